Background: an optimization exercise with open tools, aiming at a short achievable clock period and few clock cycles. Do not read the settings as production practice.
Where RTL was checked, it was by simulation tests only, not by an equivalence proof against the original.
Runs are listed by start time; runs that overlapped did not see each other's results, and the first one shown may already differ from the original design.
Not every run is shown, and edits may drop behaviour that the tests do not exercise.
Function not checked in runs 2 and 3: the RTL went through the layout flow alone.

==> flow/design.v <==
package path_types_pkg;
    typedef logic [10-1:0] node_idx_t;
    typedef logic [24-1:0] path_count_t;
    typedef logic [$clog2(32)-1:0] queue_ptr_t;
    typedef logic [5-1:0] succ_cnt_t;
endpackage
package path_ctrl_pkg;
    typedef enum logic [2:0] {
        IDLE      = 3'd0,
        POP       = 3'd1,
        WAIT_LIST = 3'd2,
        PUSH      = 3'd3,
        FINISHED  = 3'd4
    } walk_state_t;
    typedef enum logic [1:0] {
        BASE_SEED  = 2'd0,
        BASE_END   = 2'd1,
        BASE_MATCH = 2'd2,
        BASE_NEW   = 2'd3
    } add_base_t;
endpackage
`timescale 1ns/10ps
module count_accumulator (
    input  logic        clk,
    input  logic        rst_n,
    input  logic        end_load,
    input  logic        end_add,
    input  path_types_pkg::node_idx_t   end_node,
    input  path_types_pkg::node_idx_t   next_node_idx,
    input  path_ctrl_pkg::add_base_t   add_base,
    input  path_types_pkg::path_count_t match_count,
    input  path_types_pkg::path_count_t popped_count,
    output path_types_pkg::path_count_t sum,
    output logic        end_hit,
    output path_types_pkg::path_count_t path_count
);
    path_types_pkg::node_idx_t   end_idx;
    path_types_pkg::path_count_t end_count;
    path_types_pkg::path_count_t base;
    path_types_pkg::path_count_t addend;
    always_comb begin
        case (add_base)
            path_ctrl_pkg::BASE_END:   base = end_count;
            path_ctrl_pkg::BASE_MATCH: base = match_count;
            default:    base = '0;
        endcase
    end
    assign addend = (add_base == path_ctrl_pkg::BASE_SEED) ? path_types_pkg::path_count_t'(1) : popped_count;
    assign sum    = base + addend;
    assign end_hit    = (next_node_idx == end_idx);
    assign path_count = end_count;
    always_ff @(posedge clk or negedge rst_n) begin
        if (!rst_n) begin
            end_idx   <= '0;
            end_count <= '0;
        end else if (end_load) begin
            end_idx   <= end_node;
            end_count <= '0;
        end else if (end_add) begin
            end_count <= sum;
        end
    end
endmodule
`timescale 1ns/10ps
module node_queue (
    input  logic        clk,
    input  logic        rst_n,
    input  logic        push,
    input  logic        pop,
    input  logic        update,
    input  logic        clear,
    input  logic        seed_idx_sel,
    input  path_types_pkg::node_idx_t   start_node,
    input  path_types_pkg::node_idx_t   next_node_idx,
    input  path_types_pkg::path_count_t sum,
    output logic        empty,
    output logic        match,
    output path_types_pkg::node_idx_t   head_idx,
    output path_types_pkg::path_count_t match_count,
    output path_types_pkg::path_count_t popped_count
);
    path_types_pkg::node_idx_t   idx_mem   [32];
    path_types_pkg::path_count_t count_mem [32];
    logic [32-1:0] valid;
    path_types_pkg::queue_ptr_t wr_ptr;
    path_types_pkg::queue_ptr_t rd_ptr;
    path_types_pkg::queue_ptr_t wr_slot;
    path_types_pkg::queue_ptr_t prev_rd_ptr;
    path_types_pkg::queue_ptr_t match_ptr;
    path_types_pkg::node_idx_t  wr_idx;
    assign wr_slot = clear ? '0 : wr_ptr;
    assign wr_idx  = seed_idx_sel ? start_node : next_node_idx;
    assign prev_rd_ptr  = rd_ptr - 1'b1;
    assign popped_count = count_mem[prev_rd_ptr];
    assign head_idx = idx_mem[rd_ptr];
    assign empty    = (wr_ptr == rd_ptr) && !valid[rd_ptr];
    always_comb begin
        match     = 1'b0;
        match_ptr = '0;
        for (int i = 0; i < 32; i++) begin
            if (valid[i] && (idx_mem[i] == next_node_idx)) begin
                match     = 1'b1;
                match_ptr = path_types_pkg::queue_ptr_t'(i);
            end
        end
    end
    assign match_count = count_mem[match_ptr];
    always_ff @(posedge clk or negedge rst_n) begin
        if (!rst_n) begin
            wr_ptr <= '0;
            rd_ptr <= '0;
            valid  <= '0;
        end else begin
            if (clear) begin
                wr_ptr <= '0;
                rd_ptr <= '0;
                valid  <= '0;
            end
            if (push) begin
                valid[wr_slot] <= 1'b1;
                wr_ptr         <= wr_slot + 1'b1;
            end else if (pop) begin
                valid[rd_ptr] <= 1'b0;
                rd_ptr        <= rd_ptr + 1'b1;
            end
        end
    end
    always_ff @(posedge clk) begin
        if (push) begin
            idx_mem[wr_slot]   <= wr_idx;
            count_mem[wr_slot] <= sum;
        end else if (update) begin
            count_mem[match_ptr] <= sum;
        end
    end
endmodule
`timescale 1ns/10ps
module path_count_ctrl (
    input  logic      clk,
    input  logic      rst_n,
    input  logic      start_run,
    input  path_types_pkg::succ_cnt_t next_node_counter,
    input  logic      empty,
    input  logic      match,
    input  logic      end_hit,
    input  path_types_pkg::node_idx_t head_idx,
    output logic      push,
    output logic      pop,
    output logic      update,
    output logic      seed_idx_sel,
    output logic      clear,
    output logic      end_load,
    output logic      end_add,
    output path_ctrl_pkg::add_base_t add_base,
    output path_types_pkg::node_idx_t node_idx,
    output logic      rd_next_node,
    output logic      done
);
    path_ctrl_pkg::walk_state_t state;
    path_ctrl_pkg::walk_state_t state_next;
    path_types_pkg::node_idx_t   node_idx_next;
    logic        rd_next_node_next;
    logic        done_next;
    always_ff @(posedge clk or negedge rst_n) begin
        if (!rst_n) begin
            state        <= path_ctrl_pkg::IDLE;
            node_idx     <= '0;
            rd_next_node <= 1'b0;
            done         <= 1'b0;
        end else begin
            state        <= state_next;
            node_idx     <= node_idx_next;
            rd_next_node <= rd_next_node_next;
            done         <= done_next;
        end
    end
    always_comb begin
        state_next        = state;
        push              = 1'b0;
        pop               = 1'b0;
        update            = 1'b0;
        seed_idx_sel      = 1'b0;
        clear             = 1'b0;
        end_load          = 1'b0;
        end_add           = 1'b0;
        add_base          = path_ctrl_pkg::BASE_NEW;
        node_idx_next     = node_idx;
        rd_next_node_next = 1'b0;
        done_next         = done;
        case (state)
            path_ctrl_pkg::IDLE: begin
                if (start_run) begin
                    clear        = 1'b1;
                    push         = 1'b1;
                    seed_idx_sel = 1'b1;
                    add_base     = path_ctrl_pkg::BASE_SEED;
                    end_load     = 1'b1;
                    state_next   = path_ctrl_pkg::POP;
                end
            end
            path_ctrl_pkg::POP: begin
                if (empty) begin
                    done_next  = 1'b1;
                    state_next = path_ctrl_pkg::FINISHED;
                end else begin
                    pop               = 1'b1;
                    node_idx_next     = head_idx;
                    rd_next_node_next = 1'b1;
                    state_next        = path_ctrl_pkg::WAIT_LIST;
                end
            end
            path_ctrl_pkg::WAIT_LIST: begin
                state_next = path_ctrl_pkg::PUSH;
            end
            path_ctrl_pkg::PUSH: begin
                if (next_node_counter == path_types_pkg::succ_cnt_t'(0)) begin
                    state_next = path_ctrl_pkg::POP;
                end else if (end_hit) begin
                    end_add  = 1'b1;
                    add_base = path_ctrl_pkg::BASE_END;
                end else if (match) begin
                    update   = 1'b1;
                    add_base = path_ctrl_pkg::BASE_MATCH;
                end else begin
                    push     = 1'b1;
                    add_base = path_ctrl_pkg::BASE_NEW;
                end
                if (next_node_counter == path_types_pkg::succ_cnt_t'(1)) begin
                    state_next = path_ctrl_pkg::POP;
                end
            end
            path_ctrl_pkg::FINISHED: begin
                if (!start_run) begin
                    done_next  = 1'b0;
                    state_next = path_ctrl_pkg::IDLE;
                end
            end
            default: begin
                state_next = path_ctrl_pkg::IDLE;
            end
        endcase
    end
endmodule
`timescale 1ns/10ps
module path_count_top (
    input  logic        clk,
    input  logic        rst_n,
    input  logic        start_run,
    input  path_types_pkg::node_idx_t   start_node,
    input  path_types_pkg::node_idx_t   end_node,
    input  path_types_pkg::node_idx_t   next_node_idx,
    input  path_types_pkg::succ_cnt_t   next_node_counter,
    output path_types_pkg::node_idx_t   node_idx,
    output logic        rd_next_node,
    output logic        done,
    output path_types_pkg::path_count_t path_count
);
    logic        push;
    logic        pop;
    logic        update;
    logic        seed_idx_sel;
    logic        clear;
    logic        end_load;
    logic        end_add;
    path_ctrl_pkg::add_base_t   add_base;
    logic        empty;
    logic        match;
    path_types_pkg::node_idx_t   head_idx;
    path_types_pkg::path_count_t match_count;
    path_types_pkg::path_count_t popped_count;
    path_types_pkg::path_count_t sum;
    logic        end_hit;
    path_count_ctrl u_ctrl (
        .clk               (clk),
        .rst_n             (rst_n),
        .start_run         (start_run),
        .next_node_counter (next_node_counter),
        .empty             (empty),
        .match             (match),
        .end_hit           (end_hit),
        .head_idx          (head_idx),
        .push              (push),
        .pop               (pop),
        .update            (update),
        .seed_idx_sel      (seed_idx_sel),
        .clear             (clear),
        .end_load          (end_load),
        .end_add           (end_add),
        .add_base          (add_base),
        .node_idx          (node_idx),
        .rd_next_node      (rd_next_node),
        .done              (done)
    );
    node_queue u_queue (
        .clk           (clk),
        .rst_n         (rst_n),
        .push          (push),
        .pop           (pop),
        .update        (update),
        .clear         (clear),
        .seed_idx_sel  (seed_idx_sel),
        .start_node    (start_node),
        .next_node_idx (next_node_idx),
        .sum           (sum),
        .empty         (empty),
        .match         (match),
        .head_idx      (head_idx),
        .match_count   (match_count),
        .popped_count  (popped_count)
    );
    count_accumulator u_accum (
        .clk           (clk),
        .rst_n         (rst_n),
        .end_load      (end_load),
        .end_add       (end_add),
        .end_node      (end_node),
        .next_node_idx (next_node_idx),
        .add_base      (add_base),
        .match_count   (match_count),
        .popped_count  (popped_count),
        .sum           (sum),
        .end_hit       (end_hit),
        .path_count    (path_count)
    );
endmodule
==> flow/run.sh <==
#!/bin/bash
# synth_recipe.tcl (not shown) runs the flow's synth.tcl, then flattens the netlist and writes it again
# the make line also repeats each setting of config.mk as NAME=value (left out here)
make -C /OpenROAD-flow-scripts/flow DESIGN_CONFIG=/design/flow/config.mk WORK_HOME=/design/flow/orfs CLKGATE_MAP_FILE= SYNTH_SCRIPT=/design/flow/synth_recipe.tcl finish
==> flow/config.mk <==
export PLATFORM = sky130hd
export DESIGN_NAME = path_count_top
export DESIGN_NICKNAME = path_count_top
export VERILOG_FILES = /design/flow/design.v
export SDC_FILE = /design/flow/constraint.sdc
export NUM_CORES = 4
export LEC_CHECK = 0
export CAP_MARGIN = 20
export CORE_MARGIN = 2
export CORE_UTILIZATION = 40
export SLEW_MARGIN = 20
==> flow/constraint.sdc <==
create_clock -name core_clock -period 10.0 [get_ports {clk}]
set_input_delay 2.0000 -clock core_clock [delete_from_list [all_inputs] [get_ports {clk}]]
set_output_delay 2.0000 -clock core_clock [all_outputs]
set_load 0.01 [all_outputs]
==> results of run 1 <==
## Yosys cell counts, drive strengths merged (25+ instances only)
master,n
nand3,78
inv,25
o21ai,64
a21oi,195
buf,162
nand4,122
dfrtp,91
edfxtp,1088
mux2,46
a211oi,260
ha,35
nor2b,146
nand2,217
and2,29
nor2,154
clkbuf,132
mux4,349
nor3,82
xnor2,352
mux2i,225
o211ai,65
## cell usage in the layout (no fill, tap or decap), types with 11 or more instances in the layout
cell             instances
a211oi_1               258
a21o_1                  18
a21oi_1                194
a31o_1                  21
and2_1                  29
and3_1                  19
buf_12                  30
buf_4                  206
bufinv_16               12
clkbuf_1                24
clkbuf_16              121
clkdlybuf4s50_1         62
clkinv_1                12
clkinv_2                21
dfrtp_1                 88
edfxtp_1              1088
ha_1                    33
inv_1                   25
mux2_2                  44
mux2i_1                225
mux4_2                 349
nand2_1                216
nand2b_1                19
nand3_1                 77
nand4_1                122
nor2_1                 118
nor2_4                  33
nor2b_1                144
nor3_1                  77
nor4_1                  14
o211ai_1                65
o21ai_0                 61
o31ai_1                 12
or3_1                   23
xnor2_1                332
xnor2_2                 17
xor2_1                  11
## layout make-up
class                           count  share of cell area
Antenna cell                        1           0.0000364
Timing Repair Buffer              308              0.0410
Sequential cell                  1179               0.508
Multi-Input combinational cell   2650               0.354
Inverter                           25             0.00136
Clock buffer                      155              0.0473
Clock inverter                     70              0.0109
Tap cell                         2016              0.0367
## kinds of logic (layout without fill, tap and decap cells)
family                     count (synthesis)  count (layout)
AOI/OAI and AO/OA                        694             694
xor gates and xnor gates                 367             367
adders and majority gates                 36              36
buffers and inverters                    319             558
DFF                                     1179            1179
muxes                                    620             620
other                                      0               1
and+or+nand+nor                          933             933
## critical path, delay by kind of cell
kind	cells	cell delay, ns
and+or+nand+nor	6	1.47
muxes	2	0.38
buffers and inverters	8	1.79
adders and majority gates	2	0.74
AOI/OAI and AO/OA	15	3.29
xor gates and xnor gates	2	0.41
## per-stage QoR
stage,hold WS [ns],utilization,instance area [sq um]
after floorplan,0.466,-,60400
after global placement,0.500,0.432,64700
after detailed placement,0.499,0.432,64700
after CTS,0.512,0.459,68800
after global routing,0.548,0.459,68800
final,0.506,0.459,68800
## state kept, by name (all words and copies together) (netlist names)
| signal | flops |
|---|---|
| u_queue.count_mem | 768 |
| u_accum.end_idx | 10 |
| u_ctrl.rd_next_node | 1 |
| u_queue.valid | 32 |
| u_queue.idx_mem | 320 |
| u_ctrl.node_idx | 10 |
| u_ctrl.done | 1 |
| u_ctrl.state | 3 |
| u_accum.end_count | 24 |
| u_queue.rd_ptr | 5 |
| u_queue.wr_ptr | 5 |
## routing by layer
layer / vias to the layer above / routed length, um / GRT usage
li1: 16732 / - / -
met2: 1878 / 88700 / 0.391
met4: 4 / 6750 / 0.0864
met5: - / 23 / 0
met3: 328 / 15600 / 0.0380
met1: 20428 / 79700 / 0.345
## final timing paths
check | slack, ns | to
setup / recovery | 0.58 | u_accum.end_count[20]
hold / removal | 0.51 | u_accum.end_idx[7]
setup reg to reg | 2.01 | u_accum.end_count[20]
hold reg to reg | 0.51 | u_accum.end_idx[7]
max in group asynchronous | 7.38 | u_queue.rd_ptr[0]
min in group asynchronous | 1.36 | u_ctrl.node_idx[0]
==> run notes, run 1 <==
* Top_reg_cell synth: edfxtp_1
* Total grt overflow at 0
* CTS Hold Bufs at 0
* Top cells by area, synth: edfxtp_1 (54%), mux4_2 (13%), xnor2_1 (5.1%), dfrtp_1 (3.8%), mux2i_1 (3.7%)
* Initial DRC count at 4612
* Outcome: complete, no violations
* DIE HEIGHT at 393 um
* R2R depth at 33
* Setup WS post-layout at 0.580 ns
* Post-CTS Resized at 0
* CP Launch Point: next_node_idx[8]
* Ys Warns at 3
* Critical Path Source Type: input pin
* Mapped Nets at 4222
* Longest Clk Path Bufs at 3
* Maxcap violations at 0
* Final min period at 9.42 ns
* Setup repair bufs after CTS at 0
* Critical path data required time at 10.69 ns
* Synth top area share at 0.541
* Xor/xnor share of the synthesized area at 0.0534
* FP Rows at 142
* Worst Setup End Kind: flip-flop
* Clk sinks at 1179
* CTS Buf Count at 120
* Hold path cells at 2
* Initial Utilization at 0.403
* Die ar. at 154000 sq um
* Share of cells above drive strength 1 at 0.210
* Area grow syn2layout at 13.9%
* Core area at 150000 sq um
* Average size of a mapped cell at 14.6 sq um
* Final non-filler cell total at 6404
* Least-Margin Pin Slew at 1.09 ns
* Fillers at 13002
* Min-delay src: u_accum.end_idx[7]
* Clk slew on worst S/H paths at 0.06 ns
* Largest net degree at the start of global routing at 84
* Vias at 39370
* Initial antenna violation count at 5
* Die width at 393 um
* Count of cell types in the netlist at 76
* First-pass iteration count of the detailed router at 6
* Placed insts at 6178
* RSZ-0062 raised after global routing: no
* Max-slew headroom at 0.274
* Footprint of the multi-input gates at 24400 sq um
* Root Buffer: clkbuf_16
* Layout net count at 4358
* Worst skew pair latency at 0.75 ns
* Final setup skew at 0.0336 ns
* Multiplexer share of the synthesized area at 0.176
* Vias in the first global route at 38299
* Max FO, Critical Path at 33
* TNS Setup at 0 ns
* Sequential cell area at 35000 sq um
* WS Path Type: in -> reg
* Worst path most repeated cell: buf_4
* Max Slew Vio Count at 0
* Crit-path slowest cell: nor4_1
* Port Buffer Count at 73
* Post-Syn Instances at 4148
* CTS tree: done
* Htree depth at 3
* GR Util All Layers at 0.246
* Top Ports at 74
* Final setup violation count at 0
* RR Startpoint: u_queue.idx_mem[21][7]
* First-pass GRT wire length at 274 mm
* Compound-Gate Fraction of Synth Area at 0.0772
* Worst hold path type: reg -> reg
* Detail Placement HPWL at 121 mm
* Register bit count reported by yosys at 1179
* Final period util at 0.942
* Largest area contributor in the netlist: edfxtp_1
* Cell Area, Synth at 60400 sq um
* EDFF count, synth at 1088
* Post-synthesis simple-gate area fraction at 0.0791
* Critical Path AT at 10.11 ns
* Wire per inst at 29.8 um
* Avg Vias per Cell at 6.15
* Adder-cell share of the synthesized area at 0.00758
* Register area share after synthesis at 0.579
* Final antenna-violating net count at 0
* Largest family of logic cells by synthesized area: multiplexers
* DRC violations left at 0
* RD Place Congestion at 0.933
* Final Hold Viols at 0
* Fmax at 106 MHz
* Asr flop ratio synth at 0.0772
* Setup WS pre-CTS at -0.0738 ns
* Critical Path Max Stage Delay at 0.56 ns
* Routed WL at 191 mm
Testbench counts, summed over its fixed seeds: cycles 33,846.
Power of run 1 is not shown: the default activity estimate is doubtful for this run.
==> run 2: changes to the inputs <==
==> flow/design.v (replaced) <==
package path_types_pkg;
    typedef logic [10-1:0] node_idx_t;
    typedef logic [24-1:0] path_count_t;
    typedef logic [$clog2(32)-1:0] queue_ptr_t;
    typedef logic [5-1:0] succ_cnt_t;
endpackage
package path_ctrl_pkg;
    typedef enum logic [2:0] {
        IDLE      = 3'd0,
        POP       = 3'd1,
        WAIT_LIST = 3'd2,
        PUSH      = 3'd3,
        FINISHED  = 3'd4
    } walk_state_t;
    typedef enum logic [1:0] {
        BASE_SEED  = 2'd0,
        BASE_END   = 2'd1,
        BASE_MATCH = 2'd2,
        BASE_NEW   = 2'd3
    } add_base_t;
endpackage
`timescale 1ns/10ps
module path_count_top (
    input  logic        clk,
    input  logic        rst_n,
    input  logic        start_run,
    input  path_types_pkg::node_idx_t   start_node,
    input  path_types_pkg::node_idx_t   end_node,
    input  path_types_pkg::node_idx_t   next_node_idx,
    input  path_types_pkg::succ_cnt_t   next_node_counter,
    output path_types_pkg::node_idx_t   node_idx,
    output logic        rd_next_node,
    output logic        done,
    output path_types_pkg::path_count_t path_count
);
    localparam int N  = 32;           
    localparam int NC = N + 1;        
    localparam int W  = 24;           
    localparam int IW = 10;           
    localparam int PW = 6;            
    typedef enum logic [1:0] {
        ST_IDLE = 2'd0,
        ST_RUN  = 2'd1,
        ST_FIN  = 2'd2
    } st_t;
    st_t st;
    wire run = (st == ST_RUN);
    logic [IW-1:0] lab   [N];         
    logic [N-1:0]  val;               
    logic [W-1:0]  D     [N];         
    logic [N-1:0]  dirty;             
    logic [N-1:0]  comp;              
    logic [N-1:0]  hs;                
    logic [4:0]    M     [N][NC];     
    logic [PW-1:0] ap;                
    logic [N-1:0]  ap_oh;             
    logic [PW-1:0] rp;                
    logic [IW-1:0] end_lab;
    logic [W-1:0]  end_cnt;
    logic          rd_q;              
    logic [IW-1:0] nidx_q;            
    logic [PW-1:0] rs_q;              
    logic [PW-1:0] lst_q;             
    logic          first_q;           
    logic          cont_q;            
    logic          rwait_q;           
    logic          done_q;
    wire c0 = (next_node_counter == 5'd0);
    wire c1 = (next_node_counter == 5'd1);
    wire c2 = (next_node_counter == 5'd2);
    wire ev = run & (first_q ? ~c0 : cont_q);
    logic [N-1:0] hit_a;
    always_comb begin
        for (int k = 0; k < N; k++)
            hit_a[k] = val[k] & (lab[k] == next_node_idx);
    end
    logic          bv;
    logic [IW-1:0] b_idx;
    logic [N-1:0]  b_hit;
    logic          b_same;
    logic          b_end;
    logic          b_first;
    logic          b_last;
    logic [PW-1:0] b_row;
    logic [NC-1:0] tprev;
    wire same_a = bv & (next_node_idx == b_idx);
    wire end_a  = (next_node_idx == end_lab);
    wire hitany = |b_hit;
    wire isnew  = bv & ~b_same & ~b_end & ~hitany;
    logic [NC-1:0] tgt;
    always_comb begin
        if (!bv)          tgt = '0;
        else if (b_same)  tgt = tprev;
        else if (b_end)   tgt = {1'b1, {N{1'b0}}};
        else if (hitany)  tgt = {1'b0, b_hit};
        else              tgt = {1'b0, ap_oh};
    end
    logic [4:0] CR  [NC];
    logic [4:0] CRn [NC];
    always_comb begin
        for (int c = 0; c < NC; c++)
            CRn[c] = (b_first ? 5'd0 : CR[c]) + {4'd0, tgt[c]};
    end
    logic [W-1:0] S;
    logic [W-1:0] dq;                 
    logic [4:0]   rem [NC];           
    logic [N-1:0] elig;
    logic [N-1:0] sel;
    logic         more;
    logic         fire;
    logic [NC-1:0] pen;               
    always_comb begin
        elig = comp & dirty & hs;
        sel  = elig & (~elig + 1'b1);
        more = 1'b0;
        for (int c = 0; c < NC; c++) begin
            more   = more | (|rem[c][4:1]);
            pen[c] = rem[c][0];
        end
        fire = run & (|elig) & ~more;
    end
    logic [W-1:0] d_sel;
    logic [4:0]   m_sel [NC];
    always_comb begin
        d_sel = '0;
        for (int c = 0; c < NC; c++) m_sel[c] = '0;
        for (int k = 0; k < N; k++) begin
            d_sel = d_sel | (D[k] & {W{sel[k]}});
            for (int c = 0; c < NC; c++)
                m_sel[c] = m_sel[c] | (M[k][c] & {5{sel[k]}});
        end
    end
    wire pend  = (rp != ap);
    wire avail = pend | isnew;
    wire want  = (ev & c2) | (run & first_q & (c0 | c1)) | rwait_q;
    wire rd_d  = run & want & avail;
    wire settle = run & rwait_q & ~cont_q & ~first_q & ~bv & ~pend & ~(|elig) & ~(|pen) & ~more;
    wire start = (st == ST_IDLE) & start_run;
    always_ff @(posedge clk or negedge rst_n) begin
        if (!rst_n) begin
            st      <= ST_IDLE;
            rd_q    <= 1'b0;
            done_q  <= 1'b0;
            first_q <= 1'b0;
            cont_q  <= 1'b0;
            rwait_q <= 1'b0;
            bv      <= 1'b0;
            for (int c = 0; c < NC; c++) rem[c] <= '0;
        end else begin
            first_q <= rd_q;
            cont_q  <= ev & ~c0 & ~c1;
            bv      <= ev;
            if (start) begin
                st      <= ST_RUN;
                rd_q    <= 1'b1;
                rwait_q <= 1'b0;
                for (int c = 0; c < NC; c++) rem[c] <= '0;
            end else if (run) begin
                rd_q    <= rd_d;
                rwait_q <= want & ~avail;
                for (int c = 0; c < NC; c++)
                    rem[c] <= fire ? m_sel[c] : {1'b0, rem[c][4:1]};
                if (settle) begin
                    st     <= ST_FIN;
                    done_q <= 1'b1;
                end
            end else begin
                rd_q <= 1'b0;
                if (st == ST_FIN && !start_run) begin
                    st     <= ST_IDLE;
                    done_q <= 1'b0;
                end
            end
        end
    end
    always_ff @(posedge clk) begin
        if (start) begin
            nidx_q <= start_node;
            rs_q   <= '0;
            rp     <= PW'(1);
        end else if (rd_d) begin
            nidx_q <= pend ? lab[rp[4:0]] : b_idx;
            rs_q   <= rp;
            rp     <= rp + 1'b1;
        end
        if (rd_q) lst_q <= rs_q;
    end
    always_ff @(posedge clk) begin
        b_idx   <= next_node_idx;
        b_hit   <= hit_a;
        b_same  <= same_a;
        b_end   <= end_a;
        b_first <= first_q;
        b_last  <= c1;
        b_row   <= lst_q;
        tprev   <= tgt;
    end
    always_ff @(posedge clk) begin
        if (start) begin
            lab[0]  <= start_node;
            val     <= {{(N-1){1'b0}}, 1'b1};
            ap      <= PW'(1);
            ap_oh   <= {{(N-2){1'b0}}, 2'b10};
            end_lab <= end_node;
            comp    <= '0;
            hs      <= '0;
        end else begin
            if (isnew) begin
                lab[ap[4:0]] <= b_idx;
                val          <= val | ap_oh;
                ap           <= ap + 1'b1;
                ap_oh        <= {ap_oh[N-2:0], 1'b0};
            end
            if (run && first_q && c0) comp[lst_q[4:0]] <= 1'b1;
            if (bv && b_last) begin
                comp[b_row[4:0]] <= 1'b1;
                hs[b_row[4:0]]   <= 1'b1;
            end
        end
    end
    always_ff @(posedge clk) begin
        if (bv) begin
            for (int c = 0; c < NC; c++) CR[c] <= CRn[c];
            for (int c = 0; c < NC; c++) M[b_row[4:0]][c] <= CRn[c];
        end
    end
    always_ff @(posedge clk) begin
        if (first_q) S <= (lst_q == '0) ? W'(1) : D[lst_q[4:0]];
        if (fire) dq <= d_sel;
        else      dq <= {dq[W-2:0], 1'b0};
    end
    always_ff @(posedge clk) begin
        for (int k = 0; k < N; k++) begin
            logic clr;
            logic [W-1:0] base;
            clr  = (first_q && lst_q == PW'(k)) || (fire && sel[k]);
            base = (clr || !val[k] || start) ? '0 : D[k];
            D[k] <= base + (tgt[k] ? S : '0) + (pen[k] ? dq : '0);
            if (start) dirty[k] <= 1'b0;
            else       dirty[k] <= (dirty[k] & ~clr) | tgt[k] | pen[k];
        end
        if (start) end_cnt <= '0;
        else       end_cnt <= end_cnt + (tgt[N] ? S : '0) + (pen[N] ? dq : '0);
    end
    assign node_idx     = nidx_q;
    assign rd_next_node = rd_q;
    assign done         = done_q;
    assign path_count   = end_cnt;
endmodule
--- a/flow/config.mk
+++ b/flow/config.mk
@@ -7,2 +7,3 @@
 export LEC_CHECK = 0
+export ABC_CLOCK_PERIOD_IN_PS = 3000
 export CAP_MARGIN = 20
@@ -10,2 +11,3 @@
 export CORE_UTILIZATION = 40
+export SETUP_SLACK_MARGIN = 5
 export SLEW_MARGIN = 20
==> run 2 against run 1 <==
Compared with the run above:
- the flow now stops in 1_2_yosys
==> run notes, run 2 <==
* Tool error: ERROR: TCL interpreter returned an error: Source files actually used in the design:
* Fail Step: 1_2_yosys
* Ys Warns at 6
* Outcome: did not finish
==> run 3: changes to the inputs <==
==> flow/design.v (replaced) <==
package path_types_pkg;
    typedef logic [10-1:0] node_idx_t;
    typedef logic [24-1:0] path_count_t;
    typedef logic [$clog2(32)-1:0] queue_ptr_t;
    typedef logic [5-1:0] succ_cnt_t;
endpackage
package path_ctrl_pkg;
    typedef enum logic [2:0] {
        IDLE      = 3'd0,
        POP       = 3'd1,
        WAIT_LIST = 3'd2,
        PUSH      = 3'd3,
        FINISHED  = 3'd4
    } walk_state_t;
    typedef enum logic [1:0] {
        BASE_SEED  = 2'd0,
        BASE_END   = 2'd1,
        BASE_MATCH = 2'd2,
        BASE_NEW   = 2'd3
    } add_base_t;
endpackage
`timescale 1ns/10ps
module path_count_top (
    input  logic        clk,
    input  logic        rst_n,
    input  logic        start_run,
    input  path_types_pkg::node_idx_t   start_node,
    input  path_types_pkg::node_idx_t   end_node,
    input  path_types_pkg::node_idx_t   next_node_idx,
    input  path_types_pkg::succ_cnt_t   next_node_counter,
    output path_types_pkg::node_idx_t   node_idx,
    output logic        rd_next_node,
    output logic        done,
    output path_types_pkg::path_count_t path_count
);
    localparam int N  = 32;           
    localparam int W  = 24;           
    localparam int IW = 10;           
    localparam int PW = 6;            
    function automatic logic [2*24-1:0] csa(input logic [23:0] a, input logic [23:0] b, input logic [23:0] c);
        logic [23:0] s, k;
        s = a ^ b ^ c;
        k = (a & b) | (a & c) | (b & c);
        csa = {s, k[22:0], 1'b0};
    endfunction
    function automatic logic [23:0] ksadd(input logic [23:0] a, input logic [23:0] b);
        logic [23:0] g, p, gn, pn;
        g = a & b;
        p = a ^ b;
        for (int s = 1; s < 24; s = s * 2) begin
            gn = g;
            pn = p;
            for (int i = s; i < 24; i++) begin
                gn[i] = g[i] | (p[i] & g[i - s]);
                pn[i] = p[i] & p[i - s];
            end
            g = gn;
            p = pn;
        end
        ksadd = (a ^ b) ^ {g[22:0], 1'b0};
    endfunction
    function automatic logic [31:0] first_one(input logic [31:0] x);
        logic [31:0] p;
        p = x;
        for (int s = 1; s < 32; s = s * 2) p = p | (p << s);
        first_one = x & ~(p << 1);
    endfunction
    function automatic logic [4:0] enc32(input logic [31:0] oh);
        enc32 = '0;
        for (int k = 0; k < 32; k++) enc32 = enc32 | ({5{oh[k]}} & 5'(k));
    endfunction
    typedef enum logic [1:0] {
        ST_IDLE = 2'd0,
        ST_RUN  = 2'd1,
        ST_FIN  = 2'd2
    } st_t;
    st_t st;
    wire run   = (st == ST_RUN);
    wire start = (st == ST_IDLE) & start_run;
    logic [IW-1:0] lab   [N];         
    logic [N-1:0]  val;               
    logic [W-1:0]  D     [N];         
    logic [N-1:0]  dirty;             
    logic [N-1:0]  comp;              
    logic [N-1:0]  hs;                
    logic [N-1:0]  ovf;               
    logic [1:0]    M     [N][N];      
    logic [4:0]    ME    [N];         
    logic [PW-1:0] ap;                
    logic [N-1:0]  ap_oh;             
    logic [PW-1:0] rp;                
    logic [IW-1:0] end_lab;
    logic [W-1:0]  end_cnt;
    logic          rd_q;              
    logic [IW-1:0] nidx_q;            
    logic [4:0]    rs_q;              
    logic [4:0]    lst_q;             
    logic [N-1:0]  snap_oh;           
    logic          first_q;           
    logic          cont_q;            
    logic          rwait_q;           
    logic          done_q;
    wire c0 = (next_node_counter == 5'd0);
    wire c1 = (next_node_counter == 5'd1);
    wire c2 = (next_node_counter == 5'd2);
    wire ev = run & (first_q ? ~c0 : cont_q);
    logic [N-1:0] hit_a;
    always_comb begin
        for (int k = 0; k < N; k++)
            hit_a[k] = val[k] & (lab[k] == next_node_idx);
    end
    logic          bv;
    logic [IW-1:0] b_idx;
    logic          b_new;             
    logic [N:0]    b_tgt;             
    logic          b_first;
    logic          b_last;
    logic [4:0]    b_row;
    wire same_a   = bv & (next_node_idx == b_idx);
    wire end_a    = (next_node_idx == end_lab);
    wire hitany_a = |hit_a;
    wire isnew_a  = ev & ~hitany_a & ~end_a & ~same_a;
    logic [N:0] tgt_a;
    always_comb begin
        if (!ev)            tgt_a = '0;
        else if (same_a)    tgt_a = b_tgt;
        else if (end_a)     tgt_a = {1'b1, {N{1'b0}}};
        else if (hitany_a)  tgt_a = {1'b0, hit_a};
        else if (b_new)     tgt_a = {1'b0, ap_oh[N-2:0], 1'b0};
        else                tgt_a = {1'b0, ap_oh};
    end
    logic [N-1:0] row_oh;
    always_comb for (int k = 0; k < N; k++) row_oh[k] = (b_row == 5'(k));
    wire        isnew = b_new;
    wire [N:0]  tgt   = b_tgt;
    logic [1:0] CR  [N];
    logic [1:0] CRn [N];
    logic [4:0] CE, CEn;
    logic       cr_ovf;
    always_comb begin
        cr_ovf = 1'b0;
        for (int c = 0; c < N; c++) begin
            CRn[c] = (b_first ? 2'd0 : CR[c]) + {1'b0, tgt[c]};
            cr_ovf = cr_ovf | (~b_first & (CR[c] == 2'd3) & tgt[c]);
        end
        CEn = (b_first ? 5'd0 : CE) + {4'd0, tgt[N]};
    end
    logic [W-1:0] S;
    logic [W-1:0] q;                  
    logic [1:0]   rem [N];            
    logic [N-1:0] pen;                
    logic         more;
    always_comb begin
        more = 1'b0;
        for (int c = 0; c < N; c++) begin
            pen[c] = rem[c][0];
            more   = more | rem[c][1];
        end
    end
    wire [N-1:0] has_amt = comp & hs & (dirty | pen);
    wire [N-1:0] elig    = has_amt & ~ovf;
    wire [N-1:0] sel     = first_one(elig);
    wire         fire    = run & (|elig) & ~more;
    logic [W-1:0] d_sel;
    logic [W-1:0] Dq [N];             
    always_comb for (int k = 0; k < N; k++) Dq[k] = ksadd(D[k], q);
    logic [1:0]   m_sel [N];
    logic [4:0]   me_sel;
    always_comb begin
        d_sel  = '0;
        me_sel = '0;
        for (int c = 0; c < N; c++) m_sel[c] = '0;
        for (int k = 0; k < N; k++) begin
            d_sel  = d_sel | ((pen[k] ? Dq[k] : D[k]) & {W{sel[k]}});
            me_sel = me_sel | (ME[k] & {5{sel[k]}});
            for (int c = 0; c < N; c++)
                m_sel[c] = m_sel[c] | (M[k][c] & {2{sel[k]}});
        end
    end
    wire [N-1:0] rr_oh  = first_one(comp & hs & ovf & dirty);
    wire         rr_any = |rr_oh;
    wire [4:0]   rr     = enc32(rr_oh);
    wire pend    = (rp != ap);
    wire newav   = pend | isnew | isnew_a;
    wire avail   = newav | rr_any;
    wire want    = (ev & c2) | (run & first_q & (c0 | c1)) | rwait_q;
    wire rd_d    = run & want & avail;
    wire rr_go   = rd_d & ~newav;
    logic pd, pe1, pe2, pe3;
    logic [2:0] pd_sh;
    wire settle_r = run & ~pe1 & ~pe2 & rwait_q & ~cont_q & ~first_q & ~bv & ~pend & ~(|has_amt) & ~more;
    wire settle_b = run & ~pe1 & ~pe2 & bv & ~isnew & ~pend & ~rd_q & ~first_q & ~cont_q & ~(|has_amt) & ~more
                  & ~(|(comp & hs & (tgt[N-1:0] | pen)))
                  & ~(|(row_oh & (dirty | pen)));
    wire settle = settle_r | settle_b;
    always_ff @(posedge clk or negedge rst_n) begin
        if (!rst_n) begin
            st      <= ST_IDLE;
            rd_q    <= 1'b0;
            done_q  <= 1'b0;
            first_q <= 1'b0;
            cont_q  <= 1'b0;
            rwait_q <= 1'b0;
            bv      <= 1'b0;
            pd      <= 1'b0;
            pe1     <= 1'b0;
            pe2     <= 1'b0;
            pe3     <= 1'b0;
            for (int c = 0; c < N; c++) rem[c] <= '0;
        end else begin
            first_q <= rd_q;
            cont_q  <= ev & ~c0 & ~c1;
            bv      <= ev;
            pd      <= fire & me_pow2 & ~pe2;
            pe1     <= fire & (me_sel != 5'd0) & ~(me_pow2 & ~pe2);
            pe2     <= pe1;
            pe3     <= pe2;
            if (start) begin
                st      <= ST_RUN;
                rd_q    <= 1'b1;
                rwait_q <= 1'b0;
                for (int c = 0; c < N; c++) rem[c] <= '0;
            end else if (run) begin
                rd_q    <= rd_d;
                rwait_q <= want & ~avail;
                for (int c = 0; c < N; c++)
                    rem[c] <= fire ? m_sel[c] : {1'b0, rem[c][1]};
                if (settle) begin
                    st     <= ST_FIN;
                    done_q <= 1'b1;
                end
            end else begin
                rd_q <= 1'b0;
                if (st == ST_FIN && !start_run) begin
                    st     <= ST_IDLE;
                    done_q <= 1'b0;
                end
            end
        end
    end
    always_ff @(posedge clk) begin
        if (start) begin
            nidx_q <= start_node;
            rs_q   <= '0;
            rp     <= PW'(1);
        end else if (rd_d) begin
            if (pend)         nidx_q <= lab[rp[4:0]];
            else if (isnew)   nidx_q <= b_idx;
            else if (isnew_a) nidx_q <= next_node_idx;
            else              nidx_q <= lab[rr];
            rs_q <= newav ? rp[4:0] : rr;
            if (newav) rp <= rp + 1'b1;
        end
        if (rd_q) lst_q <= rs_q;
        for (int k = 0; k < N; k++) snap_oh[k] <= rd_q && rs_q == 5'(k);
    end
    always_ff @(posedge clk) begin
        b_idx   <= next_node_idx;
        b_new   <= isnew_a;
        b_tgt   <= tgt_a;
        b_first <= first_q;
        b_last  <= c1;
        b_row   <= lst_q;
    end
    always_ff @(posedge clk) begin
        if (start) begin
            lab[0]  <= start_node;
            val     <= {{(N-1){1'b0}}, 1'b1};
            ap      <= PW'(1);
            ap_oh   <= {{(N-2){1'b0}}, 2'b10};
            end_lab <= end_node;
            comp    <= '0;
            hs      <= '0;
            ovf     <= '0;
        end else begin
            if (isnew) begin
                lab[ap[4:0]] <= b_idx;
                val          <= val | ap_oh;
                ap           <= ap + 1'b1;
                ap_oh        <= {ap_oh[N-2:0], 1'b0};
            end
            if (rr_go) comp <= comp & ~rr_oh;
            if (run && first_q && c0) comp[lst_q] <= 1'b1;
            if (bv && b_last) begin
                comp[b_row] <= 1'b1;
                hs[b_row]   <= 1'b1;
            end
            if (bv && cr_ovf) ovf[b_row] <= 1'b1;
        end
    end
    always_ff @(posedge clk) begin
        if (bv) begin
            for (int c = 0; c < N; c++) CR[c] <= CRn[c];
            CE <= CEn;
            for (int c = 0; c < N; c++) M[b_row][c] <= CRn[c];
            ME[b_row] <= CEn;
        end
    end
    logic [4:0] me_q;
    wire me_pow2 = (me_sel != 5'd0) && ((me_sel & (me_sel - 5'd1)) == 5'd0);
    wire [4:0] me_log = enc32({27'd0, me_sel});
    always_ff @(posedge clk) if (fire) pd_sh <= me_log[2:0];
    always_ff @(posedge clk) begin
        if (first_q) S <= D[lst_q];
        if (fire) begin
            q    <= d_sel;
            me_q <= me_sel;
        end else begin
            q <= {q[W-2:0], 1'b0};
        end
    end
    logic [W-1:0] ps_q, pc_q, pb_q;
    logic [W-1:0] pp [5];
    logic [2*W-1:0] x1, x2, x3;
    always_comb begin
        for (int i = 0; i < 5; i++) pp[i] = me_q[i] ? (q << i) : '0;
        x1 = csa(pp[0], pp[1], pp[2]);
        x2 = csa(x1[2*W-1:W], x1[W-1:0], pp[3]);
        x3 = csa(x2[2*W-1:W], x2[W-1:0], pp[4]);
    end
    always_ff @(posedge clk) begin
        ps_q <= x3[2*W-1:W];
        pc_q <= x3[W-1:0];
        pb_q <= ksadd(ps_q, pc_q);
    end
    always_ff @(posedge clk) begin
        for (int k = 0; k < N; k++) begin
            logic clr, fs;
            logic [W-1:0] base, ts;
            logic [2*W-1:0] y1;
            clr  = snap_oh[k];
            fs   = fire & sel[k];
            base = (clr || !val[k]) ? '0 : D[k];
            ts   = tgt[k] ? S : '0;
            y1 = csa(base, ts, pen[k] ? q : '0);
            if (start)   D[k] <= (k == 0) ? W'(1) : '0;
            else if (fs) D[k] <= ts;
            else         D[k] <= ksadd(y1[2*W-1:W], y1[W-1:0]);
            if (start)   dirty[k] <= 1'b0;
            else if (fs) dirty[k] <= tgt[k];
            else         dirty[k] <= (dirty[k] & ~clr) | tgt[k] | pen[k];
        end
        begin
            logic [2*W-1:0] y1;
            y1 = csa(end_cnt, tgt[N] ? S : '0, pe3 ? pb_q : pd ? (q << pd_sh) : '0);
            if (start) end_cnt <= '0;
            else       end_cnt <= ksadd(y1[2*W-1:W], y1[W-1:0]);
        end
    end
    assign node_idx     = nidx_q;
    assign rd_next_node = rd_q;
    assign done         = done_q;
    assign path_count   = end_cnt;
endmodule
--- a/flow/config.mk
+++ b/flow/config.mk
@@ -10,4 +10,5 @@
 export CORE_MARGIN = 2
-export CORE_UTILIZATION = 40
+export CORE_UTILIZATION = 55
 export SETUP_SLACK_MARGIN = 5
 export SLEW_MARGIN = 20
+export SYNTH_MEMORY_MAX_BITS = 65536
==> run 3 against run 2 <==
Compared with the run above:
- the flow stops in 5_1_grt
==> run notes, run 3 <==
* Port Buffer Count at 73
* Detail Placement HPWL at 1250 mm
* Largest family of logic cells by synthesized area: simple AND/OR/NAND/NOR gates
* Synth top area share at 0.302
* Xor/xnor share of the synthesized area at 0.0494
* Outcome: did not finish
* Post-synthesis simple-gate area fraction at 0.179
* First-pass GRT wire length at 2820 mm
* Top_reg_cell synth: edfxtp_1
* Clk sinks at 3908
* Asr flop ratio synth at 0.0194
* Post-Syn Instances at 26572
* DIE HEIGHT at 696 um
* Count of cell types in the netlist at 107
* Mapped Nets at 29026
* Ys Warns at 8
* Cell Area, Synth at 264000 sq um
* GR Util All Layers at 0.830
* Largest net degree at the start of global routing at 160
* Count leader, synth: edfxtp_1
* Vias in the first global route at 300000
* Register bit count reported by yosys at 3908
* Initial Utilization at 0.551
* Average size of a mapped cell at 9.92 sq um
* CTS Buf Count at 397
* Htree depth at 5
* RD Place Congestion at 1.36
* EDFF count, synth at 2653
* FP Rows at 254
* Die width at 696 um
* Longest Clk Path Bufs at 4
* Multiplexer share of the synthesized area at 0.0310
* Commonest cells in the netlist: edfxtp_1 (2653), and2_1 (2371), nor2_1 (2198)
* Fail Step: 5_1_grt
* Largest area contributor in the netlist: edfxtp_1
* Root Buffer: clkbuf_16
* Adder-cell share of the synthesized area at 0.140
* Tool error: [ERROR GRT-0116] Global routing finished with congestion. Check the congestion regions in the DRC Viewer.
* Top cells by area, synth: edfxtp_1 (30%), dfxtp_1 (9.0%), ha_1 (7.3%), fa_1 (6.7%), and2_1 (5.6%)
* Register area share after synthesis at 0.399
* Total grt overflow at 4104
* Compound-Gate Fraction of Synth Area at 0.170
* Setup WS pre-CTS at 2.60 ns
* Top Ports at 74
==> run 3: routing by layer <==
layer  track usage  GRT overflow
met1         0.838           144
met2         0.954          2357
met4         0.823          1397
met5         0.422            23
met3         0.714           183
==> run 3: kinds of logic after synthesis <==
family,after synthesis
XOR/XNOR,1488
adder cells (fa/ha/maj),2416
multiplexers,672
AND/OR/NAND/NOR,9308
flip-flops,3908
AO/OA/AOI/OAI,6570
buffers and inverters,2210
==> run 3: through the flow <==
stage | cells | instance area (sq um)
4_1_cts | 33703 | 299000
3_5_place_dp | 32636 | 277000
3_3_place_gp | 32611 | 276000
2_1_floorplan | 26572 | 264000
==> run 3: how the worst min path moves through the flow <==
stage	start	endpoint	slack, ns	depth (start not counted)
4_1_cts	ps_q[0]	pb_q[0]	0.33	0
2_1_floorplan	ps_q[0]	pb_q[0]	0.31	0
3_5_place_dp	ps_q[0]	pb_q[0]	0.31	0
3_3_place_gp	ps_q[1]	pb_q[1]	0.31	0
==> run 3: what timing repair did <==
action | 4_1_cts
setup buffers | 310
gates cloned | 24
pin swaps | 213
endpoints found under the setup margin | 893
hold buffers | 0
gates resized for setup | 1183
==> run 4: changes to the inputs <==
--- a/flow/design.v
+++ b/flow/design.v
@@ -88,2 +88,6 @@
     logic [4:0]    ME    [N];         
+    logic [N-1:0]  ME_nz;             
+    logic [N-1:0]  ME_dir;            
+    logic [1:0]    ME_x  [N];         
+    logic [N-1:0]  ME_y;              
     logic [PW-1:0] ap;                
@@ -138,5 +142,6 @@
     logic [4:0] CE, CEn;
-    logic       cr_ovf;
+    logic       cr_ovf, cr_multi;
     always_comb begin
         cr_ovf = 1'b0;
+        cr_multi = 1'b0;
         for (int c = 0; c < N; c++) begin
@@ -144,2 +149,3 @@
             cr_ovf = cr_ovf | (~b_first & (CR[c] == 2'd3) & tgt[c]);
+            cr_multi = cr_multi | CRn[c][1];
         end
@@ -151,19 +157,19 @@
     logic [N-1:0] pen;                
-    logic         more;
+    logic         more;               
+    logic [N-1:0] RM;                 
+    logic [N-1:0] blk_q;              
     always_comb begin
-        more = 1'b0;
-        for (int c = 0; c < N; c++) begin
-            pen[c] = rem[c][0];
-            more   = more | rem[c][1];
-        end
+        for (int c = 0; c < N; c++) pen[c] = rem[c][0];
     end
     wire [N-1:0] has_amt = comp & hs & (dirty | pen);
-    wire [N-1:0] elig    = has_amt & ~ovf;
+    wire [N-1:0] elig    = has_amt & ~pen & ~ovf & ~blk_q;
     wire [N-1:0] sel     = first_one(elig);
-    wire         fire    = run & (|elig) & ~more;
+    wire         go      = run & ~more;
+    wire         fire    = go & (|elig);
     logic [W-1:0] d_sel;
-    logic [W-1:0] Dq [N];             
-    always_comb for (int k = 0; k < N; k++) Dq[k] = ksadd(D[k], q);
+    logic [W-1:0] Y  [N];             
     logic [1:0]   m_sel [N];
     logic [4:0]   me_sel;
+    logic         me_nz_s, me_dir_s, me_y_s;
+    logic [1:0]   me_x_s;
     always_comb begin
@@ -171,6 +177,14 @@
         me_sel = '0;
+        me_nz_s = 1'b0;
+        me_dir_s = 1'b0;
+        me_y_s = 1'b0;
+        me_x_s = '0;
         for (int c = 0; c < N; c++) m_sel[c] = '0;
         for (int k = 0; k < N; k++) begin
-            d_sel  = d_sel | ((pen[k] ? Dq[k] : D[k]) & {W{sel[k]}});
-            me_sel = me_sel | (ME[k] & {5{sel[k]}});
+            d_sel  = d_sel | (D[k] & {W{sel[k]}});
+            me_sel   = me_sel | (ME[k] & {5{sel[k]}});
+            me_nz_s  = me_nz_s | (ME_nz[k] & sel[k]);
+            me_dir_s = me_dir_s | (ME_dir[k] & sel[k]);
+            me_y_s   = me_y_s | (ME_y[k] & sel[k]);
+            me_x_s   = me_x_s | (ME_x[k] & {2{sel[k]}});
             for (int c = 0; c < N; c++)
@@ -179,3 +193,3 @@
     end
-    wire [N-1:0] rr_oh  = first_one(comp & hs & ovf & dirty);
+    wire [N-1:0] rr_oh  = first_one(comp & hs & ovf & dirty & ~blk_q);
     wire         rr_any = |rr_oh;
@@ -188,9 +202,11 @@
     wire rr_go   = rd_d & ~newav;
-    logic pd, pe1, pe2, pe3;
-    logic [2:0] pd_sh;
-    wire settle_r = run & ~pe1 & ~pe2 & rwait_q & ~cont_q & ~first_q & ~bv & ~pend & ~(|has_amt) & ~more;
-    wire settle_b = run & ~pe1 & ~pe2 & bv & ~isnew & ~pend & ~rd_q & ~first_q & ~cont_q & ~(|has_amt) & ~more
+    logic pd, pe1, pe2;
+    logic [1:0] pd_x;
+    logic pd_y;
+    wire settle_e = run & first_q & c0 & ~pe1 & ~bv & ~pend & ~(|has_amt) & ~more;
+    wire settle_r = run & ~pe1 & rwait_q & ~cont_q & ~first_q & ~bv & ~pend & ~(|has_amt) & ~more;
+    wire settle_b = run & ~pe1 & bv & ~isnew & ~pend & ~rd_q & ~first_q & ~cont_q & ~(|has_amt) & ~more
                   & ~(|(comp & hs & (tgt[N-1:0] | pen)))
                   & ~(|(row_oh & (dirty | pen)));
-    wire settle = settle_r | settle_b;
+    wire settle = settle_r | settle_b | settle_e;
     always_ff @(posedge clk or negedge rst_n) begin
@@ -205,17 +221,17 @@
             pd      <= 1'b0;
+            more    <= 1'b0;
             pe1     <= 1'b0;
             pe2     <= 1'b0;
-            pe3     <= 1'b0;
             for (int c = 0; c < N; c++) rem[c] <= '0;
         end else begin
-            first_q <= rd_q;
+            first_q <= rd_q | start;
             cont_q  <= ev & ~c0 & ~c1;
             bv      <= ev;
-            pd      <= fire & me_pow2 & ~pe2;
-            pe1     <= fire & (me_sel != 5'd0) & ~(me_pow2 & ~pe2);
+            pd      <= fire & me_dir_s & ~pe1;
+            more    <= fire & (|(sel & RM));
+            pe1     <= fire & me_nz_s & ~(me_dir_s & ~pe1);
             pe2     <= pe1;
-            pe3     <= pe2;
             if (start) begin
                 st      <= ST_RUN;
-                rd_q    <= 1'b1;
+                rd_q    <= 1'b0;
                 rwait_q <= 1'b0;
@@ -253,4 +269,6 @@
         end
-        if (rd_q) lst_q <= rs_q;
-        for (int k = 0; k < N; k++) snap_oh[k] <= rd_q && rs_q == 5'(k);
+        if (start)     lst_q <= '0;
+        else if (rd_q) lst_q <= rs_q;
+        for (int k = 0; k < N; k++)
+            snap_oh[k] <= start ? (k == 0) : (rd_q && rs_q == 5'(k));
     end
@@ -295,3 +313,18 @@
             for (int c = 0; c < N; c++) M[b_row][c] <= CRn[c];
-            ME[b_row] <= CEn;
+            ME[b_row]     <= CEn;
+            ME_nz[b_row]  <= (CEn != 5'd0);
+            ME_dir[b_row] <= (CEn != 5'd0) && (CEn <= 5'd4);
+            ME_x[b_row]   <= (CEn == 5'd2) ? 2'd1 : (CEn == 5'd4) ? 2'd2 : 2'd0;
+            ME_y[b_row]   <= (CEn == 5'd3);
+            RM[b_row]     <= cr_multi;
+        end
+    end
+    always_ff @(posedge clk) begin
+        logic [N-1:0] pnd;
+        pnd = val & comp & has_amt & ~(sel & {N{fire}});
+        for (int k = 0; k < N; k++) begin
+            logic b;
+            b = 1'b0;
+            for (int j = 0; j < N; j++) b = b | (pnd[j] & (M[j][k] != 2'd0));
+            blk_q[k] <= b;
         end
@@ -299,5 +332,6 @@
     logic [4:0] me_q;
-    wire me_pow2 = (me_sel != 5'd0) && ((me_sel & (me_sel - 5'd1)) == 5'd0);
-    wire [4:0] me_log = enc32({27'd0, me_sel});
-    always_ff @(posedge clk) if (fire) pd_sh <= me_log[2:0];
+    always_ff @(posedge clk) if (fire) begin
+        pd_x <= me_x_s;
+        pd_y <= me_y_s;
+    end
     always_ff @(posedge clk) begin
@@ -311,3 +345,3 @@
     end
-    logic [W-1:0] ps_q, pc_q, pb_q;
+    logic [W-1:0] ps_q, pc_q;
     logic [W-1:0] pp [5];
@@ -323,3 +357,11 @@
         pc_q <= x3[W-1:0];
-        pb_q <= ksadd(ps_q, pc_q);
+    end
+    always_comb begin
+        for (int k = 0; k < N; k++) begin
+            logic [W-1:0] base;
+            logic [2*W-1:0] y1;
+            base = (snap_oh[k] || !val[k]) ? '0 : D[k];
+            y1   = csa(base, tgt[k] ? S : '0, pen[k] ? q : '0);
+            Y[k] = ksadd(y1[2*W-1:W], y1[W-1:0]);
+        end
     end
@@ -328,12 +370,7 @@
             logic clr, fs;
-            logic [W-1:0] base, ts;
-            logic [2*W-1:0] y1;
             clr  = snap_oh[k];
-            fs   = fire & sel[k];
-            base = (clr || !val[k]) ? '0 : D[k];
-            ts   = tgt[k] ? S : '0;
-            y1 = csa(base, ts, pen[k] ? q : '0);
+            fs   = go & sel[k];
             if (start)   D[k] <= (k == 0) ? W'(1) : '0;
-            else if (fs) D[k] <= ts;
-            else         D[k] <= ksadd(y1[2*W-1:W], y1[W-1:0]);
+            else if (fs) D[k] <= tgt[k] ? S : '0;   
+            else         D[k] <= Y[k];
             if (start)   dirty[k] <= 1'b0;
@@ -344,10 +381,15 @@
             logic [2*W-1:0] y1;
-            y1 = csa(end_cnt, tgt[N] ? S : '0, pe3 ? pb_q : pd ? (q << pd_sh) : '0);
+            logic [2*W-1:0] y2;
+            logic [W-1:0] ex, ey;
+            ex = pe2 ? ps_q : pd ? (q << pd_x) : '0;
+            ey = pe2 ? pc_q : (pd & pd_y) ? (q << 1) : '0;
+            y1 = csa(end_cnt, tgt[N] ? S : '0, ex);
+            y2 = csa(y1[2*W-1:W], y1[W-1:0], ey);
             if (start) end_cnt <= '0;
-            else       end_cnt <= ksadd(y1[2*W-1:W], y1[W-1:0]);
+            else       end_cnt <= ksadd(y2[2*W-1:W], y2[W-1:0]);
         end
     end
-    assign node_idx     = nidx_q;
-    assign rd_next_node = rd_q;
-    assign done         = done_q;
+    assign node_idx     = (st == ST_IDLE) ? start_node : nidx_q;
+    assign rd_next_node = rd_q | start;
+    assign done         = done_q & start_run;
     assign path_count   = end_cnt;
--- a/flow/config.mk
+++ b/flow/config.mk
@@ -9,4 +9,7 @@
 export CAP_MARGIN = 20
+export CELL_PAD_IN_SITES_DETAIL_PLACEMENT = 1
+export CELL_PAD_IN_SITES_GLOBAL_PLACEMENT = 2
 export CORE_MARGIN = 2
-export CORE_UTILIZATION = 55
+export CORE_UTILIZATION = 30
+export PLACE_DENSITY = 0.55
 export SETUP_SLACK_MARGIN = 5
==> run 4 against run 3 <==
Compared with the run above:
- the layout now fails its checks (antenna rules)
- synthesized area is 8.5% lower
- synthesized cell count down 13%
==> run notes, run 4 <==
* EDFF count, synth at 2841
* Initial DRC count at 26527
* Largest net degree at the start of global routing at 136
* Leading cell type in the layout, fill and taps excluded: edfxtp_1
* Register area share after synthesis at 0.461
* Share of cells above drive strength 1 at 0.112
* Most frequent cells in the layout: edfxtp_1 (2841), and2_1 (2335), nand2_1 (2096)
* Port Buffer Count at 73
* Core area at 802000 sq um
* CTS Hold Bufs at 0
* Crit-path slowest cell: a222oi_1
* WS Path Type: reg -> reg
* Critical path data required time at 10.98 ns
* Average size of a mapped cell at 10.4 sq um
* Detail Placement HPWL at 1090 mm
* Critical Path AT at 6.12 ns
* Commonest cells in the netlist: edfxtp_1 (2841), and2_1 (2343), nand2_1 (2103)
* Area grow syn2layout at 16.2%
* Max Slew Vio Count at 0
* Clk sinks at 4109
* Cell Area, Synth at 241000 sq um
* Register bit count reported by yosys at 4109
* Initial antenna violation count at 345
* Clk slew on worst S/H paths at 0.06 ns
* FP Rows at 329
* Die width at 900 um
* Final setup violation count at 0
* Design area at 280000 sq um
* Worst path most repeated cell: buf_4
* Worst Setup End Kind: flip-flop
* Total grt overflow at 0
* Post-Syn Instances at 23197
* Fmax at 195 MHz
* Top_reg_cell synth: edfxtp_1
* CTS tree: done
* Vias at 211765
* Die ar. at 811000 sq um
* Worst skew pair latency at 1.19 ns
* Critical Path Max Stage Delay at 0.90 ns
* Wire per inst at 43.8 um
* Avg Vias per Cell at 6.11
* Max FO, Critical Path at 24
* Placed Area at 258000 sq um
* Worst hold path type: reg -> reg
* Top Ports at 74
* Hold Worst Slack at 0.456 ns
* Outcome: finished with violations
* Worst path bufs/invs at 4
* Top cells by area, synth: edfxtp_1 (35%), dfxtp_1 (9.9%), fa_1 (7.3%), and2_1 (6.1%), ha_1 (4.0%)
* Count leader, synth: edfxtp_1
* First-pass GRT wire length at 2000 mm
* Final Hold Viols at 0
* Top reg by flops: M
* Final min period at 5.13 ns
* Longest Clk Path Bufs at 4
* Initial Utilization at 0.301
* Final period util at 0.513
* Largest area contributor in the netlist: edfxtp_1
* Ys Warns at 8
* Vias in the first global route at 209930
* Synth top area share at 0.354
* Root Buffer: clkbuf_16
* First-pass iteration count of the detailed router at 10
* Layout net count at 24977
* Critical path, cell by cell: nor3_1 > buf_4 > and2_4 > nor3_2 > buf_4 > a222oi_1 > o21ai_0 > buf_4 > a221oi_4 > nand2_1 > a2111oi_2 > buf_4 > nand4_1 > a211oi_1 > o21ai_0
* GR Util All Layers at 0.363
* Max-slew headroom at 0.116
* Largest regs: M x2048, D x768, lab x320
* Count of cell types in the netlist at 99
* Failing Checks: antenna rules
* Final setup skew at 0.103 ns
* Mapped Nets at 24884
* DIE HEIGHT at 900 um
* Final antenna-violating net count at 1
* Htree depth at 6
* Least-Margin Pin Slew at 1.33 ns
* Critical Path Source Type: flip-flop
* Routed WL at 1520 mm
* Crit path max-delay family: compound AO/OA/AOI/OAI gates
* Number of flip-flops in the largest register at 2048
* RSZ-0062 raised after global routing: yes
* CTS Buf Count at 535
* Asr flop ratio synth at 0.0185
* RD Place Congestion at 1.05
* DRC violations left at 0
* TNS Setup at 0 ns
* Maxcap violations at 0
run 4: per-stage QoR:
step	instances	utilization	worst slack [ns]
floorplan	23197	-	4.94
global placement	33189	0.321	2.77
detailed placement	33194	0.321	2.82
CTS	34284	0.347	4.95
global route	34379	0.348	4.84
finish	34643	0.349	4.87
run 4: logic make-up (layout without fill, tap and decap cells):
| family | after synthesis | count (layout) | share of synthesized area |
|---|---|---|---|
| adder cells (fa/ha/maj) | 1649 | 1649 | 0.113 |
| XOR/XNOR | 1042 | 1042 | 0.0379 |
| AND/OR/NAND/NOR | 8241 | 8256 | 0.174 |
| other | 0 | 325 | 0 |
| AO/OA/AOI/OAI | 5946 | 5946 | 0.164 |
| buffers and inverters | 1900 | 2414 | 0.0299 |
| flip-flops | 4109 | 4109 | 0.461 |
| multiplexers | 310 | 310 | 0.0204 |
run 4: area by class of cell:
class                   count  area [sq um]
repair buffers           1019          9490
clock buffers             742         14900
well taps               10592         13300
fillers                 87724        522000
diodes                    325           813
multi-input cells       17203        126000
clock inverters           231          2610
flip-flops and latches   4109        111000
inverters                 422          1590
run 4: repair_timing:
action	4_1_cts	5_1_grt
pin swaps	46	33
gates resized for setup	371	221
gates cloned	22	1
setup buffers	95	30
setup endpoints to repair	517	158
run 4: metal layers:
metal / part of all wire / wire length, um / global-route usage
met5: 0.00021 / 312 / 0
met3: 0.073 / 111000 / 0.0674
met4: 0.076 / 115000 / 0.243
met1: 0.40 / 600000 / 0.455
met2: 0.46 / 691000 / 0.573
run 4: path summary, 6_finish.rpt:
| kind | endpoint | start | cells after the start | slack, ns |
|---|---|---|---|---|
| setup / recovery | q[9] | rem[0][0] | 15 | 4.87 |
| min in group asynchronous | rem[25][0] | rst_n | 1 | 0.91 |
| setup reg to reg | q[9] | rem[0][0] | 15 | 4.87 |
| max in group asynchronous | bv | rst_n | 2 | 7.76 |
| hold / removal | rem[11][0] | rem[11][1] | 2 | 0.46 |
| hold reg to reg | rem[11][0] | rem[11][1] | 2 | 0.46 |
run 4: tightest hold or removal path: cells and delay by family (launching register included):
kind           cells  cell delay, ns
flip-flops         1            0.34
AO/OA/AOI/OAI      2            0.14
Testbench counts for the RTL of run 4, summed over its fixed seeds: cycles 15,525.
Power of run 4 is not shown: the default activity estimate is doubtful for this run.
==> run 5: changes to the inputs <==
--- a/flow/design.v
+++ b/flow/design.v
@@ -164,3 +164,3 @@
     wire [N-1:0] has_amt = comp & hs & (dirty | pen);
-    wire [N-1:0] elig    = has_amt & ~pen & ~ovf & ~blk_q;
+    wire [N-1:0] elig    = has_amt & ~ovf & ~blk_q;
     wire [N-1:0] sel     = first_one(elig);
@@ -170,2 +170,4 @@
     logic [W-1:0] Y  [N];             
+    logic [W-1:0] Dq [N];             
+    always_comb for (int k = 0; k < N; k++) Dq[k] = ksadd(D[k], q);
     logic [1:0]   m_sel [N];
@@ -183,3 +185,3 @@
         for (int k = 0; k < N; k++) begin
-            d_sel  = d_sel | (D[k] & {W{sel[k]}});
+            d_sel  = d_sel | ((pen[k] ? Dq[k] : D[k]) & {W{sel[k]}});
             me_sel   = me_sel | (ME[k] & {5{sel[k]}});
@@ -373,3 +375,3 @@
             if (start)   D[k] <= (k == 0) ? W'(1) : '0;
-            else if (fs) D[k] <= tgt[k] ? S : '0;   
+            else if (fs) D[k] <= tgt[k] ? S : '0;
             else         D[k] <= Y[k];
==> run 5 against run 4 <==
Compared with the run above:
- the layout fails its checks (antenna rules, capacitance limit, slew limit)
- hold slack worse by 0.0011 ns
- sequential share of layout area down 7.4 points
- first-iteration DRC count up 65%
- global-route usage up 9.0 points
- highest routed layer unchanged
==> run notes, run 5 <==
* Largest net degree at the start of global routing at 132
* Worst path bufs/invs at 3
* Post-synthesis simple-gate area fraction at 0.175
* Vias at 282717
* Final period util at 0.589
* RSZ-0062 raised after global routing: yes
* Most frequent cells in the layout: edfxtp_1 (2841), and2_1 (2308), nand2_1 (2203)
* Worst skew pair latency at 1.15 ns
* Clk slew on worst S/H paths at 0.06 ns
* Compound-Gate Fraction of Synth Area at 0.180
* Hold Worst Slack at 0.455 ns
* Critical path, cell by cell: buf_12 > buf_4 > ha_1 > o22ai_2 > a222oi_1 > nand3_1 > a221oi_2 > nand4_1 > a2111o_1 > nor4_4 > buf_4 > o2111ai_2 > nor4_2 > a21oi_1
* Multiplexer share of the synthesized area at 0.0347
* CTS tree: done
* Final min period at 5.89 ns
* Longest Clk Path Bufs at 5
* Top reg by flops: M
* Avg Vias per Cell at 6.51
* First-pass iteration count of the detailed router at 10
* Top_reg_cell synth: edfxtp_1
* Critical path data required time at 10.97 ns
* Die ar. at 939000 sq um
* Worst Setup End Kind: flip-flop
* Layout net count at 32625
* Vias in the first global route at 263844
* Top cells by area, synth: edfxtp_1 (31%), dfxtp_1 (8.5%), ha_1 (6.8%), fa_1 (6.5%), and2_1 (5.3%)
* Critical Path Source Type: flip-flop
* Ys Warns at 9
* Asr flop ratio synth at 0.0185
* CTS Buf Count at 553
* Count of cell types in the netlist at 99
* Crit path max-delay family: compound AO/OA/AOI/OAI gates
* Final setup violation count at 0
* Failing Checks: antenna rules, capacitance limit, slew limit
* R2R setup slack at 4.11 ns
* GR Util All Layers at 0.453
* First-pass GRT wire length at 2800 mm
* Final antenna-violating net count at 3
* Largest regs: M x2048, D x768, lab x320
* Die width at 969 um
* Wire per inst at 51.1 um
* Fillers at 102489
* WS Path Type: reg -> reg
* EDFF count, synth at 2841
* Final setup skew at 0.142 ns
* Number of flip-flops in the largest register at 2048
* Fmax at 170 MHz
* Clk sinks at 4109
* Top Ports at 74
* Largest family of logic cells by synthesized area: compound AO/OA/AOI/OAI gates
* Commonest cells in the netlist: edfxtp_1 (2841), and2_1 (2350), nand2_1 (2234)
* Critical Path AT at 6.86 ns
* Routed WL at 2220 mm
* Total grt overflow at 0
* Port Buffer Count at 73
* Largest area contributor in the netlist: edfxtp_1
* DIE HEIGHT at 969 um
* Core area at 929000 sq um
* Crit-path slowest cell: a222oi_1
* FP Rows at 354
* Area grow syn2layout at 23.4%
* Register bit count reported by yosys at 4109
* Initial antenna violation count at 704
* Synth top area share at 0.305
* Critical Path Max Stage Delay at 1.06 ns
* Final Hold Viols at 0
* Average size of a mapped cell at 9.76 sq um
* Mapped Nets at 31075
* DRC violations left at 0
* Initial Utilization at 0.301
* TNS Setup at 0 ns
* Detail Placement HPWL at 1660 mm
* Maxcap violations at 1
* Htree depth at 6
* Max FO, Critical Path at 5
* Adder-cell share of the synthesized area at 0.133
* Register area share after synthesis at 0.398
* Worst path most repeated cell: buf_4
* Count leader, synth: edfxtp_1
* Post-Syn Instances at 28620
* Root Buffer: clkbuf_16
* Worst hold path type: reg -> reg
* Xor/xnor share of the synthesized area at 0.0491
* Cell Area, Synth at 279000 sq um
* Least-Margin Pin Slew at 1.55 ns
* Initial DRC count at 43799
* Share of cells above drive strength 1 at 0.184
* Max-slew headroom at -0.0385
* Outcome: finished with violations
* Max Slew Vio Count at 2
* RD Place Congestion at 1.19
* Leading cell type in the layout, fill and taps excluded: edfxtp_1
* CTS Hold Bufs at 0
-- run 5: cell count changes after synthesis, moves of 135 or more --
cell,previous run,this run
ha_1,775,1511
o21ai_0,1572,2091
nor2_1,1634,1870
nor3_1,239,467
nand3_1,453,745
xnor2_1,805,1199
o22ai_1,60,220
a21oi_1,1326,1978
mux2i_1,107,531
a21o_1,190,326
inv_1,421,694
a222oi_1,321,186
a221o_1,170,13
-- run 5: per-layer routing --
metal  wire length (um)  global-route usage
met1             900000               0.599
met4             168000               0.286
met2             876000               0.620
met3             275000               0.167
met5               1300             0.00664
-- run 5: cell type report --
class                      count  area (sq um)  area share
inverter                     698          2740     0.00794
multi-input combinational  22261        171000       0.496
timing repair inverter         1          5.00   0.0000145
timing repair buffer        2546         25100      0.0729
tap                        12282         15400      0.0446
clock inverter               258          2450     0.00711
sequential                  4109        112000       0.324
clock buffer                 729         15300      0.0444
antenna                      538          1350     0.00391
-- run 5: path summary, 6_finish.rpt --
| path | from | endpoint | cells after the start |
|---|---|---|---|
| worst min register to register | b_tgt[10] | b_tgt[10] | 2 |
| worst min-delay path | b_tgt[10] | b_tgt[10] | 2 |
| worst max-delay path | q[22] | q[22] | 14 |
| max in group asynchronous | rst_n | rem[22][0] | 3 |
| worst max register to register | q[22] | q[22] | 14 |
| min in group asynchronous | rst_n | rem[15][0] | 1 |
-- run 5: repair_timing --
| item | 4_1_cts | 5_1_grt |
|---|---|---|
| gates cloned | 54 | 12 |
| pin swaps | 415 | 645 |
| setup buffers | 614 | 322 |
| endpoints found under the setup margin | 660 | 277 |
| gates resized for setup | 1814 | 882 |
-- run 5: logic make-up (layout without fill, tap and decap cells) --
| group | Yosys count | after routing |
|---|---|---|
| fa+ha+maj | 2417 | 2417 |
| flops | 4109 | 4109 |
| simple gates | 9629 | 9638 |
| mux | 800 | 800 |
| other cells | 0 | 538 |
| compound gates | 7841 | 7841 |
| xor+xnor | 1565 | 1565 |
| buf+inv | 2259 | 4232 |
-- run 5: stage by stage --
stage / cell area, sq um / setup WS [ns] / util / std cells
after global routing: 344000 / 4.52 / 0.370 / 43005
after CTS: 336000 / 4.79 / 0.362 / 42542
final: 345000 / 4.11 / 0.371 / 43422
after floorplan: 280000 / 4.44 / - / 28620
after detailed placement: 304000 / 2.23 / 0.327 / 40887
after global placement: 304000 / 0.991 / 0.327 / 40867
-- run 5: worst min-delay path, cell delays in order, from the launching register on --
cell and delay (ns):
dfxtp_2 0.32, nand2_1 0.05, a21oi_1 0.05
Testbench counts for the RTL of run 5, summed over its fixed seeds: cycles 15,239.
Power of run 5 is not shown: the default activity estimate is doubtful for this run.
==> run 6: changes to the inputs <==
--- a/flow/design.v
+++ b/flow/design.v
@@ -85,3 +85,3 @@
     logic [N-1:0]  hs;                
-    logic [N-1:0]  ovf;               
+    wire  [N-1:0]  ovf = '1;          
     logic [1:0]    M     [N][N];      
@@ -164,3 +164,3 @@
     wire [N-1:0] has_amt = comp & hs & (dirty | pen);
-    wire [N-1:0] elig    = has_amt & ~ovf & ~blk_q;
+    wire [N-1:0] elig    = has_amt & ~pen & ~ovf & ~blk_q;
     wire [N-1:0] sel     = first_one(elig);
@@ -170,4 +170,2 @@
     logic [W-1:0] Y  [N];             
-    logic [W-1:0] Dq [N];             
-    always_comb for (int k = 0; k < N; k++) Dq[k] = ksadd(D[k], q);
     logic [1:0]   m_sel [N];
@@ -185,3 +183,3 @@
         for (int k = 0; k < N; k++) begin
-            d_sel  = d_sel | ((pen[k] ? Dq[k] : D[k]) & {W{sel[k]}});
+            d_sel  = d_sel | (D[k] & {W{sel[k]}});
             me_sel   = me_sel | (ME[k] & {5{sel[k]}});
@@ -293,3 +291,2 @@
             hs      <= '0;
-            ovf     <= '0;
         end else begin
@@ -307,3 +304,2 @@
             end
-            if (bv && cr_ovf) ovf[b_row] <= 1'b1;
         end
@@ -330,3 +326,3 @@
             for (int j = 0; j < N; j++) b = b | (pnd[j] & (M[j][k] != 2'd0));
-            blk_q[k] <= b;
+            blk_q[k] <= 1'b0;
         end
@@ -375,3 +371,3 @@
             if (start)   D[k] <= (k == 0) ? W'(1) : '0;
-            else if (fs) D[k] <= tgt[k] ? S : '0;
+            else if (fs) D[k] <= tgt[k] ? S : '0;   
             else         D[k] <= Y[k];
--- a/flow/config.mk
+++ b/flow/config.mk
@@ -9,7 +9,4 @@
 export CAP_MARGIN = 20
-export CELL_PAD_IN_SITES_DETAIL_PLACEMENT = 1
-export CELL_PAD_IN_SITES_GLOBAL_PLACEMENT = 2
 export CORE_MARGIN = 2
-export CORE_UTILIZATION = 30
-export PLACE_DENSITY = 0.55
+export CORE_UTILIZATION = 50
 export SETUP_SLACK_MARGIN = 5
==> run 6 against run 5 <==
Compared with the run above:
- now clean on timing, DRC and antenna
- die area is 76% lower
- clock-buffer cell count fell by 475
- highest routed layer unchanged
- critical endpoint is now nidx_q[0]
- flip-flop and latch count fell by 2678
- non-clock buffer count down 2259
==> run notes, run 6 <==
* Die width at 470 um
* Top cells by area, synth: dfxtp_1 (20%), ha_1 (18%), edfxtp_1 (10%), and2_1 (9.2%), xnor2_1 (5.6%)
* WS Path Type: reg -> reg
* Worst skew pair latency at 0.86 ns
* Hold Worst Slack at 0.428 ns
* Cell Area, Synth at 109000 sq um
* Root Buffer: clkbuf_16
* First-pass GRT wire length at 657 mm
* Clk slew on worst S/H paths at 0.06 ns
* Critical Path AT at 5.70 ns
* Final antenna-violating net count at 0
* Routed WL at 469 mm
* Final period util at 0.510
* Footprint of the multi-input gates at 74200 sq um
* Leading cell type in the layout, fill and taps excluded: and2_1
* Avg Vias per Cell at 6.37
* Crit-path slowest cell: nor4_2
* Commonest cells in the netlist: and2_1 (1601), ha_1 (1519), nor2_1 (1283)
* Outcome: complete, no violations
* Sequential cell area at 32400 sq um
* CTS Buf Count at 173
* Mapped Nets at 13733
* Worst Setup End Kind: flip-flop
* Largest net degree at the start of global routing at 140
* RR Startpoint: dirty[16]
* Vias at 95945
* Count leader, synth: and2_1
* Top reg by flops: D
* Top Ports at 74
* Worst hold path type: reg -> reg
* Post-Syn Instances at 12143
* Synth top area share at 0.195
* TNS Setup at 0 ns
* Most frequent cells in the layout: and2_1 (1601), ha_1 (1518), nor2_1 (1246)
* Critical path data required time at 10.60 ns
* Longest Clk Path Bufs at 3
* Max-slew headroom at 0.205
* Critical Path Max Stage Delay at 0.92 ns
* RSZ-0062 raised after global routing: yes
* Max FO, Critical Path at 40
* Register bit count reported by yosys at 1431
* Detail Placement HPWL at 349 mm
* Number of flip-flops in the largest register at 768
* Share of cells above drive strength 1 at 0.0753
* Fmax at 196 MHz
* Die ar. at 221000 sq um
* Worst path bufs/invs at 3
* First-pass iteration count of the detailed router at 6
* DIE HEIGHT at 470 um
* Final setup violation count at 0
* Final setup skew at 0.0271 ns
* Wire per inst at 31.1 um
* Initial Utilization at 0.501
* Asr flop ratio synth at 0.00559
* Core area at 217000 sq um
* Worst path most repeated cell: buf_4
* Top_reg_cell synth: dfxtp_1
* Final min period at 5.10 ns
* Total grt overflow at 0
* Critical path, cell by cell: and3_1 > a311oi_2 > nand4_1 > nor2_2 > buf_4 > a211oi_4 > buf_4 > buf_4 > nand2_1 > a311oi_2 > nor4_2 > a211oi_1 > o21a_1
* Htree depth at 4
* Crit path max-delay family: simple AND/OR/NAND/NOR gates
* RD Place Congestion at 1.03
* Average size of a mapped cell at 8.94 sq um
* Initial DRC count at 10477
* DRC violations left at 0
* Register area share after synthesis at 0.298
* Critical Path Source Type: flip-flop
* Count of cell types in the netlist at 95
* CP Launch Point: dirty[16]
* Fillers at 19881
* Ys Warns at 8
* EDFF count, synth at 364
* Area grow syn2layout at 9.92%
* Largest area contributor in the netlist: dfxtp_1
* Max Slew Vio Count at 0
* CTS tree: done
* Initial antenna violation count at 29
* GR Util All Layers at 0.411
* Final Hold Viols at 0
* Layout net count at 13629
* Largest regs: D x768, lab x320, b_tgt x33
* Least-Margin Pin Slew at 1.19 ns
* FP Rows at 171
* Maxcap violations at 0
* Min-delay src: lst_q[1]
* Port Buffer Count at 73
* Clk sinks at 1431
* Vias in the first global route at 90141
==> run 6: metrics by stage <==
stage	cells	worst slack (ns)	area, sq um	utilization
after floorplan	12143	5.17	109000	-
after global placement	14690	2.84	112000	0.519
after detailed placement	14693	3.26	112000	0.519
after CTS	15025	4.83	119000	0.549
after global routing	15041	4.94	119000	0.551
final	15062	4.90	119000	0.551
==> run 6: logic make-up (layout without fill, tap and decap cells) <==
family          after synthesis  after routing  share of synthesized area
simple gates               4929           4939                      0.235
compound gates             2169           2169                      0.137
fa+ha+maj                  1552           1552                      0.181
flops                      1431           1431                      0.298
xor+xnor                    997            997                     0.0805
buf+inv                     764            795                     0.0281
mux                         301            301                     0.0397
other cells                   0             24                          0
==> run 6: path summary, 6_finish.rpt <==
| check | end | slack, ns | depth (start not counted) |
|---|---|---|---|
| worst max-delay path | nidx_q[0] | 4.90 | 13 |
| worst min-delay path | b_row[1] | 0.43 | 0 |
| worst max register to register | nidx_q[0] | 4.90 | 13 |
| worst min register to register | b_row[1] | 0.43 | 0 |
| max in group asynchronous | rd_q | 8.07 | 1 |
| min in group asynchronous | rwait_q | 1.53 | 1 |
==> run 6: layout make-up <==
cell class | instances | area share
clock inverter | 66 | 0.00752
clock buffer | 254 | 0.0427
tap | 2854 | 0.0299
sequential | 1431 | 0.271
timing repair buffer | 287 | 0.0204
inverter | 188 | 0.00598
multi-input combinational | 9958 | 0.622
antenna | 24 | 0.000503
==> run 6: per-layer routing <==
| layer | GRT usage | wire, um | vias up |
|---|---|---|---|
| met4 | 0.393 | 54100 | 2 |
| met3 | 0.0686 | 36900 | 1376 |
| met5 | 0 | 19 | - |
| met1 | 0.499 | 182000 | 46397 |
| li1 | - | - | 43494 |
| met2 | 0.614 | 196000 | 4676 |
==> run 6: what timing repair did <==
| item | CTS | global route |
|---|---|---|
| cloned | 6 | 4 |
| gates resized for setup | 102 | 56 |
| setup buffers | 6 | 8 |
| hold buffers | 0 | 0 |
| endpoints found under the setup margin | 165 | 96 |
| pin swaps | 3 | 1 |
Testbench counts for the RTL of run 6, summed over its fixed seeds: cycles 21,825.
Power of run 6 is not shown: the default activity estimate is doubtful for this run.
==> run 7: changes to the inputs <==
--- a/flow/config.mk
+++ b/flow/config.mk
@@ -10,3 +10,3 @@
 export CORE_MARGIN = 2
-export CORE_UTILIZATION = 50
+export CORE_UTILIZATION = 40
 export SETUP_SLACK_MARGIN = 5
==> run 7 against run 6 <==
Compared with the run above:
- critical path depth is 1 lower
- die area grew 25%
- setup slack worse by 0.064 ns
- clock skew increased by 0.058 ns
- sequential share of layout area is 0.34 points lower
- hold slack better by 0.039 ns
- core utilization decreased by 10 points
- synthesized area unchanged
- critical endpoint unchanged
- largest cell class unchanged
==> run notes, run 7 <==
* Maxcap violations at 0
* Post-synthesis simple-gate area fraction at 0.235
* GR Util All Layers at 0.328
* Cell Area, Synth at 109000 sq um
* RR Startpoint: dirty[16]
* RSZ-0062 raised after global routing: yes
* Initial Utilization at 0.402
* Worst Setup End Kind: flip-flop
* Top reg by flops: D
* Worst path most repeated cell: mux2i_1
* EDFF count, synth at 364
* Final setup skew at 0.0851 ns
* R2R depth at 12
* Post-Syn Instances at 12143
* TNS Setup at 0 ns
* Outcome: complete, no violations
* Top Ports at 74
* Total grt overflow at 0
* Register bit count reported by yosys at 1431
* Multiplexer share of the synthesized area at 0.0397
* Adder-cell share of the synthesized area at 0.181
* Synth top area share at 0.195
* Fmax at 194 MHz
* Worst skew pair latency at 0.92 ns
* Final min period at 5.16 ns
* Asr flop ratio synth at 0.00559
* Vias in the first global route at 89894
* Max FO, Critical Path at 105
* Critical path data required time at 10.64 ns
* FP Rows at 191
* Worst hold path type: reg -> reg
* R2R setup slack at 4.84 ns
* Routed WL at 470 mm
* Port Buffer Count at 73
* Xor/xnor share of the synthesized area at 0.0805
* Final period util at 0.516
* CTS Buf Count at 184
* Longest Clk Path Bufs at 4
* Crit-path slowest cell: nor4_1
* Commonest cells in the netlist: and2_1 (1601), ha_1 (1519), nor2_1 (1283)
* Register area share after synthesis at 0.298
* RD Place Congestion at 1.04
* Critical Path AT at 5.80 ns
* Critical Path Source Type: flip-flop
* DIE HEIGHT at 525 um
* Compound-Gate Fraction of Synth Area at 0.137
* Largest family of logic cells by synthesized area: simple AND/OR/NAND/NOR gates
* Max Slew Vio Count at 0
* Die width at 525 um
* Final antenna-violating net count at 0
* First-pass GRT wire length at 660 mm
* Leading cell type in the layout, fill and taps excluded: and2_1
* Die ar. at 276000 sq um
* Top_reg_cell synth: dfxtp_1
* WS Path Type: reg -> reg
* Root Buffer: clkbuf_16
* Avg Vias per Cell at 6.04
* Crit path max-delay family: simple AND/OR/NAND/NOR gates
* Worst path bufs/invs at 2
* Clk sinks at 1431
* Mapped Nets at 13733
* Critical path, cell by cell: and3_1 > a311oi_2 > nand4_1 > nor2_2 > buf_4 > a211o_4 > buf_16 > mux2i_1 > mux2i_1 > nor4_1 > a211oi_1 > o21a_1
* Count leader, synth: and2_1
* Final Hold Viols at 0
* Min-delay src: done_q
* CP Launch Point: dirty[16]
* Average size of a mapped cell at 8.94 sq um
* Layout net count at 13650
* Wire per inst at 29.7 um
* Largest net degree at the start of global routing at 174
* Vias at 95302
* Detail Placement HPWL at 351 mm
* Ys Warns at 8
* RR Endpoint: nidx_q[0]
* Worst setup endpoint: nidx_q[0]
* First-pass iteration count of the detailed router at 8
* Least-Margin Pin Slew at 1.25 ns
* Number of flip-flops in the largest register at 768
* Core area at 270000 sq um
* Largest area contributor in the netlist: dfxtp_1
* Count of cell types in the netlist at 95
* Worst path depth at 12
* Initial DRC count at 10221
* CTS tree: done
* Critical Path Max Stage Delay at 0.91 ns
* Initial antenna violation count at 24
* Largest regs: D x768, lab x320, b_tgt x33
* Most frequent cells in the layout: and2_1 (1601), ha_1 (1518), nor2_1 (1245)
* DRC violations left at 0
* Fillers at 26101
* Area grow syn2layout at 11.3%
* Share of cells above drive strength 1 at 0.0788
* Clk slew on worst S/H paths at 0.06 ns
* Top cells by area, synth: dfxtp_1 (20%), ha_1 (18%), edfxtp_1 (10%), and2_1 (9.2%), xnor2_1 (5.6%)
* Max-slew headroom at 0.166
* Htree depth at 4
* Final setup violation count at 0
run 7: cell count changes in the layout (fill, tap and decap cells not counted), sizes merged, moves of 2 or more:
cell,before,now
buf,225,233
bufinv,17,27
clkbuf,255,260
clkdlybuf4s50,44,42
clkinvlp,11,7
diode,24,12
dlygate4sd2,15,19
inv,196,193
run 7: worst min path at each step:
stage | endpoint | cells past startpoint
3_3_place_gp | b_row[1] | 0
6_report | done_q | 2
4_1_cts | b_tgt[23] | 2
2_1_floorplan | b_row[3] | 0
3_5_place_dp | b_row[1] | 0
5_1_grt | b_tgt[23] | 2
run 7: layout make-up:
type,instances,area (sq um),area share
Antenna cell,12,30.0,0.000249
Multi-Input combinational cell,9958,74200,0.615
Tap cell,3570,4470,0.0370
Clock buffer,258,5360,0.0444
Inverter,188,713,0.00590
Timing Repair Buffer,297,2540,0.0211
Clock inverter,69,1060,0.00878
Sequential cell,1431,32400,0.268
run 7: cell families after synthesis:
family | Yosys count
AO/OA/AOI/OAI | 2169
XOR/XNOR | 997
AND/OR/NAND/NOR | 4929
flip-flops | 1431
adder cells (fa/ha/maj) | 1552
buffers and inverters | 764
multiplexers | 301
run 7: routing by layer:
layer	GRT usage	vias to the layer above	wire [um]
met4	0.295	4	50300
li1	-	43544	-
met3	0.0523	1245	34300
met2	0.498	4274	198000
met5	0	-	25
met1	0.402	46235	186000
run 7: worst reg2reg max path: stages (launching register included):
cell      delay [ns]
dfxtp_1         0.39
and3_1          0.25
a311oi_2        0.46
nand4_1         0.41
nor2_2          0.20
buf_4           0.42
a211o_4         0.47
buf_16          0.43
mux2i_1         0.50
mux2i_1         0.11
nor4_1          0.91
a211oi_1        0.16
o21a_1          0.24
run 7: repair_timing:
| item | in CTS | in global routing |
|---|---|---|
| hold endpoints to repair | 0 | 0 |
| setup buffers | 2 | 30 |
| hold buffers | 0 | 0 |
| gates cloned | 7 | 3 |
| setup endpoints to repair | 185 | 123 |
| resized for setup | 121 | 66 |
| pin swaps | 1 | 8 |
run 7: through the flow:
step	setup slack (ns)	area [sq um]	cells	hold WS (ns)	utilization
finish	4.84	121000	15783	0.467	0.447
detailed placement	3.01	113000	15401	0.421	0.419
global route	4.78	121000	15772	0.481	0.447
floorplan	5.17	109000	12143	0.370	-
CTS	5.00	120000	15737	0.457	0.444
global placement	3.06	113000	15398	0.418	0.419
Power of run 7 is not shown: the default activity estimate is doubtful for this run.

separate check: timing with driven ports:
The flow's constraints put no driver on any port. The routed layouts listed below were extracted and timed again, unchanged, in two steps.
Step 1 sets driving cells, clkbuf_16 on the clock port and buf_2 on the other inputs (assumed; they add their load-dependent delay and slew).
Step 2 times the ports against the registers' clock, not the clock port: input delays grow and output delays shrink by t, the midpoint of the rising clock arrivals with the driver on.
Slacks: ideal / step 1 / step 2; pairs: ideal / step 1.
| run | t (ns) | setup WS [ns] | worst hold slack (ns) | worst setup path at the end | cell pins on the clock port's net |
|---|---|---|---|---|---|
| run 1 | 0.822 | 0.580 / 0.647 / -0.175 | 0.506 / 0.506 / 0.506 | input to register | 1 |
| run 4 | 1.287 | 4.866 / 4.866 / 3.885 | 0.456 / 0.456 / 0.456 | input to register | 1 |
| run 5 | 1.241 | 4.113 / 4.113 / 3.924 | 0.455 / 0.455 / 0.455 | input to register | 1 |
| run 6 | 0.944 | 4.899 / 4.899 / 4.129 | 0.428 / 0.428 / 0.428 | input to register | 1 |
| run 7 | 0.977 | 4.836 / 4.836 / 4.200 | 0.467 / 0.467 / 0.467 | input to register | 1 |
Met with ideal ports but missed after step 2: setup timing in run 1. The setup slack of run 4, which loses most, moves by 0.000 ns with the drivers and by -0.981 ns with both steps.
